Background: an optimization exercise with open tools, aiming at small area and a short achievable clock period. Do not read the settings as production practice.
Where RTL was checked, it was by simulation tests only, not by an equivalence proof against the original.
Order is by start time. A run may have started before the one above it ended, and the first run may already hold edits.
The series may have gaps, and a smaller design here may also do less where the tests do not look.
No functional check of the RTL was part of runs 2 and 3.
No activity file was given, so power comes from the tool's default toggle rates.

==> design/flow/design.v <==
`default_nettype none
`timescale 1ns/1ps
package mmuPkg;
	localparam int addressWidth = 32;
	localparam int pageOffsetWidth = 12;
	localparam int pageNumberWidth = 20;
	localparam int entryCount = 32;
	localparam int indexWidth = 5;
	localparam int firstRandomIndex = 4;
	typedef logic [pageNumberWidth-1:0] pageNumberT;
	typedef logic [indexWidth-1:0] entryIndexT;
	typedef struct packed {
		pageNumberT frameNumber;
		logic writeAllowed;
		logic valid;
	} entryValueT;
	typedef enum logic [0:0] {indexExplicit = 1'b0, indexSearch = 1'b1} indexSourceT;
	typedef enum logic [1:0] {
		highExplicit = 2'd0,
		highVirtualAddress = 2'd1,
		highReadEntry = 2'd2
	} highSourceT;
	typedef enum logic [1:0] {lowExplicit = 2'd0, lowMatchValue = 2'd1, lowReadEntry = 2'd2} lowSourceT;
	typedef enum logic [0:0] {badExplicit = 1'b0, badVirtualAddress = 1'b1} badSourceT;
	typedef enum logic [2:0] {
		registerIndex = 3'd1,
		registerEntryHigh = 3'd2,
		registerEntryLow = 3'd3,
		registerBadAddress = 3'd4
	} specialRegisterT;
endpackage
`default_nettype wire
`default_nettype none
`timescale 1ns/1ps
module tlbEntryStore (
	input wire logic clock,
	input wire logic reset,
	input wire mmuPkg::pageNumberT searchKey,
	output logic found,
	output mmuPkg::entryIndexT matchIndex,
	output mmuPkg::entryValueT matchValue,
	input wire mmuPkg::entryIndexT accessIndex,
	output mmuPkg::pageNumberT readKey,
	output mmuPkg::entryValueT readValue,
	input wire mmuPkg::pageNumberT writeKey,
	input wire mmuPkg::entryValueT writeValue,
	input wire logic writeEnable
);
	mmuPkg::pageNumberT keys [0:mmuPkg::entryCount-1];
	logic [mmuPkg::pageNumberWidth+1:0] values [0:mmuPkg::entryCount-1];
	logic [mmuPkg::entryCount-1:0] hits;
	logic anyHit;
	mmuPkg::entryIndexT lowestHit;
	always_ff @(posedge clock) begin
		if (reset) begin
			for (int i = 0; i < mmuPkg::entryCount; i++) begin
				keys[i] <= '0;
				values[i] <= '0;
			end
		end else if (writeEnable) begin
			keys[accessIndex] <= writeKey;
			values[accessIndex] <= writeValue;
		end
	end
	always_comb begin
		for (int i = 0; i < mmuPkg::entryCount; i++) begin
			hits[i] = (keys[i] == searchKey);
		end
	end
	assign anyHit = |hits;
	always_comb begin
		lowestHit = '0;
		for (int i = mmuPkg::entryCount - 1; i >= 0; i--) begin
			if (hits[i]) begin
				lowestHit = mmuPkg::entryIndexT'(i);
			end
		end
	end
	assign found = anyHit;
	assign matchIndex = lowestHit;
	assign matchValue = anyHit ? values[lowestHit] : '0;
	assign readKey = keys[accessIndex];
	assign readValue = values[accessIndex];
endmodule
`default_nettype wire
`default_nettype none
`timescale 1ns/1ps
module tlbRegisterFile (
	input wire logic clock,
	input wire logic reset,
	input wire logic [mmuPkg::addressWidth-1:0] virtualAddress,
	input wire logic randomizeEntryIndex,
	input wire logic writeEntryEnable,
	input wire logic [mmuPkg::addressWidth-1:0] specialRegisterExplicitWriteValue,
	input wire logic tlbIndexWriteEnable,
	input wire logic tlbIndexDataSource,
	input wire logic tlbEntryHighWriteEnable,
	input wire logic [1:0] tlbEntryHighDataSource,
	input wire logic tlbEntryLowWriteEnable,
	input wire logic [1:0] tlbEntryLowDataSource,
	input wire logic tlbBadAddressWriteEnable,
	input wire logic tlbBadAddressDataSource,
	input wire logic [2:0] readIndex,
	output logic [mmuPkg::addressWidth-1:0] readValue,
	input wire logic found,
	input wire mmuPkg::entryIndexT matchIndex,
	input wire mmuPkg::entryValueT matchValue,
	input wire mmuPkg::pageNumberT readKey,
	input wire mmuPkg::entryValueT readEntryValue,
	input wire mmuPkg::entryIndexT randomIndex,
	output mmuPkg::entryIndexT accessIndex,
	output mmuPkg::pageNumberT writeKey,
	output mmuPkg::entryValueT writeValue,
	output logic writeEnable
);
	mmuPkg::entryIndexT indexRegister;
	logic invalidIndex;
	mmuPkg::pageNumberT entryHigh;
	mmuPkg::entryValueT entryLow;
	logic [mmuPkg::addressWidth-1:0] badAddress;
	always_ff @(posedge clock) begin
		if (reset) begin
			indexRegister <= '0;
			invalidIndex <= 1'b0;
		end else if (tlbIndexWriteEnable) begin
			case (tlbIndexDataSource)
				mmuPkg::indexExplicit: begin
					indexRegister <= specialRegisterExplicitWriteValue[mmuPkg::indexWidth-1:0];
					invalidIndex <= 1'b0;
				end
				mmuPkg::indexSearch: begin
					indexRegister <= found ? matchIndex : '0;
					invalidIndex <= !found;
				end
				default: begin
				end
			endcase
		end
	end
	always_ff @(posedge clock) begin
		if (reset) begin
			entryHigh <= '0;
		end else if (tlbEntryHighWriteEnable) begin
			case (tlbEntryHighDataSource)
				mmuPkg::highExplicit: begin
					entryHigh <= specialRegisterExplicitWriteValue[mmuPkg::addressWidth-1:mmuPkg::pageOffsetWidth];
				end
				mmuPkg::highVirtualAddress: begin
					entryHigh <= virtualAddress[mmuPkg::addressWidth-1:mmuPkg::pageOffsetWidth];
				end
				mmuPkg::highReadEntry: begin
					entryHigh <= readKey;
				end
				default: begin
				end
			endcase
		end
	end
	always_ff @(posedge clock) begin
		if (reset) begin
			entryLow <= '0;
		end else if (tlbEntryLowWriteEnable) begin
			case (tlbEntryLowDataSource)
				mmuPkg::lowExplicit: begin
					entryLow.frameNumber <=
						specialRegisterExplicitWriteValue[mmuPkg::addressWidth-1:mmuPkg::pageOffsetWidth];
					entryLow.writeAllowed <= specialRegisterExplicitWriteValue[1];
					entryLow.valid <= specialRegisterExplicitWriteValue[0];
				end
				mmuPkg::lowMatchValue: begin
					entryLow <= matchValue;
				end
				mmuPkg::lowReadEntry: begin
					entryLow <= readEntryValue;
				end
				default: begin
				end
			endcase
		end
	end
	always_ff @(posedge clock) begin
		if (reset) begin
			badAddress <= '0;
		end else if (tlbBadAddressWriteEnable) begin
			case (tlbBadAddressDataSource)
				mmuPkg::badExplicit: begin
					badAddress <= specialRegisterExplicitWriteValue;
				end
				mmuPkg::badVirtualAddress: begin
					badAddress <= virtualAddress;
				end
				default: begin
				end
			endcase
		end
	end
	assign accessIndex = randomizeEntryIndex ? randomIndex : indexRegister;
	assign writeKey = entryHigh;
	assign writeValue = entryLow;
	assign writeEnable = writeEntryEnable;
	always_comb begin
		case (readIndex)
			mmuPkg::registerIndex: begin
				readValue = {invalidIndex, {(mmuPkg::addressWidth - 1 - mmuPkg::indexWidth){1'b0}}, indexRegister};
			end
			mmuPkg::registerEntryHigh: begin
				readValue = {entryHigh, {mmuPkg::pageOffsetWidth{1'b0}}};
			end
			mmuPkg::registerEntryLow: begin
				readValue = {
					entryLow.frameNumber,
					{(mmuPkg::pageOffsetWidth - 2){1'b0}},
					entryLow.writeAllowed,
					entryLow.valid
				};
			end
			mmuPkg::registerBadAddress: begin
				readValue = badAddress;
			end
			default: begin
				readValue = '0;
			end
		endcase
	end
endmodule
`default_nettype wire
`default_nettype none
`timescale 1ns/1ps
module translationUnit (
	input wire logic clock,
	input wire logic reset,
	input wire logic [mmuPkg::addressWidth-1:0] virtualAddress,
	input wire logic affectRandomIndexCounter,
	output logic tlbMiss,
	output logic [mmuPkg::addressWidth-1:0] physicalAddress,
	output logic physicalAddressWriteAllowed,
	output logic physicalAddressValid,
	input wire logic found,
	input wire mmuPkg::entryValueT matchValue,
	output mmuPkg::pageNumberT searchKey,
	output mmuPkg::entryIndexT randomIndex
);
	logic directMapped;
	mmuPkg::pageNumberT frameNumber;
	mmuPkg::entryIndexT randomIndexCounter;
	assign directMapped = &virtualAddress[mmuPkg::addressWidth-1 -: 2];
	assign searchKey = virtualAddress[mmuPkg::addressWidth-1:mmuPkg::pageOffsetWidth];
	assign frameNumber = directMapped ?
		{2'b00, virtualAddress[mmuPkg::addressWidth-3:mmuPkg::pageOffsetWidth]} :
		matchValue.frameNumber;
	always_ff @(posedge clock) begin
		if (reset) begin
			tlbMiss <= 1'b0;
			physicalAddress <= '0;
			physicalAddressWriteAllowed <= 1'b0;
			physicalAddressValid <= 1'b0;
		end else begin
			tlbMiss <= !directMapped && !found;
			physicalAddress <= {frameNumber, virtualAddress[mmuPkg::pageOffsetWidth-1:0]};
			physicalAddressWriteAllowed <= directMapped || matchValue.writeAllowed;
			physicalAddressValid <= directMapped || matchValue.valid;
		end
	end
	always_ff @(posedge clock) begin
		if (reset) begin
			randomIndexCounter <= mmuPkg::entryIndexT'(mmuPkg::firstRandomIndex);
		end else if (affectRandomIndexCounter && !directMapped) begin
			if (randomIndexCounter == mmuPkg::entryIndexT'(mmuPkg::entryCount - 1)) begin
				randomIndexCounter <= mmuPkg::entryIndexT'(mmuPkg::firstRandomIndex);
			end else begin
				randomIndexCounter <= randomIndexCounter + 1'b1;
			end
		end
	end
	assign randomIndex = randomIndexCounter;
endmodule
`default_nettype wire
`default_nettype none
`timescale 1ns/1ps
module memoryManagementUnit (
	input wire logic clock,
	input wire logic reset,
	input wire logic [mmuPkg::addressWidth-1:0] virtualAddress,
	input wire logic affectRandomIndexCounter,
	output logic tlbMiss,
	output logic [mmuPkg::addressWidth-1:0] physicalAddress,
	output logic physicalAddressWriteAllowed,
	output logic physicalAddressValid,
	input wire logic randomizeEntryIndex,
	input wire logic writeEntryEnable,
	input wire logic [2:0] specialRegisterReadIndex,
	output logic [mmuPkg::addressWidth-1:0] specialRegisterReadValue,
	input wire logic [mmuPkg::addressWidth-1:0] specialRegisterExplicitWriteValue,
	input wire logic tlbIndexWriteEnable,
	input wire logic tlbIndexDataSource,
	input wire logic tlbEntryHighWriteEnable,
	input wire logic [1:0] tlbEntryHighDataSource,
	input wire logic tlbEntryLowWriteEnable,
	input wire logic [1:0] tlbEntryLowDataSource,
	input wire logic tlbBadAddressWriteEnable,
	input wire logic tlbBadAddressDataSource
);
	mmuPkg::pageNumberT searchKey;
	logic found;
	mmuPkg::entryIndexT matchIndex;
	mmuPkg::entryValueT matchValue;
	mmuPkg::entryIndexT accessIndex;
	mmuPkg::pageNumberT readKey;
	mmuPkg::entryValueT readValue;
	mmuPkg::pageNumberT writeKey;
	mmuPkg::entryValueT writeValue;
	logic writeEnable;
	mmuPkg::entryIndexT randomIndex;
	tlbEntryStore entryStore (
		.clock(clock),
		.reset(reset),
		.searchKey(searchKey),
		.found(found),
		.matchIndex(matchIndex),
		.matchValue(matchValue),
		.accessIndex(accessIndex),
		.readKey(readKey),
		.readValue(readValue),
		.writeKey(writeKey),
		.writeValue(writeValue),
		.writeEnable(writeEnable)
	);
	tlbRegisterFile registerFile (
		.clock(clock),
		.reset(reset),
		.virtualAddress(virtualAddress),
		.randomizeEntryIndex(randomizeEntryIndex),
		.writeEntryEnable(writeEntryEnable),
		.specialRegisterExplicitWriteValue(specialRegisterExplicitWriteValue),
		.tlbIndexWriteEnable(tlbIndexWriteEnable),
		.tlbIndexDataSource(tlbIndexDataSource),
		.tlbEntryHighWriteEnable(tlbEntryHighWriteEnable),
		.tlbEntryHighDataSource(tlbEntryHighDataSource),
		.tlbEntryLowWriteEnable(tlbEntryLowWriteEnable),
		.tlbEntryLowDataSource(tlbEntryLowDataSource),
		.tlbBadAddressWriteEnable(tlbBadAddressWriteEnable),
		.tlbBadAddressDataSource(tlbBadAddressDataSource),
		.readIndex(specialRegisterReadIndex),
		.readValue(specialRegisterReadValue),
		.found(found),
		.matchIndex(matchIndex),
		.matchValue(matchValue),
		.readKey(readKey),
		.readEntryValue(readValue),
		.randomIndex(randomIndex),
		.accessIndex(accessIndex),
		.writeKey(writeKey),
		.writeValue(writeValue),
		.writeEnable(writeEnable)
	);
	translationUnit translator (
		.clock(clock),
		.reset(reset),
		.virtualAddress(virtualAddress),
		.affectRandomIndexCounter(affectRandomIndexCounter),
		.tlbMiss(tlbMiss),
		.physicalAddress(physicalAddress),
		.physicalAddressWriteAllowed(physicalAddressWriteAllowed),
		.physicalAddressValid(physicalAddressValid),
		.found(found),
		.matchValue(matchValue),
		.searchKey(searchKey),
		.randomIndex(randomIndex)
	);
endmodule
`default_nettype wire
==> design/flow/run.sh <==
#!/bin/bash
# synth_recipe.tcl (not shown) runs the flow's synth.tcl, then flattens the netlist and writes it again
# the make line also repeats each setting of config.mk as NAME=value (left out here)
make -C /OpenROAD-flow-scripts/flow DESIGN_CONFIG=/design/flow/config.mk WORK_HOME=/design/flow/orfs CLKGATE_MAP_FILE= SYNTH_SCRIPT=/design/flow/synth_recipe.tcl finish
==> design/flow/config.mk <==
export PLATFORM = sky130hd
export DESIGN_NAME = memoryManagementUnit
export DESIGN_NICKNAME = memoryManagementUnit
export VERILOG_FILES = /design/flow/design.v
export SDC_FILE = /design/flow/constraint.sdc
export NUM_CORES = 4
export LEC_CHECK = 0
export CAP_MARGIN = 20
export CORE_MARGIN = 2
export CORE_UTILIZATION = 45
export PLACE_DENSITY = 0.6
export SLEW_MARGIN = 20
==> design/flow/constraint.sdc <==
create_clock -name core_clock -period 6.5 [get_ports {clock}]
set_input_delay 1.3000 -clock core_clock [delete_from_list [all_inputs] [get_ports {clock}]]
set_output_delay 1.3000 -clock core_clock [all_outputs]
set_load 0.01 [all_outputs]
==> impl_metrics.tcl, run 1 <==
set metrics [dict create \
    io_pins 149 \
    yosysSeqAreaShare 0.531 \
    synth-edff-count 1344 \
    worstPathRequired_ns 7.14 \
    grt.overflow.total 0 \
    drive_above_1_share 0.181 \
    syn_area_per_cell_um2 12.3 \
    dr.pass1.iters 7 \
    arrival_ns 6.90 \
    htreeDepth 4 \
    path_class "input port to register" \
    vdd_drop_max_uv 218 \
    syn_to_final_growth_pct 14.5 \
    worstMarginPinSlew_ns 1.21 \
    totalWireLength_um 355000 \
    crit_path_cell_trace "buf_2, buf_4, xor2_1, nor4_1, nand3_1, nor2_1, o211ai_1, a311oi_1, o221a_4, and2_2, buf_12, a221oi_1, a21oi_1, a2bb2oi_1, o22ai_1" \
    avgRoutedWirePerCell_um 38.8 \
    clock_sinks 1464 \
    grt_pass1_vias 59388 \
    crit_path_top_delay_cell "a311oi_1" \
    grt_usage 0.385 \
    cts_tree "done" \
    ys_ff_latch 1464 \
    max_slew_margin 0.174 \
    clockBufferDepth 3 \
    path_clk_slew_ns 0.06 \
    p_leak_nw 32.6 \
    max-cap-violations 0 \
    hold_viol 0 \
    place_hpwl_um 235000 \
    grt_max_degree 116 \
    die_area_um2 182000 \
    cpPeakStageDelay_ns 0.92 \
    synth_common_cells "and2_1 (1,362), edfxtp_1 (1,344), clkbuf_1 (434)" \
    drtIter0Drc 10491 \
    vias 61342 \
    io_buffers 148 \
    crit_path_end_kind "register" \
    cp-start-kind "input port" \
    setup_viol 0 \
    row_count 155 \
    start_util 0.452 \
    critPathBufInv 3 \
    place_area_um2 87000 \
    finalCritPeriodShare 0.963 \
    fin_util 0.517 \
    fmax_mhz 160 \
    gp_congestion 1.02 \
    fin_area_um2 92100 \
    hold_path_class "register to register" \
    cts_root_buf "clkbuf_16" \
    coreArea_um2 178000 \
    syn_inst 6562 \
    synth.largest_area_cell "edfxtp_1" \
    synth.area.top_cells "edfxtp_1 (50%), and2_1 (11%), mux4_2 (9.4%), xnor2_1 (3.7%), xor2_1 (3.3%)" \
    regArea_um2 42800 \
    grt_pass1_wl_um 485000 \
    antenna_found_initial 39 \
    netlist.area_leader.share 0.501 \
    drtAntennaViolNets 0 \
    cts_setup_buffers 0 \
    crit_family "compound AO/OA/AOI/OAI gates" \
    outcome "timing/DRC/antenna clean" \
    power_density_nw_per_um2 249 \
    dieWidth_um 427 \
    die_y_um 427 \
    fillers 15289 \
    vias_per_cell 6.69 \
    rsz0062_at_grt "no" \
    ys_types 78 \
    multi_input_area_um2 35500 \
    hold_buffers 0 \
    insertion_delay_ns 0.84 \
    final_net_count 6755 \
    cp_max_fo 17 \
    cts_resized 0 \
    ys_warn_count 3 \
    synth.cell_area_um2 80500 \
    synth_flop_cell "edfxtp_1" \
    yosysMostFrequentCell "and2_1" \
    fin_crit_ns 6.26 \
    numCtsBuffers 165 \
    clock_skew_ns 0.0383 \
    drc 0 \
    slew_viol_final 0 \
    async_flop_share 0 \
]
## cell type report
type,instances,share of cell area
Antenna cell,13,0.000353
Clock buffer,229,0.0504
Clock inverter,71,0.00515
Inverter,41,0.00168
Multi-Input combinational cell,4412,0.385
Sequential cell,1464,0.464
Tap cell,2355,0.0320
Timing Repair Buffer,581,0.0609
## flip-flops by register name, summed over array words and instances (netlist names), 5 cells and up
signal,flops
registerFile.badAddress,32
entryStore.keys,640
translator.randomIndexCounter,5
entryStore.values,704
registerFile.entryLow,22
registerFile.indexRegister,5
registerFile.entryHigh,20
translator.physicalAddress,32
## routing by layer
metal  vias up  wire [µm]  global-route usage
met4        12      29300               0.257
met1     30639     124000               0.486
met3      1263      45100               0.102
li1      24294          -                   -
met2      5134     156000               0.583
met5         -         78                   0
## final timing paths
path / from / slack (ns) / endpoint / cells past startpoint
setup / recovery: virtualAddress[16] / 0.24 / registerFile.entryLow[16]$_SDFFE_PP0P_ / 15
hold / removal: registerFile.badAddress[6]$_SDFFE_PP0P_ / 0.48 / registerFile.badAddress[6]$_SDFFE_PP0P_ / 2
setup reg to reg: entryStore.keys[23][13]$_SDFFCE_PN0P_ / 0.97 / registerFile.entryLow[16]$_SDFFE_PP0P_ / 14
hold reg to reg: registerFile.badAddress[6]$_SDFFE_PP0P_ / 0.48 / registerFile.badAddress[6]$_SDFFE_PP0P_ / 2
## tightest hold or removal path, cell delays in order (launching register included)
cell      delay, ns
dfxtp_1        0.30
nor2_1         0.08
a211oi_1       0.05
## cell usage in the layout, fill, tap and decap left out, drive strengths merged, types with 18 or more instances in the layout
master	count
xor2	304
inv	44
a21o	41
clkdlybuf4s50	125
xnor2	336
o221ai	19
a2bb2oi	18
nor2	274
a21oi	72
nand3	101
nand4	100
mux4	336
edfxtp	1344
buf	456
or2	18
o21ai	213
mux2	48
o22ai	139
clkinv	61
mux2i	138
and2	1362
nor4	93
and3	44
a221oi	51
a31oi	26
o221a	20
a221o	20
nor3	97
o32ai	28
o31ai	43
clkbuf	229
o211ai	18
dfxtp	120
nand2	241
a211oi	77
## metrics by stage
step           instances  setup TNS [ns]  total power [mW]  setup slack, ns  hold slack, ns
2_1_floorplan       6562               0              12.5           0.0265           0.450
3_3_place_gp        8853          -0.245              13.8           -0.166           0.464
3_5_place_dp        8853          -0.894              13.8           -0.226           0.473
4_1_cts             9153               0              22.8            0.601           0.480
5_1_grt             9155               0              23.3            0.373           0.504
6_report            9166               0              22.9            0.237           0.480
## cells by family after synthesis
family          Yosys count  synth area share
compound gates          879            0.0765
xor+xnor                640            0.0697
fa+ha+maj                 8           0.00124
buf+inv                 686            0.0380
flops                  1464             0.531
mux                     522             0.118
simple gates           2363             0.165
## where the power goes
group / switching, mW / leakage, nW / internal (mW)
logic: 1.87 / 15.3 / 0.969
clock network: 4.02 / 2.51 / 5.16
registers: 0.278 / 14.9 / 10.6
total: 6.17 / 32.6 / 16.8
==> inputs of run 2 (changes only) <==
--- a/design/flow/design.v
+++ b/design/flow/design.v
@@ -48,29 +48,64 @@
 );
-	mmuPkg::pageNumberT keys [0:mmuPkg::entryCount-1];
-	logic [mmuPkg::pageNumberWidth+1:0] values [0:mmuPkg::entryCount-1];
-	logic [mmuPkg::entryCount-1:0] hits;
-	logic anyHit;
-	mmuPkg::entryIndexT lowestHit;
+	localparam int n = mmuPkg::entryCount;
+	mmuPkg::pageNumberT keys [0:n-1];
+	logic [mmuPkg::pageNumberWidth+1:0] values [0:n-1];
+	logic [n-1:0] accessSelect;
+	always_comb begin
+		for (int i = 0; i < n; i++) begin
+			accessSelect[i] = (accessIndex == mmuPkg::entryIndexT'(i));
+		end
+	end
+	logic [n-1:0] cleared;
 	always_ff @(posedge clock) begin
 		if (reset) begin
-			for (int i = 0; i < mmuPkg::entryCount; i++) begin
-				keys[i] <= '0;
-				values[i] <= '0;
-			end
+			cleared <= '1;
 		end else if (writeEnable) begin
-			keys[accessIndex] <= writeKey;
-			values[accessIndex] <= writeValue;
+			cleared <= cleared & ~accessSelect;
 		end
 	end
+	always_ff @(posedge clock) begin
+		for (int i = 0; i < n; i++) begin
+			if (writeEnable && accessSelect[i]) begin
+				keys[i] <= writeKey;
+				values[i] <= writeValue;
+			end
+		end
+	end
+	localparam int groupSize = 4;
+	localparam int groupCount = n / groupSize;
+	logic searchZero;
+	assign searchZero = (searchKey == '0);
+	logic [n-1:0] hits;
+	logic [n-1:0] valueHits;
 	always_comb begin
-		for (int i = 0; i < mmuPkg::entryCount; i++) begin
-			hits[i] = (keys[i] == searchKey);
+		for (int i = 0; i < n; i++) begin
+			valueHits[i] = !cleared[i] && (keys[i] == searchKey);
+			hits[i] = valueHits[i] || (cleared[i] && searchZero);
 		end
 	end
-	assign anyHit = |hits;
+	assign found = |hits;
+	logic [n-1:0] firstInGroup;
+	logic [groupCount-1:0] groupHit;
+	logic [groupCount-1:0] firstGroup;
+	mmuPkg::entryValueT groupValue [0:groupCount-1];
+	logic [1:0] groupIndex [0:groupCount-1];
 	always_comb begin
-		lowestHit = '0;
-		for (int i = mmuPkg::entryCount - 1; i >= 0; i--) begin
-			if (hits[i]) begin
-				lowestHit = mmuPkg::entryIndexT'(i);
+		for (int g = 0; g < groupCount; g++) begin
+			groupHit[g] = |hits[g*groupSize +: groupSize];
+			groupValue[g] = '0;
+			groupIndex[g] = '0;
+			for (int j = 0; j < groupSize; j++) begin
+				firstInGroup[g*groupSize + j] = hits[g*groupSize + j];
+				for (int k = 0; k < j; k++) begin
+					firstInGroup[g*groupSize + j] = firstInGroup[g*groupSize + j] && !hits[g*groupSize + k];
+				end
+				groupValue[g] = groupValue[g] |
+					((firstInGroup[g*groupSize + j] && valueHits[g*groupSize + j]) ? values[g*groupSize + j] : '0);
+				groupIndex[g] = groupIndex[g] | (firstInGroup[g*groupSize + j] ? 2'(j) : 2'd0);
+			end
+		end
+		for (int g = 0; g < groupCount; g++) begin
+			firstGroup[g] = groupHit[g];
+			for (int k = 0; k < g; k++) begin
+				firstGroup[g] = firstGroup[g] && !groupHit[k];
 			end
@@ -78,7 +113,18 @@
 	end
-	assign found = anyHit;
-	assign matchIndex = lowestHit;
-	assign matchValue = anyHit ? values[lowestHit] : '0;
-	assign readKey = keys[accessIndex];
-	assign readValue = values[accessIndex];
+	always_comb begin
+		matchIndex = '0;
+		matchValue = '0;
+		for (int g = 0; g < groupCount; g++) begin
+			matchIndex = matchIndex | (firstGroup[g] ? {3'(g), groupIndex[g]} : '0);
+			matchValue = matchValue | (firstGroup[g] ? groupValue[g] : '0);
+		end
+	end
+	always_comb begin
+		readKey = '0;
+		readValue = '0;
+		for (int i = 0; i < n; i++) begin
+			readKey = readKey | ((accessSelect[i] && !cleared[i]) ? keys[i] : '0);
+			readValue = readValue | ((accessSelect[i] && !cleared[i]) ? values[i] : '0);
+		end
+	end
 endmodule
@@ -253,12 +299,11 @@
 			tlbMiss <= 1'b0;
-			physicalAddress <= '0;
-			physicalAddressWriteAllowed <= 1'b0;
-			physicalAddressValid <= 1'b0;
 		end else begin
 			tlbMiss <= !directMapped && !found;
-			physicalAddress <= {frameNumber, virtualAddress[mmuPkg::pageOffsetWidth-1:0]};
-			physicalAddressWriteAllowed <= directMapped || matchValue.writeAllowed;
-			physicalAddressValid <= directMapped || matchValue.valid;
 		end
 	end
+	always_ff @(posedge clock) begin
+		physicalAddress <= {frameNumber, virtualAddress[mmuPkg::pageOffsetWidth-1:0]};
+		physicalAddressWriteAllowed <= directMapped || matchValue.writeAllowed;
+		physicalAddressValid <= directMapped || matchValue.valid;
+	end
 	always_ff @(posedge clock) begin
--- a/design/flow/config.mk
+++ b/design/flow/config.mk
@@ -7,2 +7,3 @@
 export LEC_CHECK = 0
+export ABC_CLOCK_PERIOD_IN_PS = 3500
 export CAP_MARGIN = 20
@@ -11,2 +12,3 @@
 export PLACE_DENSITY = 0.6
+export SETUP_SLACK_MARGIN = 2.5
 export SLEW_MARGIN = 20
==> run 2 against run 1 <==
Compared with the run above:
- still clean
- global-route usage up 11 points
- sequential power about the same
- die area down 20%
- worst setup slack better by 2.1 ns
- sequential share of layout area up 9.9 points
- worst hold slack better by 0.0066 ns
- flip-flop and latch count up 30
==> impl_metrics.tcl, run 2 <==
set metrics [dict create \
    p_int_mw 16.3 \
    dp.cells 6601 \
    top_register "entryStore.values" \
    grtUsageMet1 0.629 \
    p_sw_mw 5.36 \
    outcome "timing/DRC/antenna clean" \
    setup_slack_ns 2.34 \
    largest_reg_flops 704 \
    yosysSeqAreaShare 0.673 \
    multi_input_area_um2 20100 \
    antenna_found_initial 38 \
    insertion_delay_ns 0.83 \
    worstPathRequired_ns 7.23 \
    synth-edff-count 1344 \
    async_flop_share 0 \
    vias_per_cell 7.33 \
    die_y_um 382 \
    drtAntennaViolNets 0 \
    fin_util 0.544 \
    start_util 0.454 \
    grt_pass1_vias 45662 \
    hold_viol 0 \
    yosysMostFrequentCell "edfxtp_1" \
    syn_area_per_cell_um2 14.4 \
    place_area_um2 70200 \
    coreArea_um2 142000 \
    dr.pass1.iters 8 \
    clock_sinks 1494 \
    place_hpwl_um 257000 \
    vias 51155 \
    rsz0062_at_grt "yes" \
    synth.area.top_cells "edfxtp_1 (63%), xor2_1 (6.1%), dfxtp_1 (4.7%), a22oi_1 (2.9%), xnor2_1 (2.6%)" \
    comb_power_share 0.066 \
    netlist.area_leader.share 0.627 \
    synth.cell_area_um2 64400 \
    slew_viol_final 0 \
    layout.cells.non_filler 6978 \
    clockBufferDepth 3 \
    path_class "input port to register" \
    path_clk_slew_ns 0.06 \
    ys_warn_count 6 \
    seq_power_share 0.496 \
    final_net_count 5019 \
    cts_root_buf "clkbuf_16" \
    syn_inst 4482 \
    max-cap-violations 0 \
    finalPower_mw 21.7 \
    use_met3 0.205 \
    totalWireLength_um 372000 \
    grt_max_degree 65 \
    drc 0 \
    cp-start-kind "input port" \
    dieWidth_um 382 \
    synth_flop_cell "edfxtp_1" \
    cts_tree "done" \
    io_buffers 146 \
    power_density_nw_per_um2 281 \
    finalCritPeriodShare 0.639 \
    fin_area_um2 77100 \
    drtIter0Drc 10641 \
    vdd_drop_max_uv 295 \
    htreeDepth 4 \
    hold_path_class "register to register" \
    hold_buffers 0 \
    grt_pass1_wl_um 472000 \
    p_sw_frac 0.247 \
    avgRoutedWirePerCell_um 53.4 \
    p_clk_frac 0.438 \
    top_usage_layer "met2" \
    setup_viol 0 \
    syn_to_final_growth_pct 19.7 \
    io_pins 149 \
    grt_usage 0.499 \
    grt.overflow.total 0 \
    fillers 11693 \
    clock_skew_ns 0.0578 \
    arrival_ns 4.89 \
    gp_congestion 1.12 \
    row_count 138 \
    numCtsBuffers 163 \
    drive_above_1_share 0.187 \
    synth_common_cells "edfxtp_1 (1,344), xor2_1 (445), a22oi_1 (246)" \
    final_common_cell "edfxtp_1" \
    met2_usage 0.706 \
    final_cell_mix "edfxtp_1 (1,344), xor2_1 (437), buf_4 (361)" \
    fin_setup_tns_ns 0 \
    ys_ff_latch 1494 \
    fin_crit_ns 4.16 \
    worstMarginPinSlew_ns 1.21 \
    place_ws_ns 0.361 \
    p_leak_nw 26.6 \
    timing.hold.ws_ns 0.487 \
    max_slew_margin 0.193 \
    ys_types 85 \
    die_area_um2 146000 \
    top_regs "entryStore.values: 704 flops, entryStore.keys: 640 flops" \
    regArea_um2 43400 \
    cp_max_fo 18 \
    synth.largest_area_cell "edfxtp_1" \
    crit_path_end_kind "register" \
    fmax_mhz 241 \
]
-- run 2: cell types whose count changed after synthesis, sizes merged, moves of 134 or more --
cell / change
nor2: -159
a22o: +171
a22oi: +239
mux4: -336
xor2: +141
clkbuf: -319
and2: -1290
o21ai: -136
xnor2: -144
o22ai: -134
-- run 2: final timing paths --
path	cells past startpoint	from	end	slack (ns)
setup / recovery	12	randomizeEntryIndex	registerFile.entryHigh[13]$_SDFFE_PP0P_	2.34
hold / removal	2	registerFile.badAddress[10]$_SDFFE_PP0P_	registerFile.badAddress[10]$_SDFFE_PP0P_	0.49
setup reg to reg	11	registerFile.indexRegister[2]$_SDFFE_PP0P_	registerFile.entryHigh[13]$_SDFFE_PP0P_	2.50
hold reg to reg	2	registerFile.badAddress[10]$_SDFFE_PP0P_	registerFile.badAddress[10]$_SDFFE_PP0P_	0.49
-- run 2: cell families after synthesis --
family,share of synthesized area
adder cells (fa/ha/maj),0.00155
AND/OR/NAND/NOR,0.0874
buffers and inverters,0.0303
AO/OA/AOI/OAI,0.111
XOR/XNOR,0.0866
multiplexers,0.00938
flip-flops,0.673
other,0.0000582
-- run 2: final cells by class --
class | count | share of cell area
sequential | 1494 | 0.563
clock inverter | 84 | 0.0125
tap | 1890 | 0.0307
antenna | 18 | 0.000584
multi-input combinational | 2637 | 0.261
inverter | 50 | 0.00244
timing repair buffer | 583 | 0.0720
clock buffer | 222 | 0.0575
-- run 2: repair_timing --
item	CTS	global route
setup buffers	38	10
cloned	2	3
resized for setup	248	88
endpoints found under the setup margin	632	54
pin swaps	12	9
hold endpoints to repair	0	0
-- run 2: routing by layer --
| metal | up-vias | share of wire |
|---|---|---|
| met2 | 5448 | 0.41 |
| li1 | 18604 | - |
| met3 | 1273 | 0.16 |
| met5 | - | 0.00075 |
| met1 | 25802 | 0.35 |
| met4 | 28 | 0.085 |
-- run 2: worst max-delay path, cell delays in order --
cell and delay [ns]:
clkbuf_4 0.25, or3b_2 0.61, a22oi_2 0.28, buf_4 0.30, and2_4 0.39, buf_12 0.26, a22oi_1 0.19, nand3b_1 0.58
o41ai_2 0.19, nand3_1 0.20, o211ai_1 0.10, a21oi_1 0.16
-- run 2: power by group through the flow --
stage                     sequential (mW)  clock [mW]  combinational, mW
after global placement               10.9           0               1.28
after detailed placement             10.9           0               1.27
after floorplan                      10.9           0              0.505
final                                10.7        9.49               1.44
after global routing                 10.7        9.82               1.40
after CTS                            10.7        9.45               1.31
==> inputs of run 3 (changes only) <==
--- a/design/flow/config.mk
+++ b/design/flow/config.mk
@@ -7,3 +7,3 @@
 export LEC_CHECK = 0
-export ABC_CLOCK_PERIOD_IN_PS = 3500
+export ABC_CLOCK_PERIOD_IN_PS = 3000
 export CAP_MARGIN = 20
@@ -12,3 +12,3 @@
 export PLACE_DENSITY = 0.6
-export SETUP_SLACK_MARGIN = 2.5
+export SETUP_SLACK_MARGIN = 3.2
 export SLEW_MARGIN = 20
==> run 3 against run 2 <==
Compared with the run above:
- core utilization grew 4.9 points
- first-iteration DRC count grew 9.3%
- count of clock-buffer cells in the layout shrank 7
- critical path type unchanged
- die area is the same
- critical path depth grew 1
- largest cell class unchanged
- flip-flop and latch count is the same
- via count grew 5.4%
==> impl_metrics.tcl, run 3 <==
set metrics [dict create \
    dieWidth_um 382 \
    drc 0 \
    synth_flop_cell "edfxtp_1" \
    setup_viol 0 \
    numCtsBuffers 161 \
    hold_path_class "register to register" \
    p_sw_mw 5.49 \
    syn_area_per_cell_um2 14.4 \
    antenna_found_initial 38 \
    final_common_cell "edfxtp_1" \
    drive_above_1_share 0.299 \
    top_register "entryStore.values" \
    yosysMostFrequentCell "edfxtp_1" \
    grt_usage 0.515 \
    ys_types 85 \
    slew_viol_final 0 \
    totalWireLength_um 388000 \
    hold_viol 0 \
    htreeDepth 4 \
    cp_max_fo 5 \
    rsz0062_at_grt "yes" \
    io_pins 149 \
    place_area_um2 70700 \
    grt_pass1_wl_um 487000 \
    grt.overflow.total 0 \
    path_class "input port to register" \
    yosysSeqAreaShare 0.673 \
    row_count 138 \
    fmax_mhz 259 \
    grt_pass1_vias 47795 \
    fin_crit_ns 3.86 \
    cts_root_buf "clkbuf_16" \
    coreArea_um2 142000 \
    seq_power_share 0.488 \
    ys_ff_latch 1494 \
    finalCritPeriodShare 0.594 \
    worstMarginPinSlew_ns 1.24 \
    synth.largest_area_cell "edfxtp_1" \
    ys_warn_count 6 \
    cp-start-kind "input port" \
    clock_skew_ns 0.0515 \
    worstPathRequired_ns 7.18 \
    outcome "timing/DRC/antenna clean" \
    clock_sinks 1494 \
    path_clk_slew_ns 0.06 \
    syn_to_final_growth_pct 30.6 \
    synth.area.top_cells "edfxtp_1 (63%), xor2_1 (6.1%), dfxtp_1 (4.7%), a22oi_1 (2.9%), xnor2_1 (2.6%)" \
    p_sw_frac 0.249 \
    async_flop_share 0 \
    synth_common_cells "edfxtp_1 (1,344), xor2_1 (445), a22oi_1 (246)" \
    synth-edff-count 1344 \
    gp_congestion 1.14 \
    syn_inst 4482 \
    die_area_um2 146000 \
    fin_area_um2 84100 \
    comb_power_share 0.077 \
    p_clk_frac 0.435 \
    insertion_delay_ns 0.84 \
    vdd_drop_max_uv 309 \
    drtAntennaViolNets 0 \
    drtIter0Drc 11628 \
    clockBufferDepth 3 \
    avgRoutedWirePerCell_um 53.5 \
    top_regs "entryStore.values: 704 flops, entryStore.keys: 640 flops" \
    final_net_count 5276 \
    synth.cell_area_um2 64400 \
    power_density_nw_per_um2 262 \
    largest_reg_flops 704 \
    p_int_mw 16.6 \
    p_leak_nw 29.8 \
    vias 53926 \
    final_cell_mix "edfxtp_1 (1,344), buf_4 (445), xor2_1 (394)" \
    crit_path_end_kind "register" \
    max-cap-violations 0 \
    start_util 0.454 \
    fin_setup_tns_ns 0 \
    netlist.area_leader.share 0.627 \
    dr.pass1.iters 6 \
    arrival_ns 4.54 \
    die_y_um 382 \
    max_slew_margin 0.173 \
    cts_tree "done" \
    io_buffers 146 \
    place_hpwl_um 250000 \
    hold_buffers 0 \
    vias_per_cell 7.45 \
    grt_max_degree 65 \
]
## run 3: metal layers
metal,global-route usage,vias to the layer above,routed length [µm],share of wire
li1,-,19143,-,-
met1,0.636,27022,130000,0.33
met2,0.692,6074,151000,0.39
met3,0.260,1643,68300,0.18
met4,0.359,44,37300,0.096
met5,0.0304,-,1430,0.0037
## run 3: final cells by class
class | instances | area, µm²
diodes | 26 | 65.1
clock buffers | 215 | 4390
clock inverters | 87 | 1050
fillers | 11057 | 57700
inverters | 50 | 188
multi-input cells | 2642 | 23200
flip-flops and latches | 1494 | 43400
well taps | 1890 | 2360
repair buffers | 837 | 9380
## run 3: power groups by stage
stage | registers, mW | logic, mW | clock network [mW]
floorplan | 10.9 | 0.550 | 0
global placement | 10.9 | 1.26 | 0
detailed placement | 10.9 | 1.26 | 0
CTS | 10.7 | 1.48 | 9.53
global route | 10.8 | 1.64 | 9.91
finish | 10.8 | 1.69 | 9.60
## run 3: timing repair
action | in CTS | in global routing
setup endpoints to repair | 1432 | 130
gates resized for setup | 663 | 317
pin swaps | 118 | 137
cloned | 19 | 10
setup buffers | 217 | 118
## run 3: cell families after synthesis
group | Yosys count | share of synthesized area
flops | 1494 | 0.673
other cells | 1 | 0.0000582
compound gates | 918 | 0.111
simple gates | 1013 | 0.0874
fa+ha+maj | 8 | 0.00155
xor+xnor | 637 | 0.0866
mux | 59 | 0.00938
buf+inv | 352 | 0.0303
## run 3: path summary, 6_finish.rpt
check,from,end,slack [ns],cells past startpoint
worst max-delay path,virtualAddress[22],registerFile.indexRegister[0]$_SDFFE_PP0P_,2.64,13
worst min-delay path,registerFile.badAddress[5]$_SDFFE_PP0P_,registerFile.badAddress[5]$_SDFFE_PP0P_,0.49,2
worst max register to register,entryStore.keys[26][13]$_DFFE_PP_,registerFile.indexRegister[0]$_SDFFE_PP0P_,2.68,10
worst min register to register,registerFile.badAddress[5]$_SDFFE_PP0P_,registerFile.badAddress[5]$_SDFFE_PP0P_,0.49,2
## run 3: metrics by stage
step / util / instances / setup WS (ns) / power (mW) / hold slack [ns]
finish: 0.593 / 7241 / 2.64 / 22.0 / 0.486
global route: 0.593 / 7223 / 2.69 / 22.3 / 0.514
CTS: 0.572 / 7086 / 2.77 / 21.8 / 0.488
detailed placement: 0.499 / 6548 / 0.362 / 12.2 / 0.480
global placement: 0.499 / 6547 / 0.295 / 12.2 / 0.472
floorplan: - / 4483 / 2.79 / 11.5 / 0.451
## run 3: worst max-delay path: stages
cell,delay (ns)
buf_16,0.14
buf_12,0.15
xnor2_4,0.21
nand4_1,0.46
nor4_4,0.08
buf_4,0.18
a22o_4,0.23
or4_4,0.55
nand4b_1,0.27
buf_4,0.19
or4_4,0.42
a22o_1,0.22
o311a_1,0.12
==> inputs of run 4 (changes only) <==
--- a/design/flow/design.v
+++ b/design/flow/design.v
@@ -41,3 +41,3 @@
 	output mmuPkg::entryValueT matchValue,
-	input wire mmuPkg::entryIndexT accessIndex,
+	input wire logic [mmuPkg::entryCount-1:0] accessSelect,
 	output mmuPkg::pageNumberT readKey,
@@ -51,21 +51,13 @@
 	logic [mmuPkg::pageNumberWidth+1:0] values [0:n-1];
-	logic [n-1:0] accessSelect;
-	always_comb begin
-		for (int i = 0; i < n; i++) begin
-			accessSelect[i] = (accessIndex == mmuPkg::entryIndexT'(i));
-		end
-	end
-	logic [n-1:0] cleared;
-	always_ff @(posedge clock) begin
-		if (reset) begin
-			cleared <= '1;
-		end else if (writeEnable) begin
-			cleared <= cleared & ~accessSelect;
-		end
-	end
+	mmuPkg::pageNumberT loadKey;
+	logic [mmuPkg::pageNumberWidth+1:0] loadValue;
+	logic [n-1:0] loadEntry;
+	assign loadKey = writeKey & {mmuPkg::pageNumberWidth{!reset}};
+	assign loadValue = writeValue & {(mmuPkg::pageNumberWidth + 2){!reset}};
+	assign loadEntry = {n{reset}} | ({n{writeEnable}} & accessSelect);
 	always_ff @(posedge clock) begin
 		for (int i = 0; i < n; i++) begin
-			if (writeEnable && accessSelect[i]) begin
-				keys[i] <= writeKey;
-				values[i] <= writeValue;
+			if (loadEntry[i]) begin
+				keys[i] <= loadKey;
+				values[i] <= loadValue;
 			end
@@ -75,10 +67,6 @@
 	localparam int groupCount = n / groupSize;
-	logic searchZero;
-	assign searchZero = (searchKey == '0);
 	logic [n-1:0] hits;
-	logic [n-1:0] valueHits;
 	always_comb begin
 		for (int i = 0; i < n; i++) begin
-			valueHits[i] = !cleared[i] && (keys[i] == searchKey);
-			hits[i] = valueHits[i] || (cleared[i] && searchZero);
+			hits[i] = (keys[i] == searchKey);
 		end
@@ -89,3 +77,3 @@
 	logic [groupCount-1:0] firstGroup;
-	mmuPkg::entryValueT groupValue [0:groupCount-1];
+	logic [mmuPkg::pageNumberWidth+1:0] groupValue [0:groupCount-1];
 	logic [1:0] groupIndex [0:groupCount-1];
@@ -102,3 +90,3 @@
 				groupValue[g] = groupValue[g] |
-					((firstInGroup[g*groupSize + j] && valueHits[g*groupSize + j]) ? values[g*groupSize + j] : '0);
+					(firstInGroup[g*groupSize + j] ? values[g*groupSize + j] : '0);
 				groupIndex[g] = groupIndex[g] | (firstInGroup[g*groupSize + j] ? 2'(j) : 2'd0);
@@ -125,4 +113,4 @@
 		for (int i = 0; i < n; i++) begin
-			readKey = readKey | ((accessSelect[i] && !cleared[i]) ? keys[i] : '0);
-			readValue = readValue | ((accessSelect[i] && !cleared[i]) ? values[i] : '0);
+			readKey = readKey | (accessSelect[i] ? keys[i] : '0);
+			readValue = readValue | (accessSelect[i] ? values[i] : '0);
 		end
@@ -156,3 +144,3 @@
 	input wire mmuPkg::entryIndexT randomIndex,
-	output mmuPkg::entryIndexT accessIndex,
+	output logic [mmuPkg::entryCount-1:0] accessSelect,
 	output mmuPkg::pageNumberT writeKey,
@@ -242,3 +230,11 @@
 	end
-	assign accessIndex = randomizeEntryIndex ? randomIndex : indexRegister;
+	logic [mmuPkg::entryCount-1:0] indexSelect;
+	logic [mmuPkg::entryCount-1:0] randomSelect;
+	always_comb begin
+		for (int i = 0; i < mmuPkg::entryCount; i++) begin
+			indexSelect[i] = (indexRegister == mmuPkg::entryIndexT'(i));
+			randomSelect[i] = (i >= mmuPkg::firstRandomIndex) && (randomIndex == mmuPkg::entryIndexT'(i));
+		end
+	end
+	assign accessSelect = randomizeEntryIndex ? randomSelect : indexSelect;
 	assign writeKey = entryHigh;
@@ -351,3 +347,3 @@
 	mmuPkg::entryValueT matchValue;
-	mmuPkg::entryIndexT accessIndex;
+	logic [mmuPkg::entryCount-1:0] accessSelect;
 	mmuPkg::pageNumberT readKey;
@@ -365,3 +361,3 @@
 		.matchValue(matchValue),
-		.accessIndex(accessIndex),
+		.accessSelect(accessSelect),
 		.readKey(readKey),
@@ -395,3 +391,3 @@
 		.randomIndex(randomIndex),
-		.accessIndex(accessIndex),
+		.accessSelect(accessSelect),
 		.writeKey(writeKey),
==> design/flow/flow/run.sh (new file) <==
#!/bin/bash
# Standard ORFS layout with two changes: the resizer may swap a cell for any footprint,
# and the port buffers start as plain buffers instead of delay cells.
set -o pipefail
bash standard.sh MATCH_CELL_FOOTPRINT=0 "BUFFER_PORTS_ARGS=-buffer_cell sky130_fd_sc_hd__buf_2" finish > standard_flow.log 2>&1
==> design/flow/standard.sh (new file) <==
#!/bin/bash
# synth_recipe.tcl (not shown) runs the flow's synth.tcl, then flattens the netlist and writes it again
# the make line also repeats each setting of config.mk as NAME=value (left out here)
make -C /OpenROAD-flow-scripts/flow DESIGN_CONFIG=/design/flow/config.mk WORK_HOME=/design/flow/orfs CLKGATE_MAP_FILE= SYNTH_SCRIPT=/design/flow/synth_recipe.tcl "${@:-finish}"
--- a/design/flow/config.mk
+++ b/design/flow/config.mk
@@ -7,3 +7,2 @@
 export LEC_CHECK = 0
-export ABC_CLOCK_PERIOD_IN_PS = 3000
 export CAP_MARGIN = 20
@@ -12,3 +11,3 @@
 export PLACE_DENSITY = 0.6
-export SETUP_SLACK_MARGIN = 3.2
+export SETUP_SLACK_MARGIN = 3.0
 export SLEW_MARGIN = 20
removed: design/flow/run.sh
==> run 4 against run 3 <==
Compared with the run above:
- still clean
- core utilization up 0.77 points
- final area grew 7.0%
- wire length is 9.4% higher
- non-clock buffer count is 170 higher
- highest routed layer unchanged
==> impl_metrics.tcl, run 4 <==
set metrics [dict create \
    finalPower_mw 23.6 \
    die_area_um2 154000 \
    grt_pass1_wl_um 534000 \
    p_leak_nw 32.7 \
    synth_xor_area_frac 0.0826 \
    finalCritPeriodShare 0.676 \
    final_net_count 5985 \
    start_util 0.453 \
    final_common_cell "edfxtp_1" \
    cts_root_buf "clkbuf_16" \
    cpPeakStageDelay_ns 0.60 \
    setup_slack_ns 2.11 \
    grt_max_degree 65 \
    max-cap-violations 0 \
    max_slew_margin 0.114 \
    syn_area_per_cell_um2 13.3 \
    io_pins 149 \
    syn_inst 5088 \
    yosysMostFrequentCell "edfxtp_1" \
    grt_usage 0.531 \
    async_flop_share 0 \
    rsz0062_at_grt "yes" \
    synth_common_cells "edfxtp_1 (1,344), a22oi_1 (390), xor2_1 (388)" \
    cp-start-kind "input port" \
    fillers 11609 \
    synth_fa_ha_area_frac 0.00147 \
    drc 0 \
    ys_ff_latch 1464 \
    synth.cell_area_um2 67900 \
    fin_setup_tns_ns 0 \
    worstMarginPinSlew_ns 1.33 \
    grt.overflow.total 0 \
    worstPathRequired_ns 7.23 \
    path_clk_slew_ns 0.06 \
    top_regs "entryStore.values: 704 flops, entryStore.keys: 640 flops" \
    synthSimpleGateAreaFrac 0.0833 \
    power_density_nw_per_um2 262 \
    gp_congestion 1.13 \
    timing.hold.ws_ns 0.476 \
    place_hpwl_um 266000 \
    dr.pass1.iters 10 \
    die_y_um 392 \
    row_count 142 \
    syn_to_final_growth_pct 32.6 \
    synth.area.top_cells "edfxtp_1 (59%), xor2_1 (5.0%), a22oi_1 (4.3%), dfxtp_1 (3.5%), xnor2_1 (3.3%)" \
    place_ws_ns 0.0992 \
    synth_comb_area_leader "compound AO/OA/AOI/OAI gates" \
    path_class "input port to register" \
    netlist.area_leader.share 0.595 \
    crit_path_cell_trace "buf_16, xnor2_2, nand4_1, nor3_2, buf_6, nand2_4, and2_4, buf_12, a22o_1, a21o_1, a222oi_1, o2111ai_2, mux2_4" \
    io_buffers 148 \
    numCtsBuffers 161 \
    r2r_setup_slack_ns 2.15 \
    cp_max_fo 7 \
    crit_path_top_delay_cell "nand4_1" \
    antenna_found_initial 50 \
    fmax_mhz 228 \
    dieWidth_um 392 \
    synth_flop_cell "edfxtp_1" \
    insertion_delay_ns 0.86 \
    clock_skew_ns 0.0282 \
    crit_path_end_kind "register" \
    drtAntennaViolNets 0 \
    clock_sinks 1464 \
    grt_pass1_vias 56060 \
    synth.largest_area_cell "edfxtp_1" \
    synth_compound_area_frac 0.162 \
    largest_reg_flops 704 \
    arrival_ns 5.13 \
    totalWireLength_um 424000 \
    vdd_drop_max_uv 273 \
    coreArea_um2 150000 \
    hold_path_class "register to register" \
    top_register "entryStore.values" \
    slew_viol_final 0 \
    vias 63390 \
    synth_mux_area_frac 0.0107 \
    yosysSeqAreaShare 0.630 \
    drive_above_1_share 0.321 \
    clockBufferDepth 3 \
    outcome "timing/DRC/antenna clean" \
    hold_viol 0 \
    vias_per_cell 7.85 \
    fin_area_um2 90000 \
    ys_types 92 \
    synth-edff-count 1344 \
    ys_warn_count 7 \
    htreeDepth 4 \
    cts_tree "done" \
    final_cell_mix "edfxtp_1 (1,344), buf_4 (539), a22oi_1 (359)" \
    fin_crit_ns 4.39 \
    drtIter0Drc 15734 \
    setup_viol 0 \
    avgRoutedWirePerCell_um 52.5 \
    place_area_um2 75000 \
]
## run 4: power by group
group | total, mW | switching [mW] | internal, mW
Combinational | 2.66 | 1.88 | 0.776
Clock | 9.56 | 4.16 | 5.41
Sequential | 11.4 | 0.509 | 10.9
Total | 23.6 | 6.55 | 17.1
## run 4: per-stage QoR
stage          instances  utilization
2_1_floorplan       5088            -
3_3_place_gp        7322        0.500
3_5_place_dp        7328        0.501
4_1_cts             7943        0.584
5_1_grt             8056        0.600
6_report            8078        0.601
## run 4: cells by family after synthesis
family / Yosys count
compound gates: 1428
flops: 1464
xor+xnor: 640
buf+inv: 397
fa+ha+maj: 8
mux: 71
simple gates: 1080
## run 4: routing by layer
layer,global-route usage,part of all wire,up-vias
met2,0.675,0.37,8161
met3,0.353,0.21,2219
met5,0.0673,0.0052,-
met4,0.345,0.093,54
li1,-,-,22051
met1,0.639,0.33,30905
## run 4: final timing paths
kind / startpoint / to / cells after the start
setup / recovery: virtualAddress[24] / translator.physicalAddress[26]$_DFF_P_ / 13
hold / removal: registerFile.entryHigh[6]$_SDFFE_PP0P_ / registerFile.entryHigh[6]$_SDFFE_PP0P_ / 2
setup reg to reg: entryStore.keys[29][9]$_DFFE_PP_ / translator.physicalAddress[26]$_DFF_P_ / 12
hold reg to reg: registerFile.entryHigh[6]$_SDFFE_PP0P_ / registerFile.entryHigh[6]$_SDFFE_PP0P_ / 2
## run 4: layout make-up
class                      instances  area (µm²)  area share
clock inverter                    92        1050      0.0116
antenna                           33        82.6    0.000918
clock buffer                     205        4310      0.0478
tap                             2016        2520      0.0280
sequential                      1464       42800       0.475
inverter                          17        63.8    0.000709
timing repair buffer            1007       10900       0.121
multi-input combinational       3244       28300       0.315
## run 4: timing repair
item / 4_1_cts / 5_1_grt
hold buffers: 0 / 0
endpoints found under the setup margin: 925 / 251
hold endpoints to repair: 0 / 0
setup buffers: 277 / 93
cloned: 41 / 8
pin swaps: 202 / 158
gates resized for setup: 737 / 283
## run 4: worst max-delay path, delay by kind of cell
kind                   cells  cell delay (ns)
AO/OA/AOI/OAI              4             1.38
XOR/XNOR                   1             0.14
buffers and inverters      3             0.53
multiplexers               1             0.39
AND/OR/NAND/NOR            4             1.35
==> inputs of run 5 (changes only) <==
--- a/design/flow/design.v
+++ b/design/flow/design.v
@@ -74,26 +74,30 @@
 	assign found = |hits;
-	logic [n-1:0] firstInGroup;
-	logic [groupCount-1:0] groupHit;
-	logic [groupCount-1:0] firstGroup;
-	logic [mmuPkg::pageNumberWidth+1:0] groupValue [0:groupCount-1];
-	logic [1:0] groupIndex [0:groupCount-1];
+	localparam int levels = mmuPkg::indexWidth;
+	localparam int nodeCount = 2 * n - 1;
+	logic treeHit [0:nodeCount-1];
+	logic [mmuPkg::pageNumberWidth+1:0] treeValue [0:nodeCount-1];
+	logic [mmuPkg::indexWidth-1:0] treeIndex [0:nodeCount-1];
+	function automatic int levelStart(input int level);
+		int start;
+		start = 0;
+		for (int l = 0; l < level; l++) begin
+			start = start + (n >> l);
+		end
+		levelStart = start;
+	endfunction
 	always_comb begin
-		for (int g = 0; g < groupCount; g++) begin
-			groupHit[g] = |hits[g*groupSize +: groupSize];
-			groupValue[g] = '0;
-			groupIndex[g] = '0;
-			for (int j = 0; j < groupSize; j++) begin
-				firstInGroup[g*groupSize + j] = hits[g*groupSize + j];
-				for (int k = 0; k < j; k++) begin
-					firstInGroup[g*groupSize + j] = firstInGroup[g*groupSize + j] && !hits[g*groupSize + k];
-				end
-				groupValue[g] = groupValue[g] |
-					(firstInGroup[g*groupSize + j] ? values[g*groupSize + j] : '0);
-				groupIndex[g] = groupIndex[g] | (firstInGroup[g*groupSize + j] ? 2'(j) : 2'd0);
-			end
+		for (int i = 0; i < n; i++) begin
+			treeHit[i] = hits[i];
+			treeValue[i] = (i == n - 1) ? (hits[i] ? values[i] : '0) : values[i];
+			treeIndex[i] = '0;
 		end
-		for (int g = 0; g < groupCount; g++) begin
-			firstGroup[g] = groupHit[g];
-			for (int k = 0; k < g; k++) begin
-				firstGroup[g] = firstGroup[g] && !groupHit[k];
+		for (int level = 1; level <= levels; level++) begin
+			for (int j = 0; j < (n >> level); j++) begin
+				treeHit[levelStart(level) + j] =
+					treeHit[levelStart(level - 1) + 2*j] | treeHit[levelStart(level - 1) + 2*j + 1];
+				treeValue[levelStart(level) + j] = treeHit[levelStart(level - 1) + 2*j] ?
+					treeValue[levelStart(level - 1) + 2*j] : treeValue[levelStart(level - 1) + 2*j + 1];
+				treeIndex[levelStart(level) + j] = treeHit[levelStart(level - 1) + 2*j] ?
+					treeIndex[levelStart(level - 1) + 2*j] : treeIndex[levelStart(level - 1) + 2*j + 1];
+				treeIndex[levelStart(level) + j][level - 1] = !treeHit[levelStart(level - 1) + 2*j];
 			end
@@ -101,10 +105,4 @@
 	end
-	always_comb begin
-		matchIndex = '0;
-		matchValue = '0;
-		for (int g = 0; g < groupCount; g++) begin
-			matchIndex = matchIndex | (firstGroup[g] ? {3'(g), groupIndex[g]} : '0);
-			matchValue = matchValue | (firstGroup[g] ? groupValue[g] : '0);
-		end
-	end
+	assign matchValue = treeValue[nodeCount-1];
+	assign matchIndex = treeIndex[nodeCount-1];
 	always_comb begin
==> run 5 against run 4 <==
Compared with the run above:
- still clean
- final area up 0.27%
- global-route usage up 1.3 points
- sequential power about the same
- die area decreased by 0.25%
- core utilization is 0.23 points higher
- combinational power rose by 6%
- via count fell by 0.56%
- worst setup slack improved by 0.33 ns
- first-iteration DRC count shrank 3.6%
- clock power about the same
- area after synthesis fell by 0.25%
- critical path type unchanged
- critical endpoint is now registerFile.entryLow[4]$_SDFFE_PP0P_
- largest power group unchanged
- highest routed layer unchanged
==> impl_metrics.tcl, run 5 <==
set metrics [dict create \
    p_clk_frac 0.402 \
    clock_sinks 1464 \
    hold_viol 0 \
    seq_power_share 0.480 \
    coreArea_um2 150000 \
    yosysMostFrequentCell "edfxtp_1" \
    met2_usage 0.683 \
    rr_startpoint "entryStore.keys[10][2]$_DFFE_PP_" \
    grt_pass1_wl_um 544000 \
    numCtsBuffers 161 \
    r2r_cells 13 \
    crit_path_frequent_cell "buf_12" \
    path_clk_slew_ns 0.06 \
    drtAntennaViolNets 0 \
    die_area_um2 154000 \
    slew_viol_final 0 \
    largest_reg_flops 704 \
    grt_max_degree 86 \
    avgRoutedWirePerCell_um 54.5 \
    ys_types 84 \
    io_pins 149 \
    top_register "entryStore.values" \
    finalCritPeriodShare 0.624 \
    cts_tree "done" \
    fin_area_um2 90200 \
    row_count 142 \
    drc 0 \
    rsz0062_at_grt "yes" \
    r2r_end "registerFile.entryLow[16]$_SDFFE_PP0P_" \
    synth_flop_cell "edfxtp_1" \
    start_util 0.453 \
    worstMarginPinSlew_ns 1.33 \
    grtUsageMet1 0.672 \
    place_area_um2 73600 \
    comb_power_share 0.118 \
    setup_viol 0 \
    crit_path_cell_trace "buf_16, buf_12, buf_4, buf_12, xnor2_2, nand4_1, nor3_4, buf_12, nor2_4, buf_12, a221oi_2, o21ai_1, a31oi_2, a31oi_4, buf_6, a221o_1" \
    crit_path_end_kind "register" \
    antenna_found_initial 44 \
    htreeDepth 4 \
    synth.cell_area_um2 67700 \
    p_int_mw 17.2 \
    async_flop_share 0 \
    yosysSeqAreaShare 0.632 \
    vdd_drop_max_uv 285 \
    place_hpwl_um 266000 \
    vias 63036 \
    dr.pass1.iters 12 \
    p_leak_nw 33.3 \
    fmax_mhz 246 \
    final_common_cell "edfxtp_1" \
    holdPathStages 2 \
    grt.overflow.total 0 \
    cp_max_fo 6 \
    top_regs "entryStore.values: 704 flops, entryStore.keys: 640 flops" \
    grt_usage 0.544 \
    outcome "timing/DRC/antenna clean" \
    timing.hold.ws_ns 0.482 \
    fin_setup_tns_ns 0 \
    max-cap-violations 0 \
    io_buffers 148 \
    synth-edff-count 1344 \
    vias_per_cell 7.90 \
    insertion_delay_ns 0.84 \
    clock_skew_ns 0.0357 \
    top_usage_layer "met2" \
    synth.area.top_cells "edfxtp_1 (60%), xnor2_1 (4.7%), a22oi_1 (3.7%), xor2_1 (3.6%), dfxtp_1 (3.5%)" \
    worstPathRequired_ns 7.20 \
    synth.largest_area_cell "edfxtp_1" \
    path_class "input port to register" \
    cts_root_buf "clkbuf_16" \
    final_net_count 5894 \
    use_met3 0.368 \
    clockBufferDepth 3 \
    final_cell_mix "edfxtp_1 (1,344), buf_4 (477), a22oi_1 (318)" \
    ys_warn_count 8 \
    p_sw_frac 0.278 \
    p_sw_mw 6.62 \
    fin_crit_ns 4.06 \
    netlist.area_leader.share 0.596 \
    grt_pass1_vias 55432 \
    drtIter0Drc 15170 \
    ys_ff_latch 1464 \
    crit_path_start "virtualAddress[13]" \
    hold_path_class "register to register" \
    power_density_nw_per_um2 264 \
    cp-start-kind "input port" \
    totalWireLength_um 435000 \
    gp_congestion 1.07 \
    arrival_ns 4.76 \
    die_y_um 392 \
    critical_path.endpoint "registerFile.entryLow[4]$_SDFFE_PP0P_" \
    syn_to_final_growth_pct 33.3 \
    max_slew_margin 0.114 \
    syn_area_per_cell_um2 13.5 \
    crit_path_top_delay_cell "nand4_1" \
    synth_common_cells "edfxtp_1 (1,344), xnor2_1 (364), a22oi_1 (335)" \
    r2r_setup_slack_ns 2.54 \
    dieWidth_um 392 \
    drive_above_1_share 0.322 \
    finalPower_mw 23.8 \
    syn_inst 5017 \
    cpPeakStageDelay_ns 0.57 \
]
run 5: changes by cell type after synthesis, sizes merged, moves of 26 or more:
cell    before  now
mux2i       56  187
xnor2      252  364
xor2       388  276
nor2       174  108
clkbuf     217  161
a22oi      390  335
a22o       183  131
buf        163  214
o22ai       14   64
nor3        44   87
a221o       54   21
o21ai      127   94
a221oi     202  172
nand2b      34    8
run 5: cell families (layout without fill, tap and decap cells):
logic type	count (synthesis)	after routing	share of synthesized area
adders and majority gates	8	8	0.00148
xor gates and xnor gates	640	640	0.0828
AOI/OAI and AO/OA	1305	1316	0.145
muxes	203	204	0.0305
other	0	33	0
DFF	1464	1464	0.632
and+or+nand+nor	1004	1012	0.0785
buffers and inverters	393	1288	0.0297
run 5: power by group through the flow:
stage          combinational, mW  sequential [mW]  clock [mW]
6_report                    2.81             11.4        9.56
5_1_grt                     2.72             11.4        9.81
4_1_cts                     2.48             11.4        9.45
3_5_place_dp                2.09             11.5           0
3_3_place_gp                2.09             11.5           0
2_1_floorplan               1.02             11.3           0
run 5: worst min path at each step:
stage / to / slack (ns) / startpoint
final: registerFile.badAddress[10]$_SDFFE_PP0P_ / 0.48 / registerFile.badAddress[10]$_SDFFE_PP0P_
after floorplan: registerFile.entryHigh[13]$_SDFFE_PP0P_ / 0.44 / registerFile.entryHigh[13]$_SDFFE_PP0P_
after detailed placement: registerFile.entryHigh[14]$_SDFFE_PP0P_ / 0.47 / registerFile.entryHigh[14]$_SDFFE_PP0P_
after global routing: registerFile.entryHigh[9]$_SDFFE_PP0P_ / 0.50 / registerFile.entryHigh[9]$_SDFFE_PP0P_
after global placement: registerFile.entryHigh[13]$_SDFFE_PP0P_ / 0.46 / registerFile.entryHigh[13]$_SDFFE_PP0P_
after CTS: registerFile.entryHigh[14]$_SDFFE_PP0P_ / 0.48 / registerFile.entryHigh[14]$_SDFFE_PP0P_
run 5: area by class of cell:
class                      count  area [µm²]
antenna                       33        82.6
sequential                  1464       42800
tap                         2016        2520
fill                       11619       59400
timing repair buffer         979       11100
clock inverter                89         987
multi-input combinational   3180       28300
inverter                      18        67.6
clock buffer                 202        4300
run 5: metrics by stage:
step | worst slack, ns | utilization | instances
finish | 2.44 | 0.603 | 7981
global placement | 0.142 | 0.492 | 7184
detailed placement | 0.420 | 0.492 | 7189
floorplan | 2.78 | - | 5017
CTS | 2.78 | 0.584 | 7829
global route | 2.51 | 0.603 | 7951
run 5: per-layer routing:
layer | vias up | share of wire
li1 | 21694 | -
met1 | 31139 | 0.34
met2 | 7988 | 0.36
met3 | 2157 | 0.21
met4 | 58 | 0.085
met5 | - | 0.0035
run 5: what timing repair did:
| action | 4_1_cts | 5_1_grt |
|---|---|---|
| cloned | 65 | 9 |
| pin swaps | 212 | 172 |
| hold buffers | 0 | 0 |
| resized for setup | 890 | 293 |
| endpoints found under the setup margin | 1224 | 191 |
| setup buffers | 284 | 110 |
run 5: critical path, delay by kind of cell:
family,cells,cell delay (ns)
XOR/XNOR,1,0.11
AND/OR/NAND/NOR,3,1.04
buffers and inverters,7,1.07
AO/OA/AOI/OAI,5,1.18
==> inputs of run 6 (changes only) <==
--- a/design/flow/config.mk
+++ b/design/flow/config.mk
@@ -9,4 +9,4 @@
 export CORE_MARGIN = 2
-export CORE_UTILIZATION = 45
-export PLACE_DENSITY = 0.6
+export CORE_UTILIZATION = 58
+export PLACE_DENSITY = 0.7
 export SETUP_SLACK_MARGIN = 3.0
==> run 6 against run 5 <==
Compared with the run above:
- still clean
- final cell count is 9.3% lower
- sequential share of layout area rose by 3.0 points
- clock power down 6.7%
- global-route usage grew 8.8 points
- final area decreased by 6.0%
- area after synthesis unchanged
- clock skew rose by 0.0017 ns
- maximum frequency is 1.5% lower
- worst setup slack lost 0.061 ns
- core utilization up 13 points
- critical endpoint is now translator.physicalAddressValid$_DFF_P_
==> impl_metrics.tcl, run 6 <==
set metrics [dict create \
    r2r_cells 12 \
    final_cell_mix "edfxtp_1 (1,344), buf_4 (356), a22oi_1 (329)" \
    path_class "input port to register" \
    layout.cells.non_filler 7239 \
    rr_startpoint "entryStore.keys[30][19]$_DFFE_PP_" \
    worstPathRequired_ns 7.20 \
    worstHoldStart "registerFile.entryHigh[7]$_SDFFE_PP0P_" \
    r2r_end "translator.physicalAddressValid$_DFF_P_" \
    outcome "timing/DRC/antenna clean" \
    synth.cell_area_um2 67700 \
    htreeDepth 4 \
    io_pins 149 \
    vdd_drop_max_uv 317 \
    netlist.area_leader.share 0.596 \
    ys_ff_latch 1464 \
    fillers 7418 \
    avgRoutedWirePerCell_um 54.1 \
    synth_common_cells "edfxtp_1 (1,344), xnor2_1 (364), a22oi_1 (335)" \
    fin_crit_ns 4.12 \
    coreArea_um2 116000 \
    die_area_um2 119000 \
    regArea_um2 42800 \
    numCtsBuffers 152 \
    dp.cells 6629 \
    max_slew_margin 0.0717 \
    p_leak_nw 31.3 \
    cts_tree "done" \
    cpPeakStageDelay_ns 0.75 \
    clock_sinks 1464 \
    vias 63562 \
    row_count 125 \
    crit_path_cell_trace "buf_16, buf_8, xnor2_4, nand4_1, nor3_4, buf_6, nor2_4, buf_12, a221oi_2, o21ai_1, a31oi_2, a31oi_4, buf_12, or2_1" \
    drive_above_1_share 0.270 \
    critPathBufInv 5 \
    vias_per_cell 8.78 \
    hold_path_class "register to register" \
    gp_congestion 1.15 \
    synth_xor_area_frac 0.0828 \
    clockBufferDepth 3 \
    synth-edff-count 1344 \
    synth_flop_cell "edfxtp_1" \
    arrival_ns 4.82 \
    drc 0 \
    crit_family "simple AND/OR/NAND/NOR gates" \
    grt_usage 0.632 \
    crit_path_top_delay_cell "nand4_1" \
    hold_buffers 0 \
    place_hpwl_um 241000 \
    power_density_nw_per_um2 271 \
    r2r_setup_slack_ns 2.58 \
    yosysMostFrequentCell "edfxtp_1" \
    rsz0062_at_grt "yes" \
    start_util 0.583 \
    crit_path_end_kind "register" \
    synth_compound_area_frac 0.145 \
    synth_mux_area_frac 0.0305 \
    holdPathStages 2 \
    top_register "entryStore.values" \
    grt.overflow.total 0 \
    syn_to_final_growth_pct 25.3 \
    die_y_um 346 \
    multi_input_area_um2 27000 \
    setup_viol 0 \
    clock_skew_ns 0.0374 \
    slew_viol_final 0 \
    fin_setup_tns_ns 0 \
    crit_path_frequent_cell "buf_12" \
    hold_viol 0 \
    ys_types 84 \
    synth_fa_ha_area_frac 0.00148 \
    final_net_count 5637 \
    grt_pass1_wl_um 500000 \
    synth.area.top_cells "edfxtp_1 (60%), xnor2_1 (4.7%), a22oi_1 (3.7%), xor2_1 (3.6%), dfxtp_1 (3.5%)" \
    grt_pass1_vias 55578 \
    final_common_cell "edfxtp_1" \
    top_regs "entryStore.values: 704 flops, entryStore.keys: 640 flops" \
    ys_warn_count 8 \
    cp-start-kind "input port" \
    synth_comb_area_leader "compound AO/OA/AOI/OAI gates" \
    cts_root_buf "clkbuf_16" \
    finalCritPeriodShare 0.634 \
    syn_inst 5017 \
    synth.largest_area_cell "edfxtp_1" \
    path_clk_slew_ns 0.06 \
    dr.pass1.iters 15 \
    yosysSeqAreaShare 0.632 \
    worstMarginPinSlew_ns 1.39 \
    min_to "registerFile.entryHigh[7]$_SDFFE_PP0P_" \
    dieWidth_um 346 \
    fmax_mhz 243 \
    grt_max_degree 65 \
    drtAntennaViolNets 0 \
    cp_max_fo 14 \
    syn_area_per_cell_um2 13.5 \
    antenna_found_initial 31 \
    io_buffers 148 \
    totalWireLength_um 391000 \
    max-cap-violations 0 \
    drtIter0Drc 17326 \
    async_flop_share 0 \
    synthSimpleGateAreaFrac 0.0785 \
    largest_reg_flops 704 \
    insertion_delay_ns 0.83 \
]
run 6: metrics by stage:
step | power (mW) | setup WS (ns) | hold slack, ns | utilization | instance area (µm²)
3_3_place_gp | 13.5 | -0.228 | 0.448 | 0.622 | 72200
5_1_grt | 23.1 | 2.60 | 0.499 | 0.730 | 84800
4_1_cts | 22.4 | 2.91 | 0.471 | 0.713 | 82700
6_report | 23.0 | 2.38 | 0.475 | 0.731 | 84900
3_5_place_dp | 13.5 | 0.323 | 0.460 | 0.623 | 72300
2_1_floorplan | 12.3 | 2.78 | 0.435 | - | 68700
run 6: layout make-up:
class / count / share of cell area
multi-input cells: 3171 / 0.318
flip-flops and latches: 1464 / 0.504
diodes: 53 / 0.00156
well taps: 1524 / 0.0225
inverters: 18 / 0.000796
clock inverters: 78 / 0.00919
repair buffers: 740 / 0.0952
clock buffers: 191 / 0.0484
run 6: worst max-delay path by stage:
| stage | depth (start not counted) | endpoint | startpoint | slack (ns) |
|---|---|---|---|---|
| after floorplan | 16 | registerFile.entryLow[2]$_SDFFE_PP0P_ | virtualAddress[29] | 2.78 |
| after detailed placement | 12 | registerFile.entryLow[20]$_SDFFE_PP0P_ | virtualAddress[29] | 0.32 |
| final | 14 | translator.physicalAddressValid$_DFF_P_ | virtualAddress[31] | 2.38 |
| after global placement | 12 | registerFile.indexRegister[0]$_SDFFE_PP0P_ | virtualAddress[29] | -0.23 |
| after CTS | 17 | registerFile.entryLow[19]$_SDFFE_PP0P_ | virtualAddress[15] | 2.91 |
| after global routing | 14 | registerFile.entryLow[12]$_SDFFE_PP0P_ | virtualAddress[13] | 2.60 |
run 6: kinds of logic after synthesis:
logic type / Yosys count
XOR/XNOR: 640
adder cells (fa/ha/maj): 8
AND/OR/NAND/NOR: 1004
AO/OA/AOI/OAI: 1305
multiplexers: 203
buffers and inverters: 393
flip-flops: 1464
run 6: worst min-delay path: cells and delay by family, from the launching register on:
family           cells  cell delay [ns]
AO/OA/AOI/OAI        1             0.05
flip-flops           1             0.32
AND/OR/NAND/NOR      1             0.05
run 6: report_power, final:
group / internal, mW / switching [mW]
combinational: 0.777 / 1.84
clock: 4.99 / 3.93
sequential: 10.9 / 0.546
run 6: metal layers:
layer | vias up | part of all wire | wire length, µm | global-route usage
met5 | - | 0.011 | 4470 | 0.230
met4 | 109 | 0.11 | 43000 | 0.453
met3 | 3065 | 0.23 | 89800 | 0.497
met2 | 9150 | 0.34 | 134000 | 0.752
met1 | 30083 | 0.31 | 120000 | 0.728
li1 | 21155 | - | - | -
run 6: what timing repair did:
| item | 4_1_cts | 5_1_grt |
|---|---|---|
| endpoints found under the setup margin | 1173 | 156 |
| setup buffers | 180 | 58 |
| resized for setup | 632 | 243 |
| pin swaps | 123 | 124 |
| cloned | 37 | 9 |
==> inputs of run 7 (changes only) <==
--- a/design/flow/config.mk
+++ b/design/flow/config.mk
@@ -13 +13,2 @@
 export SLEW_MARGIN = 20
+export TNS_END_PERCENT = 0
==> run 7 against run 6 <==
Compared with the run above:
- clock skew down 0.0038 ns
- sequential share of layout area up 2.1 points
- core utilization decreased by 2.9 points
- critical endpoint is now registerFile.entryHigh[6]$_SDFFE_PP0P_
- highest routed layer unchanged
- clock power rose by 0.6%
- worst setup slack better by 0.087 ns
- register-to-register slack got worse by 0.11 ns
- non-clock buffer count shrank 136
- synthesized cell count stayed put
- count of clock-buffer cells in the layout shrank 5
- critical path depth down 4
==> impl_metrics.tcl, run 7 <==
set metrics [dict create \
    arrival_ns 4.67 \
    cp_max_fo 20 \
    max-cap-violations 0 \
    rr_startpoint "registerFile.indexRegister[2]$_SDFFE_PP0P_" \
    die_y_um 346 \
    gp_congestion 1.13 \
    place_hpwl_um 235000 \
    drc 0 \
    hold_path_class "register to register" \
    ys_ff_latch 1464 \
    async_flop_share 0 \
    htreeDepth 4 \
    grt_max_degree 69 \
    yosysSeqAreaShare 0.632 \
    synth-edff-count 1344 \
    finalPower_mw 22.8 \
    syn_area_per_cell_um2 13.5 \
    setup_viol 0 \
    io_buffers 148 \
    io_pins 149 \
    slew_viol_final 0 \
    path_class "register to register" \
    max_slew_margin 0.118 \
    synth.cell_area_um2 67700 \
    fin_setup_tns_ns 0 \
    dieWidth_um 346 \
    numCtsBuffers 153 \
    clock_sinks 1464 \
    hold_viol 0 \
    crit_path_cell_trace "or3b_1, and2_4, nor3_2, buf_4, a222oi_1, nand4_1, o31ai_4, a21oi_1, a21oi_1, o21ai_1" \
    row_count 125 \
    cts_root_buf "clkbuf_16" \
    largest_reg_flops 704 \
    cp-start-kind "register" \
    crit_path_start "registerFile.indexRegister[2]$_SDFFE_PP0P_" \
    antenna_found_initial 42 \
    synth_common_cells "edfxtp_1 (1,344), xnor2_1 (364), a22oi_1 (335)" \
    clock_skew_ns 0.0336 \
    drive_above_1_share 0.222 \
    start_util 0.583 \
    worstMarginPinSlew_ns 1.32 \
    synth.area.top_cells "edfxtp_1 (60%), xnor2_1 (4.7%), a22oi_1 (3.7%), xor2_1 (3.6%), dfxtp_1 (3.5%)" \
    synth_flop_cell "edfxtp_1" \
    grt_pass1_vias 54198 \
    crit_path_frequent_cell "a21oi_1" \
    syn_inst 5017 \
    yosysMostFrequentCell "edfxtp_1" \
    clockBufferDepth 3 \
    cts_tree "done" \
    drtIter0Drc 15464 \
    path_clk_slew_ns 0.06 \
    power_density_nw_per_um2 280 \
    grt_usage 0.609 \
    final_cell_mix "edfxtp_1 (1,344), a22oi_1 (334), xnor2_1 (324)" \
    crit_path_top_delay_cell "nand4_1" \
    avgRoutedWirePerCell_um 53.0 \
    synth.largest_area_cell "edfxtp_1" \
    insertion_delay_ns 0.81 \
    netlist.area_leader.share 0.596 \
    fin_util 0.702 \
    hold_buffers 0 \
    outcome "timing/DRC/antenna clean" \
    rsz0062_at_grt "yes" \
    vias 61322 \
    cpPeakStageDelay_ns 0.72 \
    die_area_um2 119000 \
    finalCritPeriodShare 0.620 \
    drtAntennaViolNets 0 \
    syn_to_final_growth_pct 20.3 \
    vdd_drop_max_uv 290 \
    vias_per_cell 8.65 \
    fillers 7938 \
    final_common_cell "edfxtp_1" \
    fin_crit_ns 4.03 \
    ys_warn_count 8 \
    top_register "entryStore.values" \
    worstPathRequired_ns 7.14 \
    worstHoldStart "registerFile.entryHigh[12]$_SDFFE_PP0P_" \
    crit_path_end_kind "register" \
    p_leak_nw 29.7 \
    coreArea_um2 116000 \
    ys_types 84 \
    fmax_mhz 248 \
    grt_pass1_wl_um 484000 \
    dr.pass1.iters 14 \
    grt.overflow.total 0 \
    final_net_count 5494 \
    top_regs "entryStore.values: 704 flops, entryStore.keys: 640 flops" \
    totalWireLength_um 376000 \
]
==> run 7: cell counts after synthesis <==
No cell type changed its count.
==> run 7: final timing paths <==
check | cells after the start | end | slack (ns)
hold / removal | 2 | registerFile.entryHigh[12]$_SDFFE_PP0P_ | 0.47
setup reg to reg | 10 | registerFile.entryHigh[6]$_SDFFE_PP0P_ | 2.47
setup / recovery | 10 | registerFile.entryHigh[6]$_SDFFE_PP0P_ | 2.47
hold reg to reg | 2 | registerFile.entryHigh[12]$_SDFFE_PP0P_ | 0.47
==> run 7: repair_timing <==
item	in CTS	in global routing
endpoints found under the setup margin	1138	562
cloned	13	3
pin swaps	54	64
resized for setup	358	179
setup buffers	92	52
==> run 7: area by class of cell <==
class / instances / area [µm²] / share of cell area
diodes: 41 / 103 / 0.00126
clock inverters: 90 / 941 / 0.0115
flip-flops and latches: 1464 / 42800 / 0.525
clock buffers: 186 / 4050 / 0.0497
inverters: 18 / 67.6 / 0.000829
multi-input cells: 3163 / 25500 / 0.313
well taps: 1524 / 1910 / 0.0234
repair buffers: 604 / 6100 / 0.0749
==> run 7: metal layers <==
metal | share of wire | vias to the layer above | track usage | wire length [µm]
li1 | - | 20854 | - | -
met1 | 0.31 | 29197 | 0.729 | 118000
met2 | 0.35 | 8688 | 0.745 | 133000
met3 | 0.23 | 2497 | 0.449 | 85000
met4 | 0.098 | 86 | 0.397 | 36700
met5 | 0.0091 | - | 0.137 | 3420
==> run 7: logic make-up (layout without fill, tap and decap cells) <==
logic type / count (synthesis) / in the layout / share of synthesized area
DFF: 1464 / 1464 / 0.632
AOI/OAI and AO/OA: 1305 / 1307 / 0.145
and+or+nand+nor: 1004 / 1004 / 0.0785
xor gates and xnor gates: 640 / 640 / 0.0828
buffers and inverters: 393 / 898 / 0.0297
muxes: 203 / 204 / 0.0305
adders and majority gates: 8 / 8 / 0.00148
other: 0 / 41 / 0
==> run 7: per-stage QoR <==
stage | hold WS (ns) | std cells | setup slack, ns | instance area, µm²
floorplan | 0.435 | 5017 | 2.75 | 68000
global placement | 0.452 | 6609 | -0.0515 | 71900
detailed placement | 0.458 | 6613 | 0.662 | 71900
CTS | 0.468 | 6994 | 2.79 | 79800
global route | 0.491 | 7061 | 2.65 | 81400
finish | 0.469 | 7090 | 2.47 | 81500
==> run 7: power by group <==
group	total [mW]	switching [mW]	internal, mW
Sequential	11.4	0.521	10.9
Clock	8.97	3.95	5.02
Combinational	2.45	1.75	0.699
Total	22.8	6.22	16.6
==> run 7: worst max-delay path: cells and delay by family, from the launching register on <==
kind	cells	cell delay, ns
and+or+nand+nor	4	1.38
DFF	1	0.67
buffers and inverters	1	0.28
AOI/OAI and AO/OA	5	1.46
==> inputs of run 8 (changes only) <==
--- a/design/flow/config.mk
+++ b/design/flow/config.mk
@@ -9,4 +9,4 @@
 export CORE_MARGIN = 2
-export CORE_UTILIZATION = 58
-export PLACE_DENSITY = 0.7
+export CORE_UTILIZATION = 52
+export PLACE_DENSITY = 0.65
 export SETUP_SLACK_MARGIN = 3.0
==> run 8 against run 7 <==
Compared with the run above:
- power is 2.4% higher
- final cell count is 5.3% higher
- final area is 2.0% higher
- clock skew is 0.011 ns higher
- area after synthesis stayed put
- highest routed layer unchanged
- core utilization is 6.0 points lower
- first-iteration DRC count is 5.6% lower
- sequential power hardly changed
- still clean
- clock power is 5.7% higher
==> impl_metrics.tcl, run 8 <==
set metrics [dict create \
    power_density_nw_per_um2 281 \
    comb_power_share 0.107 \
    drive_above_1_share 0.240 \
    vdd_drop_max_uv 257 \
    final_net_count 5643 \
    insertion_delay_ns 0.86 \
    htreeDepth 4 \
    finalCritPeriodShare 0.637 \
    synth_common_cells "edfxtp_1 (1,344), xnor2_1 (364), a22oi_1 (335)" \
    syn_to_final_growth_pct 22.7 \
    arrival_ns 4.85 \
    slew_viol_final 0 \
    dieWidth_um 365 \
    row_count 132 \
    worstMarginPinSlew_ns 1.29 \
    r2r_cells 10 \
    netlist.area_leader.share 0.596 \
    syn_inst 5017 \
    largest_reg_flops 704 \
    synth-edff-count 1344 \
    start_util 0.524 \
    rr_startpoint "registerFile.indexRegister[3]$_SDFFE_PP0P_" \
    crit_path_start "registerFile.indexRegister[3]$_SDFFE_PP0P_" \
    fin_setup_tns_ns 0 \
    min_to "registerFile.entryHigh[9]$_SDFFE_PP0P_" \
    final_common_cell "edfxtp_1" \
    max_slew_margin 0.140 \
    hold_viol 0 \
    p_sw_mw 6.43 \
    top_register "entryStore.values" \
    p_leak_nw 30.4 \
    path_clk_slew_ns 0.07 \
    drtAntennaViolNets 0 \
    holdPathStages 2 \
    vias_per_cell 8.13 \
    syn_area_per_cell_um2 13.5 \
    cp-start-kind "register" \
    r2r_setup_slack_ns 2.36 \
    path_class "register to register" \
    numCtsBuffers 155 \
    gp_congestion 1.11 \
    crit_path_end_kind "register" \
    hold_path_class "register to register" \
    setup_slack_ns 2.36 \
    yosysSeqAreaShare 0.632 \
    die_y_um 365 \
    regArea_um2 42800 \
    drtIter0Drc 14595 \
    cts_tree "done" \
    worstPathRequired_ns 7.21 \
    antenna_found_initial 35 \
    p_clk_frac 0.406 \
    clock_sinks 1464 \
    met2_usage 0.698 \
    place_hpwl_um 249000 \
    grt_pass1_vias 53189 \
    outcome "timing/DRC/antenna clean" \
    avgRoutedWirePerCell_um 51.9 \
    cp_max_fo 19 \
    clock_skew_ns 0.0443 \
    synth.cell_area_um2 67700 \
    setup_viol 0 \
    r2r_end "registerFile.entryHigh[18]$_SDFFE_PP0P_" \
    seq_power_share 0.487 \
    place_ws_ns 0.321 \
    top_regs "entryStore.values: 704 flops, entryStore.keys: 640 flops" \
    grt_max_degree 65 \
    io_buffers 148 \
    async_flop_share 0 \
    fillers 9559 \
    io_pins 149 \
    drc 0 \
    dr.pass1.iters 12 \
    synth_flop_cell "edfxtp_1" \
    grt.overflow.total 0 \
    multi_input_area_um2 25300 \
    grtUsageMet1 0.695 \
    vias 60716 \
    cts_root_buf "clkbuf_16" \
    max-cap-violations 0 \
    synth.area.top_cells "edfxtp_1 (60%), xnor2_1 (4.7%), a22oi_1 (3.7%), xor2_1 (3.6%), dfxtp_1 (3.5%)" \
    fmax_mhz 241 \
    synth.largest_area_cell "edfxtp_1" \
    p_int_mw 16.9 \
    yosysMostFrequentCell "edfxtp_1" \
    grt_pass1_wl_um 493000 \
    grt_usage 0.566 \
    ys_warn_count 8 \
    p_sw_frac 0.275 \
    ys_ff_latch 1464 \
    clockBufferDepth 3 \
    use_met3 0.407 \
    hold_buffers 0 \
    top_usage_layer "met2" \
    totalWireLength_um 387000 \
    ys_types 84 \
    coreArea_um2 129000 \
    final_cell_mix "edfxtp_1 (1,344), buf_4 (444), a22oi_1 (333)" \
    fin_crit_ns 4.14 \
    rsz0062_at_grt "yes" \
    worstHoldStart "registerFile.entryHigh[9]$_SDFFE_PP0P_" \
    die_area_um2 133000 \
]
-- run 8: cell count changes in the layout (fill, tap and decap cells not counted), moves of 7 or more --
cell,change
buf_16,+7
clkinv_1,-7
inv_16,+7
nand3_2,-7
buf_8,-11
xnor2_2,+7
buf_4,+144
nor3_4,-8
-- run 8: worst max path at each step --
stage	endpoint	slack (ns)	depth (start not counted)
global placement	registerFile.indexRegister[0]$_SDFFE_PP0P_	0.25	14
global route	registerFile.entryLow[4]$_SDFFE_PP0P_	2.58	18
floorplan	registerFile.entryLow[2]$_SDFFE_PP0P_	2.75	12
detailed placement	translator.physicalAddress[16]$_DFF_P_	0.32	15
finish	registerFile.entryHigh[18]$_SDFFE_PP0P_	2.36	10
CTS	registerFile.entryLow[4]$_SDFFE_PP0P_	2.80	13
-- run 8: worst max-delay path, cell delays in order (launching register included) --
cell and delay (ns):
dfxtp_1 0.60, or4_1 0.38, nor3b_2 0.17, buf_4 0.26, a222oi_1 0.59, nand4_1 0.79, o41ai_2 0.53, buf_4 0.32
a21oi_1 0.10, a21oi_1 0.15, o21ai_1 0.07
-- run 8: stage by stage --
step / power, mW / cell area, µm² / cells / hold slack [ns] / utilization
floorplan: 12.3 / 68000 / 5017 / 0.435 / -
global placement: 13.5 / 72800 / 6906 / 0.447 / 0.563
detailed placement: 13.5 / 72900 / 6908 / 0.449 / 0.564
CTS: 22.9 / 81500 / 7328 / 0.461 / 0.630
global route: 23.5 / 83000 / 7434 / 0.495 / 0.642
finish: 23.4 / 83100 / 7464 / 0.468 / 0.642
-- run 8: area by class of cell --
class                      count  share of cell area
inverter                      18            0.000813
clock inverter                92              0.0133
sequential                  1464               0.515
tap                         1742              0.0262
multi-input combinational   3162               0.305
clock buffer                 196              0.0504
timing repair buffer         752              0.0885
antenna                       38             0.00114
-- run 8: power by group through the flow --
stage               logic (mW)  clock network [mW]  registers [mW]
detailed placement        2.02                   0            11.5
global placement          2.02                   0            11.5
finish                    2.51                9.48            11.4
floorplan                0.992                   0            11.3
global route              2.42                9.73            11.4
CTS                       2.21                9.37            11.3
-- run 8: routing by layer --
metal  share of wire  wire (µm)  up-vias
li1                -          -    21158
met1            0.33     129000    29604
met2            0.36     139000     7889
met3            0.22      85500     2017
met4           0.083      32300       48
met5          0.0029       1130        -
-- run 8: logic make-up (layout without fill, tap and decap cells) --
kind of cell,count (synthesis),count (layout),synth area share
xor+xnor,640,640,0.0828
compound gates,1305,1306,0.145
buf+inv,393,1058,0.0297
fa+ha+maj,8,8,0.00148
simple gates,1004,1005,0.0785
mux,203,203,0.0305
flops,1464,1464,0.632
other cells,0,38,0
-- run 8: what timing repair did --
action                                   CTS  global route
endpoints found under the setup margin  1120           291
gates resized for setup                  435            90
setup buffers                            118            93
pin swaps                                 55            46
gates cloned                              14             5

## static timing again, ports no longer ideal
The flow's constraints put no driver on any port. The routed layouts listed below were extracted and timed again, unchanged, in two steps. Step 1 assumes that a clkbuf_16 drives the clock port and a buf_2 every other input. Step 2 moves the port delays by t, midway between the first and last clock arrival at a register: inputs arrive t later, outputs are due t later. That takes back most of the time a late clock gives input paths. a / b / c = no drivers / after step 1 / after step 2; a / b = the first two.
| run | shift t [ns] | slack for setup (ns) | worst hold slack (ns) | clock arrival spread, ns | worst register clock-pin slew, ns |
|---|---|---|---|---|---|
| run 1 | 0.915 | 0.237 / 0.305 / -0.609 | 0.480 / 0.480 / 0.480 | 0.045 / 0.045 | 0.07 / 0.07 |
| run 2 | 0.898 | 2.344 / 2.396 / 1.498 | 0.487 / 0.487 / 0.487 | 0.067 / 0.066 | 0.07 / 0.07 |
| run 3 | 0.906 | 2.639 / 2.475 / 1.569 | 0.486 / 0.486 / 0.486 | 0.055 / 0.056 | 0.07 / 0.07 |
| run 4 | 0.925 | 2.108 / 2.029 / 1.104 | 0.476 / 0.476 / 0.476 | 0.031 / 0.030 | 0.07 / 0.07 |
| run 5 | 0.903 | 2.443 / 2.316 / 1.413 | 0.482 / 0.482 / 0.482 | 0.041 / 0.041 | 0.07 / 0.07 |
| run 6 | 0.891 | 2.382 / 2.213 / 1.321 | 0.475 / 0.475 / 0.475 | 0.039 / 0.039 | 0.07 / 0.07 |
| run 7 | 0.869 | 2.469 / 2.392 / 1.523 | 0.469 / 0.469 / 0.469 | 0.038 / 0.039 | 0.08 / 0.08 |
| run 8 | 0.909 | 2.358 / 2.276 / 1.367 | 0.468 / 0.468 / 0.468 | 0.044 / 0.044 | 0.07 / 0.07 |
With both steps, setup timing fails in run 1, where it was met with ideal ports. For run 3, which loses most, drivers alone change the setup slack by -0.164 ns; drivers and shift together by -1.070 ns.
